What follows belongs to an exercise in optimizing a design on an open flow for small area; a production flow would make more cautious choices.
At most, simulation tests tie the RTL to the original design; equivalence was not proved.
The runs stand in the order in which they began. Some may have run side by side, so a run need not build on the results above it, and the first need not be the original design.
Some runs may be left out. An edit can pass the tests and still lose a function that they never use.
For runs 3 to 8, only the layout was checked, not whether the RTL still works.
The flow treats the clock pin as an ideal source, which a real chip does not have.

### config.mk
export PLATFORM = sky130hd
export DESIGN_NAME = int_to_balanced_ternary_core
export DESIGN_NICKNAME = int_to_balanced_ternary_core
export VERILOG_FILES = /design/flow/design.v
export SDC_FILE = /design/flow/constraint.sdc
export NUM_CORES = 4
export LEC_CHECK = 0
export CAP_MARGIN = 20
export CORE_MARGIN = 2
export CORE_UTILIZATION = 40
export SLEW_MARGIN = 20
### constraint.sdc
create_clock -name core_clock -period 10.0 [get_ports {clock}]
set_input_delay 2.0000 -clock core_clock [delete_from_list [all_inputs] [get_ports {clock}]]
set_output_delay 2.0000 -clock core_clock [all_outputs]
set_load 0.01 [all_outputs]
### design.v
package itbt_pkg;
   localparam int VALUE_WIDTH = 32;
   localparam int MAX_TRITS   = 21;
   localparam int CNT_W = $clog2(MAX_TRITS + 1);
   localparam int IDX_W = $clog2(MAX_TRITS);
   localparam int RECIP_SHIFT = VALUE_WIDTH + 1;
   localparam logic [VALUE_WIDTH+1:0] RECIP_WIDE =
      (({2'b01, {(VALUE_WIDTH){1'b0}}} << 1) + (VALUE_WIDTH + 2)'(2)) / (VALUE_WIDTH + 2)'(3);
   localparam logic [VALUE_WIDTH:0] RECIP = RECIP_WIDE[VALUE_WIDTH:0];
   localparam logic [1:0] TRIT_ZERO = 2'b00;
   localparam logic [1:0] TRIT_POS  = 2'b01;
   localparam logic [1:0] TRIT_NEG  = 2'b11;
   typedef enum logic [1:0] {
      STEP_WAIT  = 2'd0,
      STEP_DIV   = 2'd1,
      STEP_DIGIT = 2'd2,
      STEP_EMIT  = 2'd3
   } step_type;
   typedef enum logic [1:0] {
      COND_ALWAYS   = 2'd0,
      COND_START    = 2'd1,
      COND_MORE     = 2'd2,
      COND_NOT_LAST = 2'd3
   } cond_type;
   typedef struct packed {
      logic     load;
      logic     div;
      logic     digit;
      logic     emit;
      cond_type cond;
      step_type jmp_true;
      step_type jmp_false;
   } ctrl_word_type;
   function automatic ctrl_word_type micro_rom(input step_type addr);
      case (addr)
         STEP_WAIT:  micro_rom = {1'b1, 1'b0, 1'b0, 1'b0, COND_START,    STEP_DIV,   STEP_WAIT};
         STEP_DIV:   micro_rom = {1'b0, 1'b1, 1'b0, 1'b0, COND_ALWAYS,   STEP_DIGIT, STEP_DIGIT};
         STEP_DIGIT: micro_rom = {1'b0, 1'b0, 1'b1, 1'b0, COND_MORE,     STEP_DIV,   STEP_EMIT};
         STEP_EMIT:  micro_rom = {1'b0, 1'b0, 1'b0, 1'b1, COND_NOT_LAST, STEP_EMIT,  STEP_WAIT};
         default:    micro_rom = {1'b0, 1'b0, 1'b0, 1'b0, COND_ALWAYS,   STEP_WAIT,  STEP_WAIT};
      endcase
   endfunction
endpackage
import itbt_pkg::*;
module int_to_balanced_ternary_core (
   input  logic                                   clock,
   input  logic                                   reset,
   input  logic                                   start,
   output logic                                   busy,
   input  logic signed [itbt_pkg::VALUE_WIDTH-1:0] req_value,
   output logic                                   rsp_strobe,
   output logic signed [1:0]                      rsp_trit,
   output logic                                   rsp_last_trit
);
   itbt_pkg::step_type                upc_ff, upc_in;
   logic [VALUE_WIDTH-1:0]    mag_ff, mag_in;
   logic [VALUE_WIDTH-1:0]    quot_ff, quot_in;
   logic                      neg_ff, neg_in;
   logic [CNT_W-1:0]          count_ff, count_in;
   logic [1:0]                store_ff [MAX_TRITS];
   logic                      strobe_ff, strobe_in;
   logic [1:0]                trit_ff, trit_in;
   logic                      last_ff, last_in;
   itbt_pkg::ctrl_word_type           ctrl;
   logic                      cond_true;
   logic [2*VALUE_WIDTH:0]    product;
   logic [VALUE_WIDTH-1:0]    triple;
   logic [VALUE_WIDTH-1:0]    diff;
   logic [1:0]                rem;
   logic                      carry;
   logic [1:0]                digit;
   logic [1:0]                digit_signed;
   logic [VALUE_WIDTH-1:0]    mag_next;
   logic [CNT_W-1:0]          count_inc;
   logic [CNT_W-1:0]          count_dec;
   logic [IDX_W-1:0]          wr_idx;
   logic [IDX_W-1:0]          rd_idx;
   assign ctrl = itbt_pkg::micro_rom(upc_ff);
   assign busy = (upc_ff != STEP_WAIT);
   assign product      = {{VALUE_WIDTH{1'b0}}, mag_ff} * {{VALUE_WIDTH{1'b0}}, RECIP};
   assign triple       = {quot_ff[VALUE_WIDTH-2:0], 1'b0} + quot_ff;
   assign diff         = mag_ff - triple;
   assign rem          = diff[1:0];
   assign carry        = (rem == 2'd2);
   assign mag_next     = quot_ff + {{(VALUE_WIDTH-1){1'b0}}, carry};
   assign digit        = carry ? TRIT_NEG : ((rem == 2'd1) ? TRIT_POS : TRIT_ZERO);
   assign digit_signed = neg_ff ? (~digit + 2'd1) : digit;
   assign count_inc = count_ff + CNT_W'(1);
   assign count_dec = count_ff - CNT_W'(1);
   assign wr_idx    = count_ff[IDX_W-1:0];
   assign rd_idx    = count_dec[IDX_W-1:0];
   always_comb begin
      case (ctrl.cond)
         COND_ALWAYS:   cond_true = 1'b1;
         COND_START:    cond_true = start;
         COND_MORE:     cond_true = (mag_next != '0) && (count_inc < CNT_W'(MAX_TRITS));
         COND_NOT_LAST: cond_true = (count_ff != CNT_W'(1));
         default:       cond_true = 1'b0;
      endcase
   end
   always_comb begin
      upc_in = cond_true ? ctrl.jmp_true : ctrl.jmp_false;
   end
   always_comb begin
      mag_in    = mag_ff;
      quot_in   = quot_ff;
      neg_in    = neg_ff;
      count_in  = count_ff;
      strobe_in = 1'b0;
      trit_in   = trit_ff;
      last_in   = last_ff;
      if (ctrl.load && start) begin
         neg_in   = req_value[VALUE_WIDTH-1];
         mag_in   = req_value[VALUE_WIDTH-1] ? (~req_value + VALUE_WIDTH'(1)) : req_value;
         count_in = '0;
      end
      if (ctrl.div) begin
         quot_in = product[RECIP_SHIFT +: VALUE_WIDTH];
      end
      if (ctrl.digit) begin
         mag_in   = mag_next;
         count_in = count_inc;
      end
      if (ctrl.emit) begin
         strobe_in = 1'b1;
         trit_in   = store_ff[rd_idx];
         last_in   = (count_ff == CNT_W'(1));
         count_in  = count_dec;
      end
   end
   always_ff @(posedge clock) begin
      if (reset) begin
         upc_ff    <= STEP_WAIT;
         strobe_ff <= 1'b0;
         count_ff  <= '0;
         neg_ff    <= 1'b0;
      end else begin
         upc_ff    <= upc_in;
         strobe_ff <= strobe_in;
         count_ff  <= count_in;
         neg_ff    <= neg_in;
      end
   end
   always_ff @(posedge clock) begin
      mag_ff  <= mag_in;
      quot_ff <= quot_in;
      trit_ff <= trit_in;
      last_ff <= last_in;
      if (ctrl.digit) begin
         store_ff[wr_idx] <= digit_signed;
      end
   end
   assign rsp_strobe    = strobe_ff;
   assign rsp_trit      = trit_ff;
   assign rsp_last_trit = last_ff;
endmodule
### run.sh
#!/bin/bash
# synth_recipe.tcl (not shown) runs the flow's synth.tcl, then flattens the netlist and writes it again
# the make line also repeats each setting of config.mk as NAME=value (left out here)
make -C /OpenROAD-flow-scripts/flow DESIGN_CONFIG=/design/flow/config.mk WORK_HOME=/design/flow/orfs CLKGATE_MAP_FILE= SYNTH_SCRIPT=/design/flow/synth_recipe.tcl finish
==> results of run 1 <==
worst max-delay path by stage:
stage | from | cells after the start | slack [ns] | end
floorplan | mag_ff[6]$_DFFE_PP_ | 26 | 2.65 | quot_ff[30]$_DFFE_PP_
finish | mag_ff[10]$_DFFE_PP_ | 25 | 1.35 | quot_ff[30]$_DFFE_PP_
global placement | mag_ff[10]$_DFFE_PP_ | 25 | 1.42 | quot_ff[30]$_DFFE_PP_
global route | mag_ff[10]$_DFFE_PP_ | 25 | 1.05 | quot_ff[30]$_DFFE_PP_
CTS | mag_ff[10]$_DFFE_PP_ | 25 | 1.31 | quot_ff[30]$_DFFE_PP_
detailed placement | mag_ff[10]$_DFFE_PP_ | 25 | 1.38 | quot_ff[30]$_DFFE_PP_
through the flow:
stage | util | setup WS, ns | hold slack [ns] | instance area, µm² | std cells
after floorplan | - | 2.65 | 0.441 | 22000 | 2149
after global placement | 0.424 | 1.42 | 0.463 | 23200 | 2869
after detailed placement | 0.424 | 1.38 | 0.467 | 23200 | 2869
after CTS | 0.435 | 1.31 | 0.479 | 23800 | 2901
after global routing | 0.435 | 1.05 | 0.501 | 23800 | 2901
final | 0.435 | 1.35 | 0.480 | 23800 | 2901
sequential cells by signal (all words and copies together), names as in the netlist:
name and cells:
store_ff 42, mag_ff 32, quot_ff 31, count_ff 5, trit_ff 2, upc_ff 2, last_ff 1, neg_ff 1
strobe_ff 1
logic make-up (layout without fill, tap and decap cells):
| kind of cell | Yosys count | in the layout | share of synthesized area |
|---|---|---|---|
| xor+xnor | 134 | 134 | 0.0533 |
| compound gates | 234 | 234 | 0.0646 |
| mux | 19 | 19 | 0.0156 |
| simple gates | 343 | 343 | 0.0786 |
| flops | 117 | 117 | 0.155 |
| buf+inv | 569 | 617 | 0.0969 |
| fa+ha+maj | 733 | 733 | 0.536 |
worst reg2reg max path, cell delays in order, from the launching register on:
cell      delay [ns]
edfxtp_1        0.63
ha_1            0.47
xor2_1          0.69
ha_1            0.28
nor2_1          0.09
fa_1            0.52
fa_1            0.54
inv_1           0.07
fa_1            0.49
fa_1            0.53
fa_1            0.55
inv_1           0.11
fa_1            0.56
inv_1           0.05
ha_1            0.35
nand4_1         0.12
nor4_1          0.07
a41o_1          0.25
or2_2           0.28
o31ai_1         0.35
a21oi_1         0.20
o311ai_1        0.40
a21oi_1         0.12
o32a_1          0.39
a21oi_1         0.19
xnor2_1         0.08
cell usage in the layout (no fill, tap or decap), drive strengths merged, types with 11 or more instances in the layout:
| cell type | count |
|---|---|
| and3 | 17 |
| nand2b | 25 |
| mux4 | 12 |
| ha | 382 |
| nand4 | 13 |
| a21o | 16 |
| and4 | 11 |
| nand2 | 87 |
| clkdlybuf4s50 | 39 |
| and2 | 17 |
| o21ai | 62 |
| nor3 | 12 |
| xnor2 | 80 |
| clkbuf | 17 |
| or3 | 12 |
| inv | 553 |
| a21oi | 84 |
| edfxtp | 108 |
| xor2 | 54 |
| nand3 | 34 |
| fa | 351 |
| nor2 | 83 |
| o31ai | 11 |
layer usage:
layer  share of wire  global-route usage
met5         0.00016                   0
met4           0.029              0.0712
met3           0.059              0.0382
met2            0.47               0.385
met1            0.44               0.318
area by class of cell:
| cell class | instances | area (µm²) | share of cell area |
|---|---|---|---|
| inverters | 542 | 2030 | 0.0855 |
| well taps | 704 | 881 | 0.0370 |
| clock buffers | 17 | 425 | 0.0179 |
| clock inverters | 15 | 131 | 0.00552 |
| flip-flops and latches | 117 | 3420 | 0.144 |
| multi-input cells | 1463 | 16500 | 0.693 |
| repair buffers | 43 | 420 | 0.0177 |
==> results_dict.tcl, run 1 <==
set metrics [dict create \
    synth-seq-cells 117 \
    status "complete, no violations" \
    gp_congestion 1.04 \
    dp_hpwl_mm 55.7 \
    h-tree-depth 4 \
    critical_path.startpoint_type "flip-flop" \
    hp-start "neg_ff$_SDFFE_PP0P_" \
    dr_total_vias 15072 \
    initial_core_util 0.402 \
    fp.dieW_um 239 \
    syn_to_final_growth_pct 7.99 \
    core_mm2 0.0548 \
    hold_viol_final 0 \
    synth-edff-count 108 \
    gr-total-overflow 0 \
    cp-end-kind "flip-flop" \
    fill_cells 5289 \
    path_delay_family "adder cells" \
    ant_nets 0 \
    regToRegStartpoint "mag_ff[10]$_DFFE_PP_" \
    synth.most_common_cell "inv_1" \
    io_pins 40 \
    ys.flop_type "edfxtp_1" \
    cts_hold_buf 0 \
    min_period_ns 8.65 \
    path_clk_slew_ns 0.07 \
    min_to "neg_ff$_SDFFE_PP0P_" \
    yosys.area.top_type "fa_1" \
    cts_root_buf "clkbuf_16" \
    fin_setup_tns_ns 0 \
    rsz0062_at_grt "false" \
    cpMostUsedCell "fa_1" \
    path_buf_inv 3 \
    syn_nets 2917 \
    yosys-top-cells-count "inv_1, ha_1, fa_1" \
    slowest_stage "xor2_1" \
    reg2regPathDepth 25 \
    avgSynthCellArea_um2 10.3 \
    clock_path_buffers 2 \
    port_buffers 39 \
    cap_violations 0 \
    gr-usage-all-layers 0.234 \
    synth_area_leaders "fa_1, ha_1, edfxtp_1" \
    clk_latency_ns 0.43 \
    synth_cells 2149 \
    reg2reg_slack_ns 1.35 \
    hold_class "flip-flop to flip-flop" \
    antenna_found_initial 1 \
    finalMaxSlewViolations 0 \
    yosysWarnings 1 \
    ys_async_sr_fraction 0 \
    path_max_fanout 8 \
    hold_path_depth 2 \
    setup_viol 0 \
    max_stage_delay_ns 0.69 \
    grt_pass1_vias 16303 \
    fin_crit_sh 0.865 \
    via_per_inst 5.20 \
    cts_tree "done" \
    fin_skew_ns 0.0133 \
    cts_resized 0 \
    fmax_mhz 116 \
    grt_max_degree 47 \
    max-slew-margin-rel 0.335 \
    seq_area_frac_synth 0.155 \
    dr.pass1.iters 5 \
    row_count 86 \
    r2r-end "quot_ff[30]$_DFFE_PP_" \
    antenna_cells 0 \
    fin_nets 2952 \
    yosys.area.top_type_share 0.319 \
    cts_buffers 17 \
    cp.arrival_ns 8.83 \
    wirelength_mm 63.3 \
    drive_gt1_frac 0.0296 \
    tightest_slew_ns 0.994 \
    cts_sinks 117 \
    die_y_um 239 \
    routedWlPerCell_um 21.8 \
    critPathRequiredTime_ns 10.17 \
    grt_pass1_wl_mm 98.7 \
    netlist_area_mm2 0.0220 \
    path_class "flip-flop to flip-flop" \
    drt_iter0_drc 980 \
    dieArea_mm2 0.0570 \
    cts_setup_buffers 0 \
    synth.distinct_cells 66 \
    drc_errors 0 \
]
Power of run 1 is not shown: default switching activity piles up to over one toggle a cycle in this logic, so the estimate is an artifact.
==> run 2, diff against run 1 <==
==> design.v (replaced) <==
package itbt_pkg;
   localparam int VALUE_WIDTH = 32;
   localparam int MAX_TRITS   = 21;
   localparam logic [31:0] POW    = 32'hcfd41b91;
   localparam logic [31:0] NEGPOW = 32'h302be46f;    
   localparam logic [31:0] THR_A  = 32'h67ea0dc9;
   localparam logic [31:0] THR_AN = 32'h1815f237;    
   localparam logic [31:0] THR_B  = 32'h22a359ee;
   localparam logic [31:0] THR_BN = 32'h5d5ca612;    
endpackage
import itbt_pkg::*;
module int_to_balanced_ternary_core (
   input  logic                                   clock,
   input  logic                                   reset,
   input  logic                                   start,
   output logic                                   busy,
   input  logic signed [itbt_pkg::VALUE_WIDTH-1:0] req_value,
   output logic                                   rsp_strobe,
   output logic signed [1:0]                      rsp_trit,
   output logic                                   rsp_last_trit
);
   logic        run_ff;
   logic [4:0]  pass_ff;
   logic [4:0]  bit_ff;
   logic [31:0] e_ff;
   logic        prev_ff;
   logic [1:0]  carry_ff;
   logic        ge_ff, le_ff;
   logic [1:0]  d_ff;           
   logic        started_ff;
   logic        first_bit, top_bit, last, pass0, mul3;
   logic        a, b, q, kge, kle;
   logic [2:0]  sum;
   logic        o, ge_in, le_in;
   assign first_bit = (bit_ff == 5'd0);
   assign top_bit   = (bit_ff == 5'd31);
   assign last      = (pass_ff == 5'd21);
   assign pass0     = (pass_ff == 5'd0);
   assign mul3      = (pass_ff[4:1] != 4'd0);
   assign busy          = run_ff & ~last;
   assign rsp_strobe    = run_ff & first_bit & (d_ff[0] | started_ff | last);
   assign rsp_trit      = d_ff;
   assign rsp_last_trit = last;
   assign a   = e_ff[0];
   assign b   = mul3 & ~first_bit & prev_ff;
   assign q   = d_ff[0] & (d_ff[1] ? itbt_pkg::POW[bit_ff] : itbt_pkg::NEGPOW[bit_ff]);
   assign sum = {2'b00, a} + {2'b00, b} + {2'b00, q} + (first_bit ? 3'd0 : {1'b0, carry_ff});
   assign o   = sum[0];
   assign kge = pass0 ? itbt_pkg::THR_A[bit_ff]  : itbt_pkg::THR_B[bit_ff];
   assign kle = pass0 ? itbt_pkg::THR_AN[bit_ff] : itbt_pkg::THR_BN[bit_ff];
   always_comb begin
      logic gp, lp;
      gp = first_bit | ge_ff;
      lp = first_bit | le_ff;
      if (top_bit) begin
         ge_in = ~o & gp;
         le_in = o & lp;
      end else begin
         ge_in = (o & ~kge) | (~(o ^ kge) & gp);
         le_in = (~o & kle) | (~(o ^ kle) & lp);
      end
   end
   always_ff @(posedge clock) begin
      if (reset) run_ff <= 1'b0;
      else       run_ff <= busy | start;
   end
   always_ff @(posedge clock) begin
      if (busy) begin
         {pass_ff, bit_ff} <= {pass_ff, bit_ff} + 10'd1;
         e_ff     <= {o, e_ff[31:1]};
         prev_ff  <= a;
         carry_ff <= sum[2:1];
         ge_ff    <= ge_in;
         le_ff    <= le_in;
         if (top_bit) d_ff <= {le_in, ge_in | le_in};
         if (first_bit & d_ff[0]) started_ff <= 1'b1;
      end else begin
         {pass_ff, bit_ff} <= 10'd0;
         e_ff       <= req_value;
         d_ff       <= 2'b00;
         started_ff <= 1'b0;
      end
   end
endmodule
==> run 2 against run 1 <==
Net effect:
- via count down 87%
- clock-buffer cell count down 12
- first-iteration DRC count down 91%
- flip-flop and latch count down 66
- routed wire length down 92%
- synthesized cell count down 86%
- fmax up 96%
- worst setup slack better by 4.2 ns
- area after synthesis down 89%
- sequential share of layout area up 22 points
- critical path type is now flip-flop to output pin
- highest routed layer is now met4
==> results_dict.tcl, run 2 <==
set metrics [dict create \
    clk_latency_ns 0.30 \
    synth.most_common_cell "nand2_1" \
    hold_viol_final 0 \
    gr-usage-all-layers 0.162 \
    seq_area_frac_synth 0.444 \
    largest_reg_flops 32 \
    ys.flop_type "dfxtp_1" \
    synth-seq-cells 51 \
    cts_buffers 5 \
    fin_skew_ns 0.00674 \
    hold_class "flip-flop to flip-flop" \
    hold_path_depth 2 \
    dieArea_mm2 0.00667 \
    critPathRequiredTime_ns 8.00 \
    tightest_slew_ns 0.690 \
    cts_hold_buf 0 \
    clock_path_buffers 2 \
    yosys.area.top_type_share 0.381 \
    routedWlPerCell_um 12.4 \
    synth.distinct_cells 46 \
    dr_total_vias 1991 \
    dp_hpwl_mm 3.42 \
    status "complete, no violations" \
    avgSynthCellArea_um2 8.27 \
    slowest_stage "clkdlybuf4s50_1" \
    fp.dieW_um 81.7 \
    cap_violations 0 \
    max-slew-margin-rel 0.539 \
    fmax_mhz 227 \
    drt_iter0_drc 90 \
    finalMaxSlewViolations 0 \
    cts_root_buf "clkbuf_8" \
    syn_nets 339 \
    antenna_found_initial 0 \
    mostFrequentLayoutCell "nand2_1" \
    fin_crit_sh 0.441 \
    cts_resized 0 \
    drive_gt1_frac 0.0675 \
    via_per_inst 4.97 \
    path_clk_slew_ns 0.09 \
    crit_chain "inv_2 -> ha_1 -> nor4b_4 -> o311a_1 -> clkdlybuf4s50_1" \
    die_y_um 81.7 \
    critical_path.startpoint_type "flip-flop" \
    cts_setup_buffers 0 \
    wirelength_mm 4.96 \
    gr-total-overflow 0 \
    yosys.area.top_type "dfxtp_1" \
    grt_pass1_wl_mm 8.23 \
    synth_cells 292 \
    setup_viol 0 \
    io_pins 40 \
    min_period_ns 4.41 \
    gp_congestion 0.812 \
    synth_area_leaders "dfxtp_1, nand2_1, edfxtp_1" \
    path_max_fanout 16 \
    syn_to_final_growth_pct 22.5 \
    dr.pass1.iters 4 \
    h-tree-depth 2 \
    cp.arrival_ns 2.41 \
    ys_async_sr_fraction 0 \
    hp-start "e_ff[7]$_DFF_P_" \
    netlist_area_mm2 0.00241 \
    cts_sinks 51 \
    core_mm2 0.00589 \
    max_stage_delay_ns 0.55 \
    cp-end-kind "output pin" \
    fin_setup_tns_ns 0 \
    cts_tree "done" \
    drc_errors 0 \
    synth-edff-count 5 \
    initial_core_util 0.410 \
    min_to "e_ff[6]$_DFF_P_" \
    regMostFlops "e_ff" \
    grt_max_degree 43 \
    grt_pass1_vias 1782 \
    final_cell_mix "nand2_1, dfxtp_1, clkdlybuf4s50_1" \
    rsz0062_at_grt "false" \
    reg2reg_slack_ns 6.49 \
    path_class "flip-flop to output pin" \
    port_buffers 39 \
    fin_nets 372 \
    ant_nets 0 \
    row_count 28 \
    r2r-end "le_ff$_DFFE_PP_" \
    reg2regPathDepth 14 \
    yosys-top-cells-count "nand2_1, dfxtp_1, nor2_1" \
    antenna_cells 0 \
    yosysWarnings 1 \
    regToRegStartpoint "bit_ff[0]$_SDFF_PN0_" \
]
[run 2: cell count changes in the layout (fill, tap and decap cells not counted), sizes merged, moves of 54 or more]
cell | before | now
inv | 553 | 13
ha | 382 | 10
fa | 351 | 2
edfxtp | 108 | 5
a21oi | 84 | 5
xnor2 | 80 | 5
nor2 | 83 | 17
o21ai | 62 | 8
[run 2: cell type report]
cell class                 instances  area, µm²
fill                             608       2930
multi-input combinational        214       1230
clock inverter                     3       46.3
clock buffer                       5       68.8
sequential                        51       1070
tap                               75       93.8
timing repair buffer              40        398
inverter                          13       50.0
[run 2: worst max path at each step]
stage                          from          to  slack (ns)  depth (start not counted)
2_1_floorplan  bit_ff[0]$_SDFF_PN0_  rsp_strobe        6.65                          5
3_3_place_gp   bit_ff[1]$_SDFF_PN0_  rsp_strobe        6.00                          5
4_1_cts        bit_ff[1]$_SDFF_PN0_  rsp_strobe        5.60                          5
5_1_grt        bit_ff[1]$_SDFF_PN0_  rsp_strobe        5.41                          5
6_report       bit_ff[1]$_SDFF_PN0_  rsp_strobe        5.59                          5
3_5_place_dp   bit_ff[1]$_SDFF_PN0_  rsp_strobe        5.96                          5
[run 2: metal layers]
| layer | share of wire | wire length, µm | GRT usage |
|---|---|---|---|
| met2 | 0.45 | 2240 | 0.254 |
| met1 | 0.49 | 2420 | 0.213 |
| met5 | 0 | 0 | 0 |
| met3 | 0.039 | 196 | 0.0385 |
| met4 | 0.022 | 110 | 0.0733 |
[run 2: metrics by stage]
stage / hold slack [ns] / cell area (µm²) / setup slack, ns / util / instances
final: 0.420 / 2960 / 5.59 / 0.503 / 401
after global routing: 0.437 / 2960 / 5.41 / 0.503 / 401
after CTS: 0.423 / 2960 / 5.60 / 0.503 / 401
after detailed placement: 0.400 / 2840 / 5.96 / 0.483 / 393
after global placement: 0.395 / 2840 / 6.00 / 0.483 / 393
after floorplan: 0.392 / 2410 / 6.65 / - / 292
[run 2: logic make-up after synthesis]
logic type | after synthesis | synth area share
and+or+nand+nor | 156 | 0.287
adders and majority gates | 12 | 0.0684
xor gates and xnor gates | 7 | 0.0254
buffers and inverters | 27 | 0.0466
DFF | 51 | 0.444
AOI/OAI and AO/OA | 39 | 0.129
[run 2: critical path: cells and delay by family (launching register included)]
kind / cells / cell delay (ns)
AOI/OAI and AO/OA: 1 / 0.25
buffers and inverters: 2 / 0.77
adders and majority gates: 1 / 0.18
and+or+nand+nor: 1 / 0.42
DFF: 1 / 0.49
Power of run 2 is not shown: the default activity estimate is doubtful for this run.
==> run 3, diff against run 2 <==
--- a/design.v
+++ b/design.v
@@ -2,12 +2,8 @@
    localparam int VALUE_WIDTH = 32;
    localparam int MAX_TRITS   = 21;
-   localparam logic [31:0] POW    = 32'hcfd41b91;
-   localparam logic [31:0] NEGPOW = 32'h302be46f;    
-   localparam logic [31:0] THR_A  = 32'h67ea0dc9;
-   localparam logic [31:0] THR_AN = 32'h1815f237;    
-   localparam logic [31:0] THR_B  = 32'h22a359ee;
-   localparam logic [31:0] THR_BN = 32'h5d5ca612;    
+   localparam logic [31:0] POW   = 32'hcfd41b91;
+   localparam logic [31:0] KA    = 32'h67ea0dc8;
+   localparam logic [31:0] KB    = 32'h22a359ed;
 endpackage
-import itbt_pkg::*;
 module int_to_balanced_ternary_core (
    input  logic                                   clock,
@@ -26,11 +22,11 @@
    logic        prev_ff;
    logic [1:0]  carry_ff;
-   logic        ge_ff, le_ff;
+   logic        gt_ff, le_ff;
    logic [1:0]  d_ff;           
    logic        started_ff;
    logic        first_bit, top_bit, last, pass0, mul3;
-   logic        a, b, q, kge, kle;
+   logic        a, b, q, k, gp, lp;
    logic [2:0]  sum;
-   logic        o, ge_in, le_in;
+   logic        o, gt_in, le_in;
    assign first_bit = (bit_ff == 5'd0);
    assign top_bit   = (bit_ff == 5'd31);
@@ -44,19 +40,17 @@
    assign a   = e_ff[0];
    assign b   = mul3 & ~first_bit & prev_ff;
-   assign q   = d_ff[0] & (d_ff[1] ? itbt_pkg::POW[bit_ff] : itbt_pkg::NEGPOW[bit_ff]);
+   assign q   = d_ff[0] & (first_bit | (itbt_pkg::POW[bit_ff] ^ ~d_ff[1]));
    assign sum = {2'b00, a} + {2'b00, b} + {2'b00, q} + (first_bit ? 3'd0 : {1'b0, carry_ff});
    assign o   = sum[0];
-   assign kge = pass0 ? itbt_pkg::THR_A[bit_ff]  : itbt_pkg::THR_B[bit_ff];
-   assign kle = pass0 ? itbt_pkg::THR_AN[bit_ff] : itbt_pkg::THR_BN[bit_ff];
+   assign k  = pass0 ? itbt_pkg::KA[bit_ff] : itbt_pkg::KB[bit_ff];
+   assign gp = ~first_bit & gt_ff;
+   assign lp = first_bit | le_ff;
    always_comb begin
-      logic gp, lp;
-      gp = first_bit | ge_ff;
-      lp = first_bit | le_ff;
       if (top_bit) begin
-         ge_in = ~o & gp;
+         gt_in = ~o & gp;
          le_in = o & lp;
       end else begin
-         ge_in = (o & ~kge) | (~(o ^ kge) & gp);
-         le_in = (~o & kle) | (~(o ^ kle) & lp);
+         gt_in = (o & ~k) | (~(o ^ k) & gp);
+         le_in = (~o & ~k) | ((o ^ k) & lp);
       end
    end
@@ -71,7 +65,7 @@
          prev_ff  <= a;
          carry_ff <= sum[2:1];
-         ge_ff    <= ge_in;
+         gt_ff    <= gt_in;
          le_ff    <= le_in;
-         if (top_bit) d_ff <= {le_in, ge_in | le_in};
+         if (top_bit) d_ff <= {le_in, gt_in | le_in};
          if (first_bit & d_ff[0]) started_ff <= 1'b1;
       end else begin
==> flow/run.sh (new file) <==
#!/bin/bash
# Standard ORFS layout, with plain buf_1 cells as the port buffers and a
# small clock tree without dummy loads. Each tool's output goes to its own log.
set -euo pipefail
export BUFFER_PORTS_ARGS="-buffer_cell sky130_fd_sc_hd__buf_1"
export CTS_ARGS="-sink_clustering_enable -repair_clock_nets -dont_use_dummy_load"
bash standard.sh synth > synth.log 2>&1
bash standard.sh finish > layout.log 2>&1
==> standard.sh (new file) <==
#!/bin/bash
# synth_recipe.tcl (not shown) runs the flow's synth.tcl, then flattens the netlist and writes it again
# the make line also repeats each setting of config.mk as NAME=value (left out here)
make -C /OpenROAD-flow-scripts/flow DESIGN_CONFIG=/design/flow/config.mk WORK_HOME=/design/flow/orfs CLKGATE_MAP_FILE= SYNTH_SCRIPT=/design/flow/synth_recipe.tcl "${@:-finish}"
removed: run.sh
==> run 3 against run 2 <==
Net effect:
- global-route usage shrank 2.3 points
- sequential share of layout area grew 8.1 points
- hold slack lost 0.0022 ns
- core utilization shrank 3.6 points
- final cell count shrank 9.7%
- critical endpoint unchanged
==> results_dict.tcl, run 3 <==
set metrics [dict create \
    dr.pass1.iters 4 \
    drc_errors 0 \
    synth.most_common_cell "nand2_1" \
    largest_reg_flops 32 \
    reg2reg_slack_ns 6.33 \
    yosysWarnings 1 \
    min_to "e_ff[2]$_DFF_P_" \
    final_cell_mix "nand2_1, dfxtp_1, buf_1" \
    synth_comb_area_leader "simple AND/OR/NAND/NOR gates" \
    synthMuxAreaShare 0.0203 \
    ant_nets 0 \
    drt_iter0_drc 62 \
    setup_viol 0 \
    fmax_mhz 248 \
    fin_nets 338 \
    port_buffers 39 \
    min_period_ns 4.04 \
    cts_hold_buf 0 \
    seq_area_frac_synth 0.496 \
    cts_sinks 51 \
    path_clk_slew_ns 0.09 \
    grt_max_degree 42 \
    dr_wl_met3_um 149 \
    dr_total_vias 1652 \
    syn_nets 305 \
    drive_gt1_frac 0.0411 \
    dr_wl_met2_mm 1.67 \
    dr.max_layer_used "met4" \
    cpMostUsedCell "inv_1" \
    antenna_cells 0 \
    yosys.area.top_type_share 0.426 \
    via_per_inst 4.56 \
    fin_util 0.467 \
    grt_pass1_vias 1558 \
    h-tree-depth 2 \
    critical_path.startpoint_type "flip-flop" \
    row_count 26 \
    cp-end-kind "output pin" \
    seq_area_mm2 0.00107 \
    synth_area_leaders "dfxtp_1, nand2_1, edfxtp_1" \
    max-slew-margin-rel 0.596 \
    wirelength_mm 3.80 \
    hp-start "e_ff[3]$_DFF_P_" \
    fin_crit_sh 0.404 \
    cts_root_buf "clkbuf_8" \
    status "complete, no violations" \
    gr-total-overflow 0 \
    synthXorXnorAreaFrac 0.0324 \
    cts_tree "done" \
    dieArea_mm2 0.00600 \
    path_max_fanout 12 \
    antenna_found_initial 0 \
    synth_compound_area_frac 0.0701 \
    max_stage_delay_ns 0.46 \
    rsz0062_at_grt "false" \
    syn_to_final_growth_pct 11.9 \
    clk_latency_ns 0.30 \
    synth-edff-count 5 \
    synth.distinct_cells 38 \
    cts_resized 0 \
    tightest_slew_ns 0.600 \
    gr-usage-all-layers 0.140 \
    reg2regPathDepth 12 \
    yosys-top-cells-count "nand2_1, dfxtp_1, nor2_1" \
    io_pins 40 \
    crit_chain "inv_1 -> ha_1 -> inv_1 -> nor4_1 -> o311a_1 -> buf_1" \
    wirelength_met1_mm 1.92 \
    fill_cells 538 \
    fin_setup_tns_ns 0 \
    critPathRequiredTime_ns 8.00 \
    ys_async_sr_fraction 0 \
    multi_input_area_um2 986 \
    routedWlPerCell_um 10.5 \
    regMostFlops "e_ff" \
    r2r-end "le_ff$_DFFE_PP_" \
    cts_buffers 5 \
    regToRegStartpoint "bit_ff[0]$_SDFF_PN0_" \
    fin_hold_ws_ns 0.418 \
    netlist_area_mm2 0.00216 \
    slowest_stage "nor4_1" \
    hold_viol_final 0 \
    grt_pass1_wl_mm 6.72 \
    mostFrequentLayoutCell "nand2_1" \
    dp_hpwl_mm 2.58 \
    fp.dieW_um 77.5 \
    clock_path_buffers 2 \
    initial_core_util 0.418 \
    hold_class "flip-flop to flip-flop" \
    die_y_um 77.5 \
    fin_skew_ns 0.0117 \
    synth-seq-cells 51 \
    cts_setup_buffers 0 \
    hold_path_depth 2 \
    cp.arrival_ns 2.04 \
    yosys.area.top_type "dfxtp_1" \
    ys.flop_type "dfxtp_1" \
    gp_congestion 0.787 \
    avgSynthCellArea_um2 8.27 \
    path_class "flip-flop to output pin" \
    synth_cells 261 \
    cap_violations 0 \
    synthAdderAreaFrac 0.0591 \
    finalMaxSlewViolations 0 \
    synth-simple-area-share 0.275 \
    core_mm2 0.00517 \
]
run 3: changes by cell type after synthesis, moves of 3 or more:
cell / delta
and3_1: +3
o31ai_1: +4
clkbuf_1: +3
nand3_1: -4
inv_2: -3
and2_1: -4
o21ai_0: -4
ha_1: -3
a211oi_1: -4
nand4_1: -3
o2111ai_1: -3
run 3: worst max-delay path by stage:
stage | from | endpoint | slack (ns) | depth (start not counted)
final | bit_ff[0]$_SDFF_PN0_ | rsp_strobe | 5.96 | 6
after global routing | bit_ff[0]$_SDFF_PN0_ | rsp_strobe | 5.81 | 6
after CTS | bit_ff[0]$_SDFF_PN0_ | rsp_strobe | 5.96 | 6
after detailed placement | bit_ff[0]$_SDFF_PN0_ | rsp_strobe | 6.28 | 6
after global placement | bit_ff[0]$_SDFF_PN0_ | rsp_strobe | 6.34 | 6
after floorplan | bit_ff[0]$_SDFF_PN0_ | le_ff$_DFFE_PP_ | 6.47 | 13
run 3: cell type report:
| cell class | count | share of cell area |
|---|---|---|
| well taps | 70 | 0.0363 |
| flip-flops and latches | 51 | 0.443 |
| multi-input cells | 184 | 0.408 |
| clock buffers | 5 | 0.0285 |
| inverters | 11 | 0.0171 |
| repair buffers | 41 | 0.0668 |
run 3: logic make-up after synthesis:
| group | Yosys count |
|---|---|
| AND/OR/NAND/NOR | 142 |
| flip-flops | 51 |
| buffers and inverters | 26 |
| AO/OA/AOI/OAI | 22 |
| adder cells (fa/ha/maj) | 9 |
| XOR/XNOR | 8 |
| multiplexers | 3 |
run 3: through the flow:
| step | setup WS [ns] | cells | instance area, µm² |
|---|---|---|---|
| 2_1_floorplan | 6.47 | 261 | 2160 |
| 3_3_place_gp | 6.34 | 357 | 2350 |
| 3_5_place_dp | 6.28 | 357 | 2350 |
| 4_1_cts | 5.96 | 362 | 2420 |
| 5_1_grt | 5.81 | 362 | 2420 |
| 6_report | 5.96 | 362 | 2420 |
run 3: layer usage:
metal | vias to the layer above | GRT usage
met2 | 26 | 0.224
met3 | 4 | 0.0372
met1 | 721 | 0.177
met5 | - | 0
li1 | 901 | -
met4 | 0 | 0.0589
run 3: critical path, delay by kind of cell (launching register included):
kind	cells	cell delay, ns
DFF	1	0.44
buffers and inverters	3	0.39
AOI/OAI and AO/OA	1	0.27
adders and majority gates	1	0.18
and+or+nand+nor	1	0.46
Power of run 3 is not shown: the default activity estimate is doubtful for this run.
==> run 4, diff against run 3 <==
==> flow/run.sh (replaced) <==
#!/bin/bash
# Standard ORFS layout, with plain buf_1 cells as the port buffers and a
# single-level clock tree of one strong buffer. Each tool's output goes to its own log.
set -euo pipefail
export BUFFER_PORTS_ARGS="-buffer_cell sky130_fd_sc_hd__buf_1"
export CTS_ARGS="-repair_clock_nets -dont_use_dummy_load -buf_list sky130_fd_sc_hd__clkbuf_16 -root_buf sky130_fd_sc_hd__clkbuf_16"
bash standard.sh synth > synth.log 2>&1
bash standard.sh finish > layout.log 2>&1
==> run 4 against run 3 <==
Net effect:
- clock skew fell by 0.0045 ns
- clock-buffer cell count unchanged
- flip-flop and latch count unchanged
- worst setup slack better by 0.022 ns
- critical endpoint unchanged
==> results_dict.tcl, run 4 <==
set metrics [dict create \
    grt_pass1_wl_mm 6.73 \
    dr.pass1.iters 4 \
    reg2reg_slack_ns 6.33 \
    gr-usage-all-layers 0.140 \
    cpMostUsedCell "inv_1" \
    min_period_ns 4.01 \
    critPathRequiredTime_ns 8.00 \
    cts_tree "done" \
    dp_hpwl_mm 2.58 \
    max_stage_delay_ns 0.46 \
    clk_latency_ns 0.28 \
    fin_crit_sh 0.401 \
    hold_path_depth 2 \
    clock_path_buffers 2 \
    hold_class "flip-flop to flip-flop" \
    syn_nets 305 \
    critical_path.startpoint_type "flip-flop" \
    fin_setup_tns_ns 0 \
    dieArea_mm2 0.00600 \
    gr-total-overflow 0 \
    yosysWarnings 1 \
    yosys.area.top_type "dfxtp_1" \
    ys_async_sr_fraction 0 \
    fill_cells 530 \
    core_mm2 0.00517 \
    routedWlPerCell_um 10.5 \
    cts_sinks 51 \
    cts_resized 0 \
    hold_viol_final 0 \
    row_count 26 \
    h-tree-depth 2 \
    cts_hold_buf 0 \
    tightest_slew_ns 0.597 \
    drt_iter0_drc 69 \
    synth_area_leaders "dfxtp_1, nand2_1, edfxtp_1" \
    reg2regPathDepth 12 \
    path_delay_family "simple AND/OR/NAND/NOR gates" \
    port_buffers 39 \
    setup_slack_ns 5.99 \
    largest_reg_flops 32 \
    path_max_fanout 12 \
    synth.distinct_cells 38 \
    antenna_cells 0 \
    cts_root_buf "clkbuf_16" \
    setup_viol 0 \
    path_class "flip-flop to output pin" \
    synth_cells 261 \
    initial_core_util 0.418 \
    drc_errors 0 \
    cts_setup_buffers 0 \
    antenna_found_initial 0 \
    ant_nets 0 \
    seq_area_frac_synth 0.496 \
    r2r-end "le_ff$_DFFE_PP_" \
    fp.dieW_um 77.5 \
    avgSynthCellArea_um2 8.27 \
    yosys-top-cells-count "nand2_1, dfxtp_1, nor2_1" \
    dr_total_vias 1660 \
    path_clk_slew_ns 0.06 \
    place_ws_ns 6.28 \
    slowest_stage "nor4_1" \
    cp-end-kind "output pin" \
    fin_skew_ns 0.00717 \
    grt_pass1_vias 1558 \
    crit_chain "inv_1 -> ha_1 -> inv_1 -> nor4_1 -> o311a_1 -> buf_1" \
    synth.most_common_cell "nand2_1" \
    wirelength_mm 3.81 \
    min_to "e_ff[12]$_DFF_P_" \
    rsz0062_at_grt "false" \
    hp-start "e_ff[13]$_DFF_P_" \
    fmax_mhz 249 \
    cts_buffers 5 \
    grt_max_degree 42 \
    via_per_inst 4.59 \
    regToRegStartpoint "bit_ff[0]$_SDFF_PN0_" \
    fin_area_mm2 0.00247 \
    fin_nets 338 \
    drive_gt1_frac 0.0411 \
    netlist_area_mm2 0.00216 \
    synth-edff-count 5 \
    syn_to_final_growth_pct 14.5 \
    yosys.area.top_type_share 0.426 \
    io_pins 40 \
    die_y_um 77.5 \
    finalMaxSlewViolations 0 \
    cap_violations 0 \
    placed_cell_area_mm2 0.00235 \
    mostFrequentLayoutCell "nand2_1" \
    ys.flop_type "dfxtp_1" \
    synth-seq-cells 51 \
    path_buf_inv 3 \
    cp.arrival_ns 2.01 \
    regMostFlops "e_ff" \
    status "complete, no violations" \
    max-slew-margin-rel 0.598 \
    gp_congestion 0.787 \
    final_cell_mix "nand2_1, dfxtp_1, buf_1" \
]
[run 4: cell counts after synthesis]
No cell type changed its count.
[run 4: metal layers]
| layer | global-route usage | wire (µm) | vias up |
|---|---|---|---|
| li1 | - | - | 903 |
| met3 | 0.0372 | 156 | 5 |
| met1 | 0.180 | 1940 | 725 |
| met5 | 0 | 0 | - |
| met2 | 0.223 | 1660 | 27 |
| met4 | 0.0589 | 55 | 0 |
[run 4: kinds of logic (layout without fill, tap and decap cells)]
family                   count (synthesis)  after routing  synth area share
adder cells (fa/ha/maj)                  9              9            0.0591
flip-flops                              51             51             0.496
buffers and inverters                   26             57            0.0475
multiplexers                             3              3            0.0203
XOR/XNOR                                 8              8            0.0324
AO/OA/AOI/OAI                           22             22            0.0701
AND/OR/NAND/NOR                        142            142             0.275
[run 4: through the flow]
stage | std cells | util | hold slack (ns)
after floorplan | 261 | - | 0.392
after global placement | 357 | 0.454 | 0.397
after detailed placement | 357 | 0.454 | 0.400
after CTS | 362 | 0.478 | 0.417
after global routing | 362 | 0.478 | 0.436
final | 362 | 0.478 | 0.414
[run 4: worst max-delay path by stage]
| stage | startpoint | to | slack [ns] | cells after the start |
|---|---|---|---|---|
| floorplan | bit_ff[0]$_SDFF_PN0_ | le_ff$_DFFE_PP_ | 6.47 | 13 |
| finish | bit_ff[0]$_SDFF_PN0_ | rsp_strobe | 5.99 | 6 |
| global route | bit_ff[0]$_SDFF_PN0_ | rsp_strobe | 5.84 | 6 |
| CTS | bit_ff[0]$_SDFF_PN0_ | rsp_strobe | 5.98 | 6 |
| detailed placement | bit_ff[0]$_SDFF_PN0_ | rsp_strobe | 6.28 | 6 |
| global placement | bit_ff[0]$_SDFF_PN0_ | rsp_strobe | 6.34 | 6 |
[run 4: cell type report]
type	count	area (µm²)	area share
timing repair buffer	41	161	0.0653
sequential	51	1070	0.433
clock buffer	5	125	0.0506
inverter	11	41.3	0.0167
tap	70	87.6	0.0354
multi-input combinational	184	986	0.399
[run 4: worst register-to-register path: cells and delay by family, from the launching register on]
family	cells	cell delay, ns
XOR/XNOR	1	0.14
multiplexers	1	0.45
AO/OA/AOI/OAI	4	0.65
buffers and inverters	2	0.21
flip-flops	1	0.57
adder cells (fa/ha/maj)	4	1.53
Power of run 4 is not shown: the default activity estimate is doubtful for this run.
==> run 5, diff against run 4 <==
==> flow/run.sh (replaced) <==
#!/bin/bash
# ORFS layout of the standard flow's config, with three changes: synthesis maps the logic with an
# area-oriented ABC script (flip-flops are mapped before ABC, exactly as in the standard
# synthesis), the port buffers are plain buf_1 cells, and the clock tree is built
# without dummy loads. Each tool's output goes to a log of its own.
set -euo pipefail
W=$(pwd)
export AREA_ABC_SCRIPT=$W/flow/area.abc
export BUFFER_PORTS_ARGS="-buffer_cell sky130_fd_sc_hd__buf_1"
export CTS_ARGS="${CTS_ARGS_OVERRIDE:--sink_clustering_enable -repair_clock_nets -dont_use_dummy_load -sink_clustering_size 30 -sink_clustering_max_diameter 300 -buf_list sky130_fd_sc_hd__clkbuf_8}"
sed "s#SYNTH_SCRIPT=[^ ]*#SYNTH_SCRIPT=$W/flow/synth_area.tcl#" standard.sh > synth_area.sh
bash synth_area.sh synth > synth.log 2>&1
bash standard.sh finish > layout.log 2>&1
==> flow/area.abc (new file) <==
strash
&get -n
&dch -f
&nf -R 1000
&put
topo
==> flow/synth_area.tcl (new file) <==
proc synth {args} { yosys synth -nofsm -noshare {*}$args }
proc abc {args} {
  set i [lsearch -exact $args -script]
  if { $i >= 0 } { set args [lreplace $args $i [expr { $i + 1 }]] }
  yosys abc -script $::env(AREA_ABC_SCRIPT) {*}$args
}
source $::env(SCRIPTS_DIR)/synth.tcl
# left out here: clear keep_hierarchy, flatten, clean up, hide names made inside functions, write 1_2_yosys.v
==> run 5 against run 4 <==
Net effect:
- critical path type unchanged
- critical path depth unchanged
- clock-buffer cell count unchanged
- non-clock buffer count unchanged
- highest routed layer unchanged
- die area decreased by 4.9%
- via count decreased by 2.0%
- critical endpoint is now busy
==> results_dict.tcl, run 5 <==
set metrics [dict create \
    cts_sinks 51 \
    path_max_fanout 43 \
    path_clk_slew_ns 0.08 \
    initial_core_util 0.409 \
    antenna_found_initial 0 \
    ant_nets 0 \
    cts_buffers 5 \
    cts_setup_buffers 0 \
    r2r-end "gt_ff$_DFFE_PP_" \
    drive_gt1_frac 0.0274 \
    synth_comb_area_leader "simple AND/OR/NAND/NOR gates" \
    use_met2 0.218 \
    cts_root_buf "clkbuf_8" \
    reg2reg_slack_ns 6.42 \
    path_buf_inv 3 \
    synth_cells 246 \
    netlist_area_mm2 0.00205 \
    synthXorXnorAreaFrac 0.0257 \
    antenna_cells 0 \
    hold_class "flip-flop to flip-flop" \
    synthAdderAreaFrac 0.0623 \
    gr-total-overflow 0 \
    synth_compound_area_frac 0.0752 \
    fin_area_mm2 0.00236 \
    grt_pass1_wl_mm 6.14 \
    dp_hpwl_mm 2.52 \
    hp-start "e_ff[10]$_DFF_P_" \
    clock_path_buffers 2 \
    mostFrequentLayoutCell "nor2_1" \
    avgSynthCellArea_um2 8.32 \
    path_class "flip-flop to output pin" \
    grt_max_degree 44 \
    synth.distinct_cells 29 \
    die_y_um 75.5 \
    syn_nets 290 \
    via_per_inst 4.49 \
    slowest_stage "dfxtp_1" \
    h-tree-depth 2 \
    use_met3 0.0331 \
    placed_cell_area_mm2 0.00230 \
    grt_pass1_vias 1419 \
    synth.most_common_cell "nor2_1" \
    critPathRequiredTime_ns 8.00 \
    dr_total_vias 1626 \
    min_to "e_ff[9]$_DFF_P_" \
    wirelength_mm 3.68 \
    core_mm2 0.00501 \
    setup_viol 0 \
    port_buffers 39 \
    fmax_mhz 258 \
    clk_latency_ns 0.30 \
    hold_path_depth 2 \
    cts_resized 0 \
    cp-end-kind "output pin" \
    status "complete, no violations" \
    gp_congestion 0.745 \
    yosys.area.top_type "dfxtp_1" \
    regToRegStartpoint "bit_ff[0]$_SDFF_PN0_" \
    io_pins 40 \
    fin_crit_sh 0.387 \
    busiest_layer "met2" \
    final_cell_mix "nor2_1, dfxtp_1, buf_1" \
    synth-edff-count 5 \
    synth-seq-cells 51 \
    largest_reg_flops 32 \
    yosysWarnings 1 \
    hold_viol_final 0 \
    cts_hold_buf 0 \
    path_delay_family "simple AND/OR/NAND/NOR gates" \
    fin_setup_tns_ns 0 \
    row_count 26 \
    ys_async_sr_fraction 0 \
    rsz0062_at_grt "false" \
    drc_errors 0 \
    tightest_slew_ns 0.487 \
    synth_area_leaders "dfxtp_1, nor2_1, edfxtp_1" \
    dr.pass1.iters 4 \
    routedWlPerCell_um 10.2 \
    syn_to_final_growth_pct 15.5 \
    regMostFlops "e_ff" \
    max_stage_delay_ns 0.42 \
    fp.dieW_um 75.5 \
    ys.flop_type "dfxtp_1" \
    use_met1 0.191 \
    critical_path.startpoint_type "flip-flop" \
    seq_area_frac_synth 0.523 \
    cap_violations 0 \
    dieArea_mm2 0.00571 \
    synth-simple-area-share 0.286 \
    gr-usage-all-layers 0.141 \
    synthMuxAreaShare 0.0110 \
    cp.arrival_ns 1.87 \
    crit_chain "nand2_1 -> nor4b_1 -> nand2b_1 -> clkinv_1 -> buf_4 -> buf_1" \
    finalMaxSlewViolations 0 \
    reg2regPathDepth 13 \
    yosys.area.top_type_share 0.450 \
    fill_cells 518 \
    cts_tree "done" \
    drt_iter0_drc 68 \
    fin_skew_ns 0.0187 \
    max-slew-margin-rel 0.673 \
    yosys-top-cells-count "nor2_1, dfxtp_1, nand2_1" \
    fin_nets 338 \
    min_period_ns 3.87 \
]
## run 5: worst max-delay path by stage
stage	to	slack, ns	from	cells after the start
floorplan	busy	5.06	pass_ff[0]$_SDFF_PN0_	4
global placement	busy	6.44	pass_ff[0]$_SDFF_PN0_	6
detailed placement	gt_ff$_DFFE_PP_	6.41	bit_ff[0]$_SDFF_PN0_	13
CTS	busy	6.10	pass_ff[0]$_SDFF_PN0_	6
global route	busy	5.99	pass_ff[0]$_SDFF_PN0_	6
finish	busy	6.13	pass_ff[0]$_SDFF_PN0_	6
## run 5: logic make-up (layout without fill, tap and decap cells)
logic type               after synthesis  count (layout)
AO/OA/AOI/OAI                         26              26
XOR/XNOR                               6               6
adder cells (fa/ha/maj)                9               9
buffers and inverters                  9              55
flip-flops                            51              51
multiplexers                           1               1
AND/OR/NAND/NOR                      144             144
## run 5: layer usage
layer	wire length, µm	vias to the layer above
li1	-	886
met2	1560	40
met4	66	0
met1	1900	695
met5	0	-
met3	157	5
## run 5: cell type report
class | instances | area, µm² | share of cell area
multi-input cells | 186 | 942 | 0.398
well taps | 70 | 87.6 | 0.0370
flip-flops and latches | 51 | 1070 | 0.453
inverters | 9 | 33.8 | 0.0143
repair buffers | 41 | 161 | 0.0683
clock buffers | 5 | 68.8 | 0.0291
## run 5: metrics by stage
step	util	std cells	setup WS (ns)	hold slack [ns]
5_1_grt	0.472	362	5.99	0.469
6_report	0.472	362	6.13	0.440
3_3_place_gp	0.458	357	6.44	0.423
2_1_floorplan	-	246	5.06	0.415
3_5_place_dp	0.458	357	6.41	0.429
4_1_cts	0.472	362	6.10	0.440
## run 5: worst reg2reg max path: stages, from the launching register on
cell	delay [ns]
dfxtp_1	0.54
clkinv_1	0.20
ha_1	0.23
nand2_1	0.09
o21ai_0	0.08
mux4_2	0.46
xnor2_1	0.15
o21ai_0	0.12
fa_1	0.52
clkinv_1	0.06
ha_1	0.31
ha_1	0.33
a311oi_1	0.21
a21oi_1	0.06
Power of run 5 is not shown: the default activity estimate is doubtful for this run.
==> run 6, diff against run 5 <==
--- a/design.v
+++ b/design.v
@@ -16,15 +16,14 @@
    output logic                                   rsp_last_trit
 );
-   logic        run_ff;
    logic [4:0]  pass_ff;
    logic [4:0]  bit_ff;
    logic [31:0] e_ff;
-   logic        prev_ff;
-   logic [1:0]  carry_ff;
+   logic [1:0]  acc_ff;         
    logic        gt_ff, le_ff;
    logic [1:0]  d_ff;           
    logic        started_ff;
-   logic        first_bit, top_bit, last, pass0, mul3;
-   logic        a, b, q, k, gp, lp;
+   logic        first_bit, top_bit, last, live, pass0, mul3;
+   logic        a, q, k, gp, lp;
+   logic [1:0]  acc;
    logic [2:0]  sum;
    logic        o, gt_in, le_in;
@@ -32,14 +31,15 @@
    assign top_bit   = (bit_ff == 5'd31);
    assign last      = (pass_ff == 5'd21);
+   assign live      = (pass_ff <= 5'd21);
    assign pass0     = (pass_ff == 5'd0);
-   assign mul3      = (pass_ff[4:1] != 4'd0);
-   assign busy          = run_ff & ~last;
-   assign rsp_strobe    = run_ff & first_bit & (d_ff[0] | started_ff | last);
+   assign mul3      = (pass_ff >= 5'd2);
+   assign busy          = ~&{pass_ff, bit_ff};
+   assign rsp_strobe    = first_bit & live & (d_ff[0] | started_ff | last);
    assign rsp_trit      = d_ff;
    assign rsp_last_trit = last;
    assign a   = e_ff[0];
-   assign b   = mul3 & ~first_bit & prev_ff;
    assign q   = d_ff[0] & (first_bit | (itbt_pkg::POW[bit_ff] ^ ~d_ff[1]));
-   assign sum = {2'b00, a} + {2'b00, b} + {2'b00, q} + (first_bit ? 3'd0 : {1'b0, carry_ff});
+   assign acc = first_bit ? 2'd0 : acc_ff;
+   assign sum = {2'b00, a} + {2'b00, q} + {1'b0, acc};
    assign o   = sum[0];
    assign k  = pass0 ? itbt_pkg::KA[bit_ff] : itbt_pkg::KB[bit_ff];
@@ -56,19 +56,16 @@
    end
    always_ff @(posedge clock) begin
-      if (reset) run_ff <= 1'b0;
-      else       run_ff <= busy | start;
+      if (reset) {pass_ff, bit_ff} <= '1;
+      else       {pass_ff, bit_ff} <= {pass_ff, bit_ff} + {9'd0, busy | start};
    end
    always_ff @(posedge clock) begin
       if (busy) begin
-         {pass_ff, bit_ff} <= {pass_ff, bit_ff} + 10'd1;
-         e_ff     <= {o, e_ff[31:1]};
-         prev_ff  <= a;
-         carry_ff <= sum[2:1];
-         gt_ff    <= gt_in;
-         le_ff    <= le_in;
+         e_ff   <= {o, e_ff[31:1]};
+         acc_ff <= sum[2:1] + {1'b0, mul3 & a};
+         gt_ff  <= gt_in;
+         le_ff  <= le_in;
          if (top_bit) d_ff <= {le_in, gt_in | le_in};
          if (first_bit & d_ff[0]) started_ff <= 1'b1;
       end else begin
-         {pass_ff, bit_ff} <= 10'd0;
          e_ff       <= req_value;
          d_ff       <= 2'b00;
--- a/flow/run.sh
+++ b/flow/run.sh
@@ -8,5 +8,8 @@
 export AREA_ABC_SCRIPT=$W/flow/area.abc
 export BUFFER_PORTS_ARGS="-buffer_cell sky130_fd_sc_hd__buf_1"
-export CTS_ARGS="${CTS_ARGS_OVERRIDE:--sink_clustering_enable -repair_clock_nets -dont_use_dummy_load -sink_clustering_size 30 -sink_clustering_max_diameter 300 -buf_list sky130_fd_sc_hd__clkbuf_8}"
+export CLOCK_ROOT_BUF=sky130_fd_sc_hd__clkbuf_8
+export CLOCK_GROUPS=3
+export PRE_CTS_TCL=$W/flow/clock.tcl
+export CTS_ARGS="-sink_clustering_enable -repair_clock_nets -dont_use_dummy_load"
 sed "s#SYNTH_SCRIPT=[^ ]*#SYNTH_SCRIPT=$W/flow/synth_area.tcl#" standard.sh > synth_area.sh
 bash synth_area.sh synth > synth.log 2>&1
==> flow/clock.tcl (new file) <==
# Clock distribution: the flip-flops are split into CLOCK_GROUPS groups by position
# (k-means), and one clock buffer at the centre of each group drives its clock pins.
# The clock port drives only these buffers.
set block [ord::get_db_block]
set dbu [[ord::get_db_tech] getDbUnitsPerMicron]
set k $::env(CLOCK_GROUPS)
set pts {}
foreach inst [$block getInsts] {
  if { [[$inst getMaster] isSequential] } {
    set box [$inst getBBox]
    lappend pts [list $inst [expr { ([$box xMin] + [$box xMax]) / 2.0 / $dbu }] \
      [expr { ([$box yMin] + [$box yMax]) / 2.0 / $dbu }]]
  }
}
set pts [lsort -real -index 1 $pts]
set n [llength $pts]
# seed the centres along x
set cs {}
for { set j 0 } { $j < $k } { incr j } {
  set p [lindex $pts [expr { int(($j + 0.5) * $n / $k) }]]
  lappend cs [list [lindex $p 1] [lindex $p 2]]
}
for { set it 0 } { $it < 50 } { incr it } {
  set groups [lrepeat $k {}]
  foreach p $pts {
    set best 0
    set bd 1e30
    for { set j 0 } { $j < $k } { incr j } {
      set c [lindex $cs $j]
      set d [expr { abs([lindex $p 1] - [lindex $c 0]) + abs([lindex $p 2] - [lindex $c 1]) }]
      if { $d < $bd } { set bd $d; set best $j }
    }
    lset groups $best [concat [lindex $groups $best] [list $p]]
  }
  set cs {}
  foreach g $groups {
    set sx 0.0
    set sy 0.0
    foreach p $g { set sx [expr { $sx + [lindex $p 1] }]; set sy [expr { $sy + [lindex $p 2] }] }
    set m [expr { max(1, [llength $g]) }]
    lappend cs [list [expr { $sx / $m }] [expr { $sy / $m }]]
  }
}
for { set j 0 } { $j < $k } { incr j } {
  set g [lindex $groups $j]
  if { [llength $g] == 0 } { continue }
  set pins {}
  foreach p $g { lappend pins [get_pins -of_objects [get_cells [[lindex $p 0] getName]] -filter "is_clock"] }
  set c [lindex $cs $j]
  puts "clock buffer $j at $c for [llength $g] registers"
  insert_buffer -buffer_cell $::env(CLOCK_ROOT_BUF) -net clock -load_pins [concat {*}$pins] \
    -location $c -buffer_name clkbuf_grp$j -net_name clk_grp$j
}
detailed_placement
--- a/config.mk
+++ b/config.mk
@@ -8,4 +8,4 @@
 export CAP_MARGIN = 20
 export CORE_MARGIN = 2
-export CORE_UTILIZATION = 40
+export CORE_UTILIZATION = 65
 export SLEW_MARGIN = 20
==> run 6 against run 5 <==
Net effect:
- still clean
- die area decreased by 37%
- final area decreased by 4.1%
- via count decreased by 7.0%
- global-route usage increased by 4.6 points
- final cell count decreased by 26%
- critical path type unchanged
- largest cell class unchanged
==> results_dict.tcl, run 6 <==
set metrics [dict create \
    status "complete, no violations" \
    syn_to_final_growth_pct 11.6 \
    r2r-end "gt_ff$_DFFE_PP_" \
    fmax_mhz 242 \
    cap_violations 0 \
    regToRegStartpoint "bit_ff[1]$_SDFF_PP1_" \
    fin_util 0.755 \
    dieArea_mm2 0.00359 \
    synth.most_common_cell "dfxtp_1" \
    antenna_cells 0 \
    critical_path.startpoint_type "flip-flop" \
    core_mm2 0.00300 \
    yosys-top-cells-count "dfxtp_1, mux2_1, nand2_1" \
    ys_async_sr_fraction 0 \
    drive_gt1_frac 0.0171 \
    reg2regPathDepth 12 \
    cp.arrival_ns 2.14 \
    synth.distinct_cells 28 \
    fin_crit_sh 0.414 \
    seq_area_frac_synth 0.502 \
    regMostFlops "e_ff" \
    grt_pass1_wl_mm 5.35 \
    fin_setup_tns_ns 0 \
    cp-end-kind "output pin" \
    yosys.area.top_type_share 0.443 \
    initial_core_util 0.677 \
    dp_hpwl_mm 2.62 \
    final_cell_mix "dfxtp_1, buf_1, mux2_1" \
    yosys.area.top_type "dfxtp_1" \
    wirelength_mm 3.40 \
    tightest_slew_ns 0.537 \
    synth_cells 191 \
    avgSynthCellArea_um2 10.6 \
    min_period_ns 4.14 \
    antenna_found_initial 0 \
    drt_iter0_drc 76 \
    via_per_inst 5.66 \
    netlist_area_mm2 0.00203 \
    syn_nets 235 \
    critPathRequiredTime_ns 8.00 \
    dp_cells 264 \
    io_pins 40 \
    gp_congestion 0.878 \
    synth-seq-cells 49 \
    synth_area_leaders "dfxtp_1, mux2_1, edfxtp_1" \
    reg2reg_slack_ns 6.48 \
    routedWlPerCell_um 12.7 \
    hold_viol_final 0 \
    die_y_um 59.9 \
    setup_viol 0 \
    cts_setup_buffers 0 \
    max-slew-margin-rel 0.641 \
    fin_skew_ns 0.0163 \
    path_max_fanout 37 \
    ant_nets 0 \
    fp.dieW_um 59.9 \
    gr-usage-all-layers 0.188 \
    port_buffers 39 \
    gr-total-overflow 0 \
    grt_pass1_vias 1324 \
    ys.flop_type "dfxtp_1" \
    dr_total_vias 1512 \
    hold_class "flip-flop to flip-flop" \
    path_class "flip-flop to output pin" \
    critPathCapture "busy" \
    mostFrequentLayoutCell "dfxtp_1" \
    largest_reg_flops 32 \
    path_clk_slew_ns 0.09 \
    cts_hold_buf 0 \
    row_count 20 \
    drc_errors 0 \
    finalMaxSlewViolations 0 \
    rsz0062_at_grt "false" \
    cts_resized 0 \
    placed_cell_area_mm2 0.00223 \
    grt_max_degree 38 \
    dr.pass1.iters 4 \
    final_cells 267 \
    fin_nets 280 \
    synth-edff-count 4 \
    yosysWarnings 1 \
    clk_latency_ns 0.16 \
    fin_area_mm2 0.00227 \
    critPathLaunch "bit_ff[3]$_SDFF_PP1_" \
]
## run 6: routing by layer
metal  share of wire  vias up  track usage  routed length [µm]
met5               0        -            0                   0
met4           0.021        0       0.0476                  73
met3           0.047        7       0.0260                 161
met2            0.51       38        0.348                1740
met1            0.42      697        0.226                1430
li1                -      770            -                   -
## run 6: cell families (layout without fill, tap and decap cells)
kind of cell,Yosys count,count (layout),synth area share
AND/OR/NAND/NOR,53,53,0.126
flip-flops,49,49,0.502
AO/OA/AOI/OAI,37,37,0.104
multiplexers,33,33,0.182
adder cells (fa/ha/maj),9,9,0.0628
buffers and inverters,8,51,0.0148
XOR/XNOR,2,2,0.00862
## run 6: stage by stage
| stage | hold slack, ns | setup WS, ns |
|---|---|---|
| floorplan | 0.417 | 5.99 |
| global placement | 0.418 | 6.15 |
| detailed placement | 0.427 | 6.03 |
| CTS | 0.427 | 6.03 |
| global route | 0.459 | 5.63 |
| finish | 0.448 | 5.86 |
## run 6: final cells by class, clock buffers not listed
| cell class | count | area [µm²] |
|---|---|---|
| timing repair buffer | 40 | 154 |
| fill | 223 | 734 |
| multi-input combinational | 134 | 981 |
| inverter | 8 | 30.0 |
| tap | 33 | 41.3 |
| sequential | 49 | 1020 |
## run 6: worst max-delay path, stage by stage (launching register included)
cell      delay, ns
dfxtp_1        0.56
and2_0         0.27
nand3_1        0.10
nor3_1         0.21
and3_1         0.31
clkinv_1       0.09
buf_4          0.27
buf_1          0.18
## run 6: worst min path at each step
stage                                 from               end  slack (ns)  cells after the start
after floorplan            e_ff[1]$_DFF_P_   e_ff[0]$_DFF_P_        0.42                      1
after global placement    e_ff[10]$_DFF_P_   e_ff[9]$_DFF_P_        0.42                      1
after detailed placement  e_ff[16]$_DFF_P_  e_ff[15]$_DFF_P_        0.43                      1
after CTS                 e_ff[16]$_DFF_P_  e_ff[15]$_DFF_P_        0.43                      1
after global routing      e_ff[16]$_DFF_P_  e_ff[15]$_DFF_P_        0.46                      1
final                     e_ff[16]$_DFF_P_  e_ff[15]$_DFF_P_        0.45                      1
Power of run 6 is not shown: the default activity estimate is doubtful for this run.
==> run 7, diff against run 6 <==
--- a/design.v
+++ b/design.v
@@ -2,7 +2,9 @@
    localparam int VALUE_WIDTH = 32;
    localparam int MAX_TRITS   = 21;
-   localparam logic [31:0] POW   = 32'hcfd41b91;
-   localparam logic [31:0] KA    = 32'h67ea0dc8;
-   localparam logic [31:0] KB    = 32'h22a359ed;
+   localparam logic [4:0] S_FIRST = 5'd12;
+   localparam logic [4:0] S_TOP   = 5'd22;
+   localparam logic [31:0] T_POW = 32'h1173ba57;
+   localparam logic [31:0] T_KA  = 32'h55010dff;
+   localparam logic [31:0] T_KB  = 32'hf58831e5;
 endpackage
 module int_to_balanced_ternary_core (
@@ -23,25 +25,26 @@
    logic [1:0]  d_ff;           
    logic        started_ff;
-   logic        first_bit, top_bit, last, live, pass0, mul3;
+   logic        first_bit, top_bit, idle, last, live, pass0, mul3;
    logic        a, q, k, gp, lp;
    logic [1:0]  acc;
    logic [2:0]  sum;
    logic        o, gt_in, le_in;
-   assign first_bit = (bit_ff == 5'd0);
-   assign top_bit   = (bit_ff == 5'd31);
+   assign first_bit = (bit_ff == itbt_pkg::S_FIRST);
+   assign top_bit   = (bit_ff == itbt_pkg::S_TOP);
+   assign idle      = (pass_ff == 5'd31);
    assign last      = (pass_ff == 5'd21);
    assign live      = (pass_ff <= 5'd21);
    assign pass0     = (pass_ff == 5'd0);
    assign mul3      = (pass_ff >= 5'd2);
-   assign busy          = ~&{pass_ff, bit_ff};
+   assign busy          = ~(idle & top_bit);
    assign rsp_strobe    = first_bit & live & (d_ff[0] | started_ff | last);
    assign rsp_trit      = d_ff;
    assign rsp_last_trit = last;
    assign a   = e_ff[0];
-   assign q   = d_ff[0] & (first_bit | (itbt_pkg::POW[bit_ff] ^ ~d_ff[1]));
+   assign q   = d_ff[0] & (first_bit | (itbt_pkg::T_POW[bit_ff] ^ ~d_ff[1]));
    assign acc = first_bit ? 2'd0 : acc_ff;
    assign sum = {2'b00, a} + {2'b00, q} + {1'b0, acc};
    assign o   = sum[0];
-   assign k  = pass0 ? itbt_pkg::KA[bit_ff] : itbt_pkg::KB[bit_ff];
+   assign k  = pass0 ? itbt_pkg::T_KA[bit_ff] : itbt_pkg::T_KB[bit_ff];
    assign gp = ~first_bit & gt_ff;
    assign lp = first_bit | le_ff;
@@ -56,6 +59,11 @@
    end
    always_ff @(posedge clock) begin
-      if (reset) {pass_ff, bit_ff} <= '1;
-      else       {pass_ff, bit_ff} <= {pass_ff, bit_ff} + {9'd0, busy | start};
+      if (reset) begin
+         bit_ff  <= itbt_pkg::S_TOP;
+         pass_ff <= 5'd31;
+      end else begin
+         bit_ff  <= {bit_ff[3:0], bit_ff[4] ^ bit_ff[2] ^ (bit_ff[3:0] == 4'd0)};
+         pass_ff <= pass_ff + {4'd0, top_bit & (~idle | start)};
+      end
    end
    always_ff @(posedge clock) begin
--- a/flow/run.sh
+++ b/flow/run.sh
@@ -8,6 +8,6 @@
 export AREA_ABC_SCRIPT=$W/flow/area.abc
 export BUFFER_PORTS_ARGS="-buffer_cell sky130_fd_sc_hd__buf_1"
-export CLOCK_ROOT_BUF=sky130_fd_sc_hd__clkbuf_8
-export CLOCK_GROUPS=3
+export CLOCK_ROOT_BUF=sky130_fd_sc_hd__buf_4
+export CLOCK_GROUPS=4
 export PRE_CTS_TCL=$W/flow/clock.tcl
 export CTS_ARGS="-sink_clustering_enable -repair_clock_nets -dont_use_dummy_load"
==> flow/area.abc (replaced) <==
strash
&get -n
&deepsyn -T 20
&dch -f
&nf -R 1000
&put
topo
==> run 7 against run 6 <==
Net effect:
- critical path type unchanged
- core utilization grew 5.1 points
- first-iteration DRC count up 99%
- global-route usage increased by 6.2 points
- routed wire length up 6.6%
- register-to-register slack improved by 0.64 ns
- clock skew up 0.020 ns
- worst setup slack got worse by 0.92 ns
- flip-flop and latch count unchanged
- synthesized cell count down 13%
- area after synthesis down 8.0%
==> results_dict.tcl, run 7 <==
set metrics [dict create \
    status "complete, no violations" \
    mostFrequentLayoutCell "dfxtp_1" \
    synth_cells 167 \
    port_buffers 39 \
    r2r-end "gt_ff$_DFFE_PN_" \
    rsz0062_at_grt "false" \
    fp.dieW_um 57.6 \
    final_cell_mix "dfxtp_1, buf_1, mux2_1" \
    max-slew-margin-rel 0.370 \
    dr.pass1.iters 4 \
    setup_viol 0 \
    ys.flop_type "dfxtp_1" \
    synth.most_common_cell "dfxtp_1" \
    cts_hold_buf 0 \
    synth-edff-count 4 \
    hp-start "e_ff[17]$_DFF_P_" \
    hold_viol_final 0 \
    die_y_um 57.6 \
    avgSynthCellArea_um2 11.2 \
    critical_path.startpoint_type "flip-flop" \
    via_per_inst 5.58 \
    antenna_found_initial 0 \
    cpMostUsedCell "clkinv_1" \
    synth_area_leaders "dfxtp_1, mux2_1, edfxtp_1" \
    dp_hpwl_mm 2.44 \
    critPathLaunch "bit_ff[4]$_SDFF_PP1_" \
    seq_area_frac_synth 0.546 \
    yosys-top-cells-count "dfxtp_1, mux2_1, nor2_1" \
    cts_setup_buffers 0 \
    min_to "e_ff[16]$_DFF_P_" \
    multi_input_area_um2 830 \
    fin_setup_tns_ns 0 \
    grt_pass1_vias 1548 \
    drive_gt1_frac 0.0889 \
    max_stage_delay_ns 0.78 \
    grt_pass1_wl_mm 6.16 \
    antenna_cells 0 \
    gr-usage-all-layers 0.250 \
    crit_chain "clkinv_1 -> a21oi_1 -> nand3_1 -> nor2_4 -> clkinv_1 -> buf_1" \
    netlist_area_mm2 0.00187 \
    hold_class "flip-flop to flip-flop" \
    regMostFlops "e_ff" \
    io_pins 40 \
    clk_latency_ns 0.63 \
    synth.distinct_cells 26 \
    fin_crit_sh 0.505 \
    core_mm2 0.00273 \
    drt_iter0_drc 151 \
    regToRegStartpoint "bit_ff[4]$_SDFF_PP1_" \
    tightest_slew_ns 0.943 \
    cp.arrival_ns 3.05 \
    yosys.area.top_type "dfxtp_1" \
    ant_nets 0 \
    dr_total_vias 1429 \
    reg2regPathDepth 12 \
    cts_resized 0 \
    seq_area_mm2 0.00102 \
    reg2reg_slack_ns 7.12 \
    dieArea_mm2 0.00332 \
    cts_tree "done" \
    path_clk_slew_ns 0.07 \
    slowest_stage "nor2_4" \
    finalMaxSlewViolations 0 \
    gr-total-overflow 0 \
    fill_cells 188 \
    syn_nets 207 \
    min_period_ns 5.05 \
    initial_core_util 0.684 \
    fmax_mhz 198 \
    drc_errors 0 \
    hold_path_depth 1 \
    cap_violations 0 \
    fin_nets 267 \
    synth-seq-cells 49 \
    grt_max_degree 38 \
    syn_to_final_growth_pct 17.9 \
    yosys.area.top_type_share 0.482 \
    cp-end-kind "output pin" \
    path_max_fanout 37 \
    yosysWarnings 1 \
    wirelength_mm 3.63 \
    fin_skew_ns 0.0361 \
    row_count 19 \
    largest_reg_flops 32 \
    path_class "flip-flop to output pin" \
    gp_congestion 0.996 \
    ys_async_sr_fraction 0 \
    critPathRequiredTime_ns 8.00 \
    routedWlPerCell_um 14.2 \
]
run 7: changes by cell type in the layout (fill, tap and decap cells not counted), sizes merged, moves of 2 or more:
cell and change:
clkbuf +12, o21ai -8, nand2 -6, a21oi -4
ha -4, nor2 +4, buf +3, or2 +3
a31oi -2, and3 -2, mux2i -2, o21bai +2
run 7: how the worst max path moves through the flow:
stage	endpoint	slack (ns)
floorplan	busy	4.92
global placement	busy	5.70
detailed placement	busy	5.59
CTS	busy	4.91
global route	busy	4.55
finish	busy	4.95
run 7: logic make-up (layout without fill, tap and decap cells):
group | after synthesis | count (layout) | share of synthesized area
AO/OA/AOI/OAI | 25 | 25 | 0.0810
XOR/XNOR | 2 | 2 | 0.00937
adder cells (fa/ha/maj) | 5 | 5 | 0.0415
buffers and inverters | 7 | 65 | 0.0141
flip-flops | 49 | 49 | 0.546
multiplexers | 31 | 31 | 0.187
AND/OR/NAND/NOR | 48 | 48 | 0.121
run 7: cell type report, clock buffers not listed:
type / instances / area share
Sequential cell: 49 / 0.463
Multi-Input combinational cell: 111 / 0.376
Timing Repair Buffer: 39 / 0.0664
Tap cell: 31 / 0.0176
Inverter: 7 / 0.0119
run 7: critical path: cells and delay by family (launching register included):
family / cells / cell delay, ns
compound gates: 1 / 0.25
buf+inv: 3 / 0.76
flops: 1 / 0.42
simple gates: 2 / 0.97
run 7: routing by layer:
layer  wire length, µm  vias up  GRT usage
li1                  -      709          -
met1              1480      666      0.251
met2              1860       43      0.419
met3               197       11      0.116
met4                85        0      0.156
met5                 0        -          0
run 7: per-stage QoR:
stage          std cells  hold WS, ns  utilization  cell area (µm²)  setup WS (ns)
2_1_floorplan        167        0.410            -             1870           4.92
3_3_place_gp         237        0.413        0.754             2060           5.70
3_5_place_dp         237        0.423        0.754             2060           5.59
4_1_cts              256        0.441        0.806             2200           4.91
5_1_grt              256        0.454        0.806             2200           4.55
6_report             256        0.436        0.806             2200           4.95
Power of run 7 is not shown: the default activity estimate is doubtful for this run.
==> run 8, diff against run 7 <==
--- a/flow/run.sh
+++ b/flow/run.sh
@@ -8,6 +8,6 @@
 export AREA_ABC_SCRIPT=$W/flow/area.abc
 export BUFFER_PORTS_ARGS="-buffer_cell sky130_fd_sc_hd__buf_1"
-export CLOCK_ROOT_BUF=sky130_fd_sc_hd__buf_4
-export CLOCK_GROUPS=4
+export CLOCK_ROOT_BUF=sky130_fd_sc_hd__clkbuf_8
+export CLOCK_GROUPS=3
 export PRE_CTS_TCL=$W/flow/clock.tcl
 export CTS_ARGS="-sink_clustering_enable -repair_clock_nets -dont_use_dummy_load"
==> run 8 against run 7 <==
Net effect:
- core utilization fell by 3.7 points
- hold slack improved by 0.0012 ns
- flip-flop and latch count did not move
- worst setup slack improved by 0.47 ns
- still clean
- clock skew fell by 0.016 ns
- critical path depth did not move
- final area fell by 4.6%
- routed wire length fell by 10%
- via count fell by 6.2%
- fmax rose by 10%
==> results_dict.tcl, run 8 <==
set metrics [dict create \
    ys.flop_type "dfxtp_1" \
    netlist_area_mm2 0.00187 \
    fin_nets 251 \
    grt_max_degree 38 \
    synth_area_leaders "dfxtp_1, mux2_1, edfxtp_1" \
    cap_violations 0 \
    yosys.area.top_type_share 0.482 \
    dr_total_vias 1340 \
    regMostFlops "e_ff" \
    cp-end-kind "output pin" \
    r2r-end "gt_ff$_DFFE_PN_" \
    port_buffers 39 \
    fill_cells 202 \
    fin_area_mm2 0.00210 \
    grt_pass1_vias 1361 \
    slowest_stage "nor2_4" \
    synth.distinct_cells 26 \
    path_buf_inv 3 \
    placed_cell_area_mm2 0.00206 \
    synth_cells 167 \
    finalMaxSlewViolations 0 \
    crit_chain "clkinv_1 -> a21oi_1 -> nand3_1 -> nor2_4 -> clkinv_1 -> buf_1" \
    reg2reg_slack_ns 7.13 \
    yosysWarnings 1 \
    grt_pass1_wl_mm 5.60 \
    clk_latency_ns 0.16 \
    dp_hpwl_mm 2.44 \
    drt_iter0_drc 104 \
    path_delay_family "simple AND/OR/NAND/NOR gates" \
    dr.pass1.iters 4 \
    ant_nets 0 \
    status "complete, no violations" \
    cts_resized 0 \
    gp_congestion 0.996 \
    path_max_fanout 37 \
    max_stage_delay_ns 0.77 \
    fin_skew_ns 0.0197 \
    gr-total-overflow 0 \
    setup_viol 0 \
    reg2regPathDepth 11 \
    drc_errors 0 \
    ys_async_sr_fraction 0 \
    path_class "flip-flop to output pin" \
    seq_area_mm2 0.00102 \
    synth-edff-count 4 \
    final_cell_mix "dfxtp_1, buf_1, mux2_1" \
    via_per_inst 5.58 \
    drive_gt1_frac 0.0191 \
    seq_area_frac_synth 0.546 \
    dieArea_mm2 0.00332 \
    die_y_um 57.6 \
    gr-usage-all-layers 0.205 \
    initial_core_util 0.684 \
    avgSynthCellArea_um2 11.2 \
    synth-seq-cells 49 \
    yosys.area.top_type "dfxtp_1" \
    fp.dieW_um 57.6 \
    wirelength_mm 3.25 \
    routedWlPerCell_um 13.6 \
    hold_path_depth 1 \
    multi_input_area_um2 830 \
    io_pins 40 \
    critPathRequiredTime_ns 8.00 \
    hold_class "flip-flop to flip-flop" \
    syn_to_final_growth_pct 12.5 \
    fin_setup_tns_ns 0 \
    fin_crit_sh 0.458 \
    cp.arrival_ns 2.58 \
    core_mm2 0.00273 \
    min_period_ns 4.58 \
    yosys-top-cells-count "dfxtp_1, mux2_1, nor2_1" \
    antenna_found_initial 0 \
    hp-start "e_ff[17]$_DFF_P_" \
    tightest_slew_ns 0.940 \
    mostFrequentLayoutCell "dfxtp_1" \
    antenna_cells 0 \
    row_count 19 \
    synth.most_common_cell "dfxtp_1" \
    path_clk_slew_ns 0.10 \
    syn_nets 207 \
    regToRegStartpoint "bit_ff[0]$_SDFF_PP0_" \
    cts_setup_buffers 0 \
    cpMostUsedCell "clkinv_1" \
    critical_path.startpoint_type "flip-flop" \
    cts_hold_buf 0 \
    max-slew-margin-rel 0.372 \
    fmax_mhz 218 \
    hold_viol_final 0 \
    min_to "e_ff[16]$_DFF_P_" \
    rsz0062_at_grt "false" \
    largest_reg_flops 32 \
]
[run 8: cell counts after synthesis]
No cell type changed its count.
[run 8: cell type report, clock buffers not listed]
type | instances | area share
inverter | 7 | 0.0125
multi-input combinational | 111 | 0.394
sequential | 49 | 0.485
tap | 31 | 0.0184
timing repair buffer | 39 | 0.0696
[run 8: how the worst max path moves through the flow]
| stage | start | to | depth (start not counted) |
|---|---|---|---|
| after floorplan | bit_ff[4]$_SDFF_PP1_ | busy | 5 |
| final | bit_ff[4]$_SDFF_PP1_ | busy | 6 |
| after global routing | bit_ff[4]$_SDFF_PP1_ | busy | 6 |
| after CTS | bit_ff[4]$_SDFF_PP1_ | busy | 6 |
| after detailed placement | bit_ff[4]$_SDFF_PP1_ | busy | 6 |
| after global placement | bit_ff[4]$_SDFF_PP1_ | busy | 6 |
[run 8: kinds of logic after synthesis]
group | count (synthesis) | share of synthesized area
xor gates and xnor gates | 2 | 0.00937
AOI/OAI and AO/OA | 25 | 0.0810
adders and majority gates | 5 | 0.0415
muxes | 31 | 0.187
and+or+nand+nor | 48 | 0.121
DFF | 49 | 0.546
buffers and inverters | 7 | 0.0141
[run 8: through the flow]
step | setup slack, ns | instances | hold WS [ns] | util
global route | 5.04 | 240 | 0.453 | 0.769
detailed placement | 5.59 | 237 | 0.423 | 0.754
floorplan | 4.92 | 167 | 0.410 | -
CTS | 5.59 | 240 | 0.423 | 0.769
global placement | 5.70 | 237 | 0.413 | 0.754
finish | 5.42 | 240 | 0.437 | 0.769
[run 8: worst reg2reg max path: cells and delay by family, from the launching register on]
kind / cells / cell delay, ns
AO/OA/AOI/OAI: 4 / 0.67
XOR/XNOR: 1 / 0.20
adder cells (fa/ha/maj): 2 / 0.88
buffers and inverters: 1 / 0.11
AND/OR/NAND/NOR: 3 / 0.26
flip-flops: 1 / 0.49
[run 8: per-layer routing]
metal	vias to the layer above	GRT usage	wire (µm)
li1	674	-	-
met1	614	0.246	1380
met2	50	0.396	1650
met3	2	0.0268	195
met4	0	0.0299	34
met5	-	0	0
Power of run 8 is not shown: the default activity estimate is doubtful for this run.
==> run 9, diff against run 8 <==
--- a/design.v
+++ b/design.v
@@ -68,9 +68,11 @@
    end
    always_ff @(posedge clock) begin
+      acc_ff <= sum[2:1] + {1'b0, mul3 & a};
+      gt_ff  <= gt_in;
+      le_ff  <= le_in;
+   end
+   always_ff @(posedge clock) begin
       if (busy) begin
          e_ff   <= {o, e_ff[31:1]};
-         acc_ff <= sum[2:1] + {1'b0, mul3 & a};
-         gt_ff  <= gt_in;
-         le_ff  <= le_in;
          if (top_bit) d_ff <= {le_in, gt_in | le_in};
          if (first_bit & d_ff[0]) started_ff <= 1'b1;
==> flow/run.sh (replaced) <==
#!/bin/bash
# ORFS layout of the standard flow's config, with three changes: synthesis maps the logic with an
# area-oriented ABC script (flip-flops are mapped before ABC, exactly as in the standard
# synthesis), the port buffers are plain buf_1 cells, and before CTS the flip-flops are
# split into CLOCK_GROUPS groups, each clocked by one CLOCK_ROOT_BUF buffer that the
# clock port drives (flow/clock.tcl), so CTS finds the clock already buffered.
# Each tool's output goes to a log of its own.
set -euo pipefail
W=$(pwd)
export AREA_ABC_SCRIPT=$W/flow/area.abc
export BUFFER_PORTS_ARGS="-buffer_cell sky130_fd_sc_hd__buf_1"
export CLOCK_ROOT_BUF=sky130_fd_sc_hd__clkbuf_8
export CLOCK_GROUPS=3
export PRE_CTS_TCL=$W/flow/clock.tcl
sed "s#SYNTH_SCRIPT=[^ ]*#SYNTH_SCRIPT=$W/flow/synth_area.tcl#" standard.sh > synth_area.sh
bash synth_area.sh synth > synth.log 2>&1
bash standard.sh finish > layout.log 2>&1
==> flow/area.abc (replaced) <==
strash
&get -n
&deepsyn -T 60
&put
amap
topo
--- a/config.mk
+++ b/config.mk
@@ -7,5 +7,5 @@
 export LEC_CHECK = 0
 export CAP_MARGIN = 20
-export CORE_MARGIN = 2
-export CORE_UTILIZATION = 65
+export CORE_AREA = 2 2 59 59
+export DIE_AREA = 0 0 61 61
 export SLEW_MARGIN = 20
==> run 9 against run 8 <==
Net effect:
- synthesized cell count is 3.0% higher
- register-to-register slack worse by 0.65 ns
- critical path depth is 3 higher
- sequential share of layout area is 0.49 points higher
- routed wire length is 2.4% lower
- flip-flop and latch count stayed put
- die area is 12% higher
- hold slack better by 0.012 ns
- critical endpoint unchanged
- largest cell class unchanged
==> results_dict.tcl, run 9 <==
set metrics [dict create \
    status "complete, no violations" \
    grt_pass1_wl_mm 5.13 \
    cp.arrival_ns 2.90 \
    via_per_inst 5.39 \
    reg2regPathDepth 12 \
    seq_area_um2 981 \
    hold_path_depth 1 \
    fill_cells 285 \
    finalMaxSlewViolations 0 \
    synth_area_leaders "dfxtp_1, a22o_1, clkinv_1" \
    fin_crit_sh 0.490 \
    fin_skew_ns 0.0148 \
    fp.dieW_um 61 \
    synth.most_common_cell "dfxtp_1" \
    dieArea_mm2 0.00372 \
    row_count 20 \
    ys.flop_type "dfxtp_1" \
    yosys.area.top_type_share 0.561 \
    setup_viol 0 \
    dr.pass1.iters 4 \
    synth-edff-count 0 \
    avgSynthCellArea_um2 10.2 \
    gp_congestion 0.831 \
    seq_area_frac_synth 0.561 \
    fin_nets 257 \
    gr-total-overflow 0 \
    die_y_um 61 \
    dr_total_vias 1396 \
    tightest_slew_ns 0.847 \
    dp_hpwl_mm 2.32 \
    fmax_mhz 204 \
    cts_setup_buffers 0 \
    syn_to_final_growth_pct 14.5 \
    fin_setup_tns_ns 0 \
    drc_errors 0 \
    critical_path.startpoint_type "flip-flop" \
    mostFrequentLayoutCell "dfxtp_1" \
    grt_max_degree 35 \
    synth-seq-cells 49 \
    multi_input_area_um2 687 \
    ys_async_sr_fraction 0 \
    use_met1 0.254 \
    yosys.area.top_type "dfxtp_1" \
    synth_cells 172 \
    initial_core_util 0.568 \
    hold_viol_final 0 \
    yosys-top-cells-count "dfxtp_1, a22o_1, clkinv_1" \
    min_period_ns 4.90 \
    routedWlPerCell_um 12.3 \
    synth.distinct_cells 22 \
    port_buffers 39 \
    use_met3 0.0192 \
    path_clk_slew_ns 0.10 \
    largest_reg_flops 32 \
    cap_violations 0 \
    path_class "flip-flop to output pin" \
    netlist_area_mm2 0.00175 \
    grt_pass1_vias 1195 \
    wirelength_mm 3.17 \
    max-slew-margin-rel 0.432 \
    cts_hold_buf 0 \
    yosysWarnings 1 \
    rsz0062_at_grt "false" \
    core_mm2 0.00308 \
    final_cell_mix "dfxtp_1, buf_1, a22o_1" \
    drive_gt1_frac 0.0233 \
    cp-end-kind "output pin" \
    drt_iter0_drc 54 \
    antenna_found_initial 0 \
    hold_class "flip-flop to flip-flop" \
    path_max_fanout 34 \
    io_pins 40 \
    regMostFlops "e_ff" \
    syn_nets 212 \
    critPathRequiredTime_ns 8.00 \
    busiest_layer "met2" \
    antenna_cells 0 \
    ant_nets 0 \
    use_met2 0.286 \
    clk_latency_ns 0.16 \
    gr-usage-all-layers 0.174 \
    cts_resized 0 \
]
-- run 9: kinds of logic (layout without fill, tap and decap cells) --
group	Yosys count	in the layout	synth area share
and+or+nand+nor	36	36	0.0909
AOI/OAI and AO/OA	60	60	0.256
DFF	49	49	0.561
buffers and inverters	22	65	0.0472
adders and majority gates	5	5	0.0444
-- run 9: layout make-up, clock buffers not listed --
type / instances / area share
inverter: 22 / 0.0413
sequential: 49 / 0.490
timing repair buffer: 40 / 0.0769
tap: 44 / 0.0275
multi-input combinational: 101 / 0.343
-- run 9: worst paths after layout --
kind | from | end | slack [ns]
max | bit_ff[3]$_SDFF_PP0_ | busy | 5.10
min | e_ff[16]$_DFF_P_ | e_ff[15]$_DFF_P_ | 0.45
max reg2reg | bit_ff[3]$_SDFF_PP0_ | gt_ff$_DFF_P_ | 6.48
min reg2reg | e_ff[16]$_DFF_P_ | e_ff[15]$_DFF_P_ | 0.45
-- run 9: stage by stage --
step	setup WS, ns	hold WS, ns	instances	util	cell area, µm²
floorplan	4.59	0.424	172	-	1750
detailed placement	5.34	0.437	256	0.637	1960
global placement	5.54	0.429	256	0.637	1960
global route	4.73	0.467	259	0.650	2000
CTS	5.33	0.438	259	0.650	2000
finish	5.10	0.450	259	0.650	2000
-- run 9: metal layers --
| layer | up-vias | routed length [µm] |
|---|---|---|
| li1 | 710 | - |
| met1 | 629 | 1550 |
| met2 | 53 | 1400 |
| met3 | 4 | 206 |
| met4 | 0 | 24 |
| met5 | - | 0 |
-- run 9: worst max-delay path: stages, from the launching register on --
cell and delay, ns:
dfxtp_1 0.34, nor2_1 0.19, clkinv_1 0.12, a21oi_1 0.15, a31oi_1 0.08, nor3_1 0.39, clkinv_1 0.27, nor2_2 0.18
clkinv_1 0.68, buf_1 0.33
Power of run 9 is not shown: the default activity estimate is doubtful for this run.
==> run 10, diff against run 9 <==
==> flow/run.sh (replaced) <==
#!/bin/bash
# ORFS layout of the standard flow's config, with three changes:
# - synthesis maps the logic with area-oriented ABC scripts (flow/area*.abc, the same
#   script with four random seeds for ABC's &deepsyn), run side by side, and keeps the
#   smallest netlist; flip-flops are mapped before ABC, exactly as in the standard synthesis;
# - the port buffers are plain buf_1 cells;
# - before CTS the flip-flops are split into CLOCK_GROUPS groups, each clocked by one
#   CLOCK_ROOT_BUF buffer that the clock port drives (flow/clock.tcl), so CTS finds the
#   clock already buffered.
# Each tool's output goes to a log of its own.
set -euo pipefail
W=$(pwd)
export BUFFER_PORTS_ARGS="-buffer_cell sky130_fd_sc_hd__buf_1"
export CLOCK_ROOT_BUF=sky130_fd_sc_hd__clkbuf_8
export CLOCK_GROUPS=3
export PRE_CTS_TCL=$W/flow/clock.tcl
best=""
best_area=""
for s in 1 2 3 4; do
  sed -e "s#SYNTH_SCRIPT=[^ ]*#SYNTH_SCRIPT=$W/flow/synth_area.tcl#" \
      -e "s#WORK_HOME=[^ ]*#WORK_HOME=$W/trial$s#" standard.sh > synth_trial$s.sh
  AREA_ABC_SCRIPT=$W/flow/area$s.abc bash synth_trial$s.sh synth > synth_trial$s.log 2>&1 &
done
wait
for s in 1 2 3 4; do
  stat=$W/trial$s/reports/$FLOW_PLATFORM/int_to_balanced_ternary_core/base/synth_stat.txt
  [[ -f $stat ]] || continue
  a=$(awk '/Chip area for module/ {print $NF}' "$stat")
  echo "trial $s: synthesised area $a" >> synth_choice.log
  if [[ -z "$best" ]] || awk -v a="$a" -v b="$best_area" 'BEGIN {exit !(a < b)}'; then
    best=$s
    best_area=$a
  fi
done
echo "kept trial $best" >> synth_choice.log
mv "$W/trial$best" "$W/orfs"
for s in 1 2 3 4; do rm -rf "$W/trial$s"; done
bash standard.sh finish > layout.log 2>&1
==> flow/area1.abc (new file) <==
strash
&get -n
&deepsyn -T 60 -S 1
&put
dch -f
amap -F 20 -A 30
topo
==> flow/area2.abc (new file) <==
strash
&get -n
&deepsyn -T 60 -S 2
&put
dch -f
amap -F 20 -A 30
topo
==> flow/area3.abc (new file) <==
strash
&get -n
&deepsyn -T 60 -S 3
&put
dch -f
amap -F 20 -A 30
topo
==> flow/area4.abc (new file) <==
strash
&get -n
&deepsyn -T 60 -S 4
&put
dch -f
amap -F 20 -A 30
topo
--- a/flow/synth_area.tcl
+++ b/flow/synth_area.tcl
@@ -3,4 +3,5 @@
   set i [lsearch -exact $args -script]
   if { $i >= 0 } { set args [lreplace $args $i [expr { $i + 1 }]] }
+  if { [info exists ::env(AREA_ABC_EXTRA)] } { lappend args {*}$::env(AREA_ABC_EXTRA) }
   yosys abc -script $::env(AREA_ABC_SCRIPT) {*}$args
 }
removed: flow/area.abc
==> run 10 against run 9 <==
Net effect:
- core utilization is 0.24 points lower
- register-to-register slack improved by 0.04 ns
- flip-flop and latch count is the same
- synthesized cell count down 2.9%
- clock skew down 0.0090 ns
- critical endpoint unchanged
- area after synthesis down 0.43%
==> results_dict.tcl, run 10 <==
set metrics [dict create \
    fp.dieW_um 61 \
    min_period_ns 4.45 \
    regMostFlops "e_ff" \
    hold_class "flip-flop to flip-flop" \
    ys.flop_type "dfxtp_1" \
    fmax_mhz 225 \
    syn_nets 207 \
    cts_resized 0 \
    wirelength_mm 3.05 \
    initial_core_util 0.565 \
    hold_viol_final 0 \
    cp-end-kind "output pin" \
    ys_async_sr_fraction 0 \
    reg2regPathDepth 11 \
    r2r-end "le_ff$_DFF_P_" \
    gr-usage-all-layers 0.167 \
    die_y_um 61 \
    max-slew-margin-rel 0.473 \
    status "complete, no violations" \
    fin_crit_sh 0.445 \
    grt_pass1_wl_mm 4.91 \
    crit_chain "clkinv_1 -> o21ai_0 -> a31oi_1 -> nor2_1 -> clkinv_1 -> nor2_2 -> clkinv_1 -> buf_1" \
    max_stage_delay_ns 0.63 \
    setup_viol 0 \
    synth_cells 167 \
    synth_area_leaders "dfxtp_1, o22a_1, clkinv_1" \
    via_per_inst 5.28 \
    yosys.area.top_type_share 0.564 \
    multi_input_area_um2 706 \
    routedWlPerCell_um 12.0 \
    fin_skew_ns 0.00581 \
    dr.pass1.iters 4 \
    finalMaxSlewViolations 0 \
    io_pins 40 \
    gr-total-overflow 0 \
    critPathCapture "busy" \
    grt_max_degree 37 \
    fin_setup_tns_ns 0 \
    final_cell_mix "dfxtp_1, buf_1, o22a_1" \
    antenna_found_initial 0 \
    critPathRequiredTime_ns 8.00 \
    seq_area_um2 981 \
    grt_pass1_vias 1231 \
    cts_setup_buffers 0 \
    row_count 20 \
    core_mm2 0.00308 \
    synth.distinct_cells 27 \
    syn_to_final_growth_pct 14.5 \
    cp.arrival_ns 2.45 \
    cpMostUsedCell "clkinv_1" \
    port_buffers 39 \
    path_clk_slew_ns 0.09 \
    synth-seq-cells 49 \
    yosys-top-cells-count "dfxtp_1, o22a_1, clkinv_1" \
    reg2reg_slack_ns 6.52 \
    largest_reg_flops 32 \
    slowest_stage "clkinv_1" \
    critPathLaunch "bit_ff[3]$_SDFF_PP0_" \
    mostFrequentLayoutCell "dfxtp_1" \
    critical_path.startpoint_type "flip-flop" \
    fin_nets 252 \
    seq_area_frac_synth 0.564 \
    ant_nets 0 \
    cts_hold_buf 0 \
    fill_cells 273 \
    cap_violations 0 \
    yosysWarnings 1 \
    synth-edff-count 0 \
    netlist_area_mm2 0.00174 \
    dp_cells 251 \
    drive_gt1_frac 0.0238 \
    dr_total_vias 1341 \
    path_class "flip-flop to output pin" \
    avgSynthCellArea_um2 10.4 \
    drt_iter0_drc 80 \
    synth.most_common_cell "dfxtp_1" \
    path_max_fanout 32 \
    final_cells 254 \
    dieArea_mm2 0.00372 \
    clk_latency_ns 0.15 \
    regToRegStartpoint "bit_ff[4]$_SDFF_PP1_" \
    tightest_slew_ns 0.786 \
    rsz0062_at_grt "false" \
    dp_hpwl_mm 2.24 \
    yosys.area.top_type "dfxtp_1" \
    antenna_cells 0 \
    drc_errors 0 \
    gp_congestion 0.838 \
]
run 10: logic make-up (layout without fill, tap and decap cells):
| logic type | Yosys count | count (layout) | share of synthesized area |
|---|---|---|---|
| AOI/OAI and AO/OA | 62 | 62 | 0.265 |
| adders and majority gates | 5 | 5 | 0.0446 |
| buffers and inverters | 15 | 58 | 0.0323 |
| DFF | 49 | 49 | 0.564 |
| and+or+nand+nor | 36 | 36 | 0.0949 |
run 10: per-stage QoR:
step	instance area, µm²	hold slack (ns)	utilization	worst slack [ns]
2_1_floorplan	1740	0.424	-	4.71
3_3_place_gp	1950	0.439	0.634	5.87
3_5_place_dp	1950	0.441	0.634	5.71
4_1_cts	1990	0.445	0.648	5.71
5_1_grt	1990	0.489	0.648	5.25
6_report	1990	0.464	0.648	5.55
run 10: final cells by class, clock buffers not listed:
type                       instances  area share
sequential                        49       0.492
multi-input combinational        103       0.354
inverter                          15      0.0282
timing repair buffer              40      0.0772
tap                               44      0.0276
run 10: worst min path at each step:
stage                             from                       to  slack, ns  cells past startpoint
6_report              e_ff[28]$_DFF_P_         e_ff[27]$_DFF_P_       0.46                      1
4_1_cts               e_ff[25]$_DFF_P_         e_ff[24]$_DFF_P_       0.45                      1
5_1_grt               e_ff[24]$_DFF_P_         e_ff[23]$_DFF_P_       0.49                      1
3_3_place_gp           e_ff[3]$_DFF_P_          e_ff[2]$_DFF_P_       0.44                      1
2_1_floorplan  started_ff$_SDFFE_PP0P_  started_ff$_SDFFE_PP0P_       0.42                      2
3_5_place_dp          e_ff[12]$_DFF_P_         e_ff[11]$_DFF_P_       0.44                      1
run 10: metal layers:
| metal | share of wire | up-vias | GRT usage |
|---|---|---|---|
| li1 | - | 704 | - |
| met1 | 0.50 | 588 | 0.229 |
| met2 | 0.43 | 43 | 0.296 |
| met3 | 0.049 | 6 | 0.0128 |
| met4 | 0.014 | 0 | 0.0217 |
| met5 | 0 | - | 0 |
run 10: critical path: cells and delay by family, from the launching register on:
family,cells,cell delay (ns)
AOI/OAI and AO/OA,2,0.29
and+or+nand+nor,2,0.31
DFF,1,0.36
buffers and inverters,4,1.32
Power of run 10 is not shown: the default activity estimate is doubtful for this run.
==> run 11, diff against run 10 <==
--- a/config.mk
+++ b/config.mk
@@ -9,3 +9,4 @@
 export CORE_AREA = 2 2 59 59
 export DIE_AREA = 0 0 61 61
+export PLACE_DENSITY = 0.85
 export SLEW_MARGIN = 20
==> run 11 against run 10 <==
Net effect:
- still clean
- routed wire length grew 4.5%
- final cell count stayed put
- core utilization stayed put
- worst setup slack worse by 0.48 ns
==> results_dict.tcl, run 11 <==
set metrics [dict create \
    setup_viol 0 \
    fp.dieW_um 61 \
    synth-seq-cells 49 \
    fin_util 0.648 \
    path_clk_slew_ns 0.10 \
    grt_max_degree 38 \
    drc_errors 0 \
    dr.pass1.iters 4 \
    fin_nets 252 \
    tightest_slew_ns 0.801 \
    yosys.area.top_type "dfxtp_1" \
    fin_skew_ns 0.00614 \
    synth.most_common_cell "dfxtp_1" \
    placed_cell_area_mm2 0.00195 \
    fin_crit_sh 0.492 \
    final_cell_mix "dfxtp_1, buf_1, o22a_1" \
    cts_setup_buffers 0 \
    dr_total_vias 1367 \
    clk_latency_ns 0.15 \
    critPathRequiredTime_ns 8.00 \
    row_count 20 \
    drt_iter0_drc 68 \
    antenna_found_initial 0 \
    drive_gt1_frac 0.0238 \
    finalMaxSlewViolations 0 \
    syn_to_final_growth_pct 14.5 \
    min_period_ns 4.92 \
    yosys.area.top_type_share 0.564 \
    avgSynthCellArea_um2 10.4 \
    ys_async_sr_fraction 0 \
    netlist_area_mm2 0.00174 \
    synth_cells 167 \
    largest_reg_flops 32 \
    die_y_um 61 \
    rsz0062_at_grt "false" \
    ys.flop_type "dfxtp_1" \
    port_buffers 39 \
    routedWlPerCell_um 12.5 \
    hold_viol_final 0 \
    path_class "flip-flop to output pin" \
    gp_congestion 0.953 \
    mostFrequentLayoutCell "dfxtp_1" \
    synth_area_leaders "dfxtp_1, o22a_1, clkinv_1" \
    fill_cells 263 \
    initial_core_util 0.565 \
    core_mm2 0.00308 \
    cap_violations 0 \
    gr-total-overflow 0 \
    cts_resized 0 \
    gr-usage-all-layers 0.175 \
    hold_class "flip-flop to flip-flop" \
    regMostFlops "e_ff" \
    grt_pass1_vias 1203 \
    max-slew-margin-rel 0.463 \
    critical_path.startpoint_type "flip-flop" \
    status "complete, no violations" \
    yosys-top-cells-count "dfxtp_1, o22a_1, clkinv_1" \
    ant_nets 0 \
    cp.arrival_ns 2.92 \
    synth.distinct_cells 27 \
    grt_pass1_wl_mm 5.15 \
    fmax_mhz 203 \
    path_max_fanout 37 \
    dp_hpwl_mm 2.34 \
    fin_area_mm2 0.00199 \
    fin_setup_tns_ns 0 \
    dieArea_mm2 0.00372 \
    cts_hold_buf 0 \
    wirelength_mm 3.19 \
    synth-edff-count 0 \
    seq_area_frac_synth 0.564 \
    cp-end-kind "output pin" \
    syn_nets 207 \
    via_per_inst 5.38 \
    io_pins 40 \
    antenna_cells 0 \
    yosysWarnings 1 \
]
-- run 11: cell counts in the layout (fill, tap and decap cells not counted) --
Identical to the previous run, type by type.
-- run 11: final timing paths --
check	slack, ns	start	end	cells after the start
worst max-delay path	5.08	bit_ff[3]$_SDFF_PP0_	busy	9
worst min-delay path	0.46	e_ff[28]$_DFF_P_	e_ff[27]$_DFF_P_	1
worst max register to register	6.52	bit_ff[4]$_SDFF_PP1_	le_ff$_DFF_P_	11
worst min register to register	0.46	e_ff[28]$_DFF_P_	e_ff[27]$_DFF_P_	1
-- run 11: per-stage QoR --
step,hold WS [ns],std cells,setup slack (ns)
final,0.463,254,5.08
after global routing,0.475,254,4.81
after CTS,0.446,254,5.27
after detailed placement,0.446,251,5.28
after global placement,0.441,251,5.39
after floorplan,0.424,167,4.71
-- run 11: cells by family after synthesis --
kind of cell	after synthesis	share of synthesized area
adder cells (fa/ha/maj)	5	0.0446
flip-flops	49	0.564
buffers and inverters	15	0.0323
AO/OA/AOI/OAI	62	0.265
AND/OR/NAND/NOR	36	0.0949
-- run 11: worst max-delay path, stage by stage, from the launching register on --
cell      delay [ns]
dfxtp_1         0.35
clkinv_1        0.16
o21ai_0         0.17
a31oi_1         0.15
nor2_1          0.15
clkinv_1        0.21
nor2_2          0.15
buf_4           0.35
clkinv_1        0.74
buf_1           0.32
-- run 11: per-layer routing --
layer / wire length, µm / track usage
met1: 1510 / 0.250
met2: 1440 / 0.281
met3: 193 / 0.0277
met4: 40 / 0.0373
met5: 0 / 0
-- run 11: area by class of cell, clock buffers not listed --
type | instances | area [µm²] | share of cell area
flip-flops and latches | 49 | 981 | 0.492
inverters | 15 | 56.3 | 0.0282
well taps | 44 | 55.1 | 0.0276
repair buffers | 40 | 154 | 0.0772
multi-input cells | 103 | 706 | 0.354
Power of run 11 is not shown: the default activity estimate is doubtful for this run.
==> run 12, diff against run 11 <==
--- a/config.mk
+++ b/config.mk
@@ -6,7 +6,6 @@
 export NUM_CORES = 4
 export LEC_CHECK = 0
-export CAP_MARGIN = 20
+export CAP_MARGIN = 0
 export CORE_AREA = 2 2 59 59
 export DIE_AREA = 0 0 61 61
-export PLACE_DENSITY = 0.85
-export SLEW_MARGIN = 20
+export SLEW_MARGIN = 0
==> run 12 against run 11 <==
Net effect:
- final cell count unchanged
- synthesized cell count unchanged
- area after synthesis unchanged
- clock skew about the same
- die area unchanged
- worst setup slack improved by 0.48 ns
- hold slack about the same
- sequential share of layout area unchanged
- critical path type unchanged
==> results_dict.tcl, run 12 <==
set metrics [dict create \
    row_count 20 \
    fin_nets 252 \
    multi_input_area_um2 706 \
    syn_to_final_growth_pct 14.5 \
    antenna_found_initial 0 \
    max-slew-margin-rel 0.473 \
    dieArea_mm2 0.00372 \
    max_stage_delay_ns 0.63 \
    cp-end-kind "output pin" \
    status "complete, no violations" \
    ys.flop_type "dfxtp_1" \
    cts_resized 0 \
    ant_nets 0 \
    path_max_fanout 32 \
    cts_setup_buffers 0 \
    die_y_um 61 \
    critPathRequiredTime_ns 8.00 \
    yosys-top-cells-count "dfxtp_1, o22a_1, clkinv_1" \
    avgSynthCellArea_um2 10.4 \
    gr-usage-all-layers 0.167 \
    path_clk_slew_ns 0.09 \
    drc_errors 0 \
    setup_slack_ns 5.55 \
    core_mm2 0.00308 \
    seq_area_frac_synth 0.564 \
    grt_pass1_vias 1231 \
    synth.most_common_cell "dfxtp_1" \
    yosysWarnings 1 \
    fin_util 0.648 \
    path_class "flip-flop to output pin" \
    fin_setup_tns_ns 0 \
    place_ws_ns 5.71 \
    largest_reg_flops 32 \
    io_pins 40 \
    dr.pass1.iters 4 \
    synth_area_leaders "dfxtp_1, o22a_1, clkinv_1" \
    port_buffers 39 \
    seq_area_um2 981 \
    yosys.area.top_type_share 0.564 \
    setup_viol 0 \
    cpMostUsedCell "clkinv_1" \
    dp_hpwl_mm 2.24 \
    cp.arrival_ns 2.45 \
    rsz0062_at_grt "false" \
    grt_max_degree 37 \
    finalMaxSlewViolations 0 \
    tightest_slew_ns 0.786 \
    fin_crit_sh 0.445 \
    fin_skew_ns 0.00581 \
    fp.dieW_um 61 \
    min_period_ns 4.45 \
    netlist_area_mm2 0.00174 \
    regMostFlops "e_ff" \
    wirelength_mm 3.05 \
    mostFrequentLayoutCell "dfxtp_1" \
    ys_async_sr_fraction 0 \
    gr-total-overflow 0 \
    fmax_mhz 225 \
    antenna_cells 0 \
    fill_cells 273 \
    cts_hold_buf 0 \
    synth-seq-cells 49 \
    synth_cells 167 \
    via_per_inst 5.28 \
    crit_chain "clkinv_1 -> o21ai_0 -> a31oi_1 -> nor2_1 -> clkinv_1 -> nor2_2 -> clkinv_1 -> buf_1" \
    final_cell_mix "dfxtp_1, buf_1, o22a_1" \
    initial_core_util 0.565 \
    drive_gt1_frac 0.0238 \
    hold_class "flip-flop to flip-flop" \
    yosys.area.top_type "dfxtp_1" \
    synth.distinct_cells 27 \
    synth-edff-count 0 \
    grt_pass1_wl_mm 4.91 \
    gp_congestion 0.838 \
    cap_violations 0 \
    dr_total_vias 1341 \
    slowest_stage "clkinv_1" \
    drt_iter0_drc 80 \
    hold_viol_final 0 \
    clk_latency_ns 0.15 \
    critical_path.startpoint_type "flip-flop" \
    routedWlPerCell_um 12.0 \
    syn_nets 207 \
]
run 12: cell counts in the layout (fill, tap and decap cells not counted):
Identical to the previous run, type by type.
run 12: per-layer routing:
metal	GRT usage	vias to the layer above	routed length [µm]
met4	0.0217	0	42
li1	-	704	-
met5	0	-	0
met3	0.0128	6	149
met2	0.296	43	1320
met1	0.229	588	1530
run 12: area by class of cell, clock buffers not listed:
type | instances | share of cell area
inverters | 15 | 0.0282
multi-input cells | 103 | 0.354
flip-flops and latches | 49 | 0.492
well taps | 44 | 0.0276
repair buffers | 40 | 0.0772
run 12: final timing paths:
path	startpoint	slack, ns	cells past startpoint	to
max	bit_ff[3]$_SDFF_PP0_	5.55	8	busy
min	e_ff[28]$_DFF_P_	0.46	1	e_ff[27]$_DFF_P_
max reg2reg	bit_ff[4]$_SDFF_PP1_	6.52	11	le_ff$_DFF_P_
min reg2reg	e_ff[28]$_DFF_P_	0.46	1	e_ff[27]$_DFF_P_
run 12: metrics by stage:
| step | instance area [µm²] | std cells | hold WS, ns |
|---|---|---|---|
| after global placement | 1950 | 251 | 0.439 |
| after floorplan | 1740 | 167 | 0.424 |
| final | 1990 | 254 | 0.464 |
| after CTS | 1990 | 254 | 0.445 |
| after detailed placement | 1950 | 251 | 0.441 |
| after global routing | 1990 | 254 | 0.489 |
run 12: cells by family (layout without fill, tap and decap cells):
logic type	Yosys count	in the layout	synth area share
AND/OR/NAND/NOR	36	36	0.0949
adder cells (fa/ha/maj)	5	5	0.0446
AO/OA/AOI/OAI	62	62	0.265
flip-flops	49	49	0.564
buffers and inverters	15	58	0.0323
run 12: worst max-delay path, delay by kind of cell (launching register included):
| family | cells | cell delay [ns] |
|---|---|---|
| AOI/OAI and AO/OA | 2 | 0.29 |
| and+or+nand+nor | 2 | 0.31 |
| buffers and inverters | 4 | 1.32 |
| DFF | 1 | 0.36 |
Power of run 12 is not shown: the default activity estimate is doubtful for this run.
==> run 13, diff against run 12 <==
--- a/design.v
+++ b/design.v
@@ -20,5 +20,5 @@
    logic [4:0]  pass_ff;
    logic [4:0]  bit_ff;
-   logic [31:0] e_ff;
+   logic [31:0] e_ff;           
    logic [1:0]  acc_ff;         
    logic        gt_ff, le_ff;
@@ -41,5 +41,5 @@
    assign rsp_trit      = d_ff;
    assign rsp_last_trit = last;
-   assign a   = e_ff[0];
+   assign a   = e_ff[0];       
    assign q   = d_ff[0] & (first_bit | (itbt_pkg::T_POW[bit_ff] ^ ~d_ff[1]));
    assign acc = first_bit ? 2'd0 : acc_ff;
@@ -74,9 +74,9 @@
    always_ff @(posedge clock) begin
       if (busy) begin
-         e_ff   <= {o, e_ff[31:1]};
+         e_ff   <= {~o, ~e_ff[31:1]};
          if (top_bit) d_ff <= {le_in, gt_in | le_in};
          if (first_bit & d_ff[0]) started_ff <= 1'b1;
       end else begin
-         e_ff       <= req_value;
+         e_ff       <= req_value ^ 32'haaaaaaaa;
          d_ff       <= 2'b00;
          started_ff <= 1'b0;
--- a/flow/clock.tcl
+++ b/flow/clock.tcl
@@ -1,4 +1,5 @@
 # Clock distribution: the flip-flops are split into CLOCK_GROUPS groups by position
-# (k-means), and one clock buffer at the centre of each group drives its clock pins.
+# (k-means with equal group sizes), and one clock buffer at the centre of each
+# group drives its clock pins.
 # The clock port drives only these buffers.
 set block [ord::get_db_block]
@@ -21,15 +22,32 @@
   lappend cs [list [lindex $p 1] [lindex $p 2]]
 }
+# balanced k-means: each group takes at most ceil(n / k) flip-flops, assigned
+# greedily by distance to the group centres
+set cap [expr { ($n + $k - 1) / $k }]
 for { set it 0 } { $it < 50 } { incr it } {
-  set groups [lrepeat $k {}]
+  set pairs {}
+  set pi 0
   foreach p $pts {
-    set best 0
-    set bd 1e30
     for { set j 0 } { $j < $k } { incr j } {
       set c [lindex $cs $j]
-      set d [expr { abs([lindex $p 1] - [lindex $c 0]) + abs([lindex $p 2] - [lindex $c 1]) }]
-      if { $d < $bd } { set bd $d; set best $j }
+      lappend pairs [list [expr { abs([lindex $p 1] - [lindex $c 0]) + abs([lindex $p 2] - [lindex $c 1]) }] $pi $j]
     }
-    lset groups $best [concat [lindex $groups $best] [list $p]]
+    incr pi
+  }
+  set pairs [lsort -real -index 0 $pairs]
+  set owner [lrepeat $n -1]
+  set fill [lrepeat $k 0]
+  foreach pr $pairs {
+    lassign $pr d pi j
+    if { [lindex $owner $pi] >= 0 || [lindex $fill $j] >= $cap } { continue }
+    lset owner $pi $j
+    lset fill $j [expr { [lindex $fill $j] + 1 }]
+  }
+  set groups [lrepeat $k {}]
+  set pi 0
+  foreach p $pts {
+    set j [lindex $owner $pi]
+    lset groups $j [concat [lindex $groups $j] [list $p]]
+    incr pi
   }
   set cs {}
--- a/config.mk
+++ b/config.mk
@@ -6,6 +6,6 @@
 export NUM_CORES = 4
 export LEC_CHECK = 0
-export CAP_MARGIN = 0
+export CAP_MARGIN = 20
 export CORE_AREA = 2 2 59 59
 export DIE_AREA = 0 0 61 61
-export SLEW_MARGIN = 0
+export SLEW_MARGIN = 20
==> run 13 against run 12 <==
Net effect:
- still clean
- register-to-register slack better by 0.17 ns
- routed wire length grew 13%
- first-iteration DRC count grew 16%
- via count rose by 6.4%
- worst setup slack improved by 0.17 ns
- global-route usage increased by 3.2 points
- largest cell class unchanged
==> results_dict.tcl, run 13 <==
set metrics [dict create \
    die_y_um 61 \
    clk_latency_ns 0.16 \
    initial_core_util 0.552 \
    synth.distinct_cells 26 \
    synth_area_leaders "dfxtp_1, o21ai_0, o22ai_1" \
    fp.dieW_um 61 \
    syn_to_final_growth_pct 14.9 \
    drive_gt1_frac 0.0222 \
    synth_cells 182 \
    busiest_layer "met2" \
    wirelength_mm 3.45 \
    grt_pass1_vias 1346 \
    avgSynthCellArea_um2 9.34 \
    use_met3 0.0213 \
    critPathLaunch "bit_ff[3]$_SDFF_PP0_" \
    io_pins 40 \
    grt_pass1_wl_mm 5.75 \
    final_cell_mix "dfxtp_1, buf_1, nand2_1, o21ai_0, o22ai_1" \
    min_period_ns 4.28 \
    cts_hold_buf 0 \
    yosys.area.top_type_share 0.577 \
    seq_area_um2 981 \
    critical_path.startpoint_type "flip-flop" \
    drt_iter0_drc 93 \
    synth-seq-cells 49 \
    core_mm2 0.00308 \
    row_count 20 \
    cp.arrival_ns 2.28 \
    hp-start "e_ff[9]$_DFF_P_" \
    port_buffers 39 \
    dr.pass1.iters 4 \
    grt_max_degree 52 \
    hold_viol_final 0 \
    dr_total_vias 1427 \
    synth-edff-count 0 \
    fin_skew_ns 0.0199 \
    cap_violations 0 \
    ys_async_sr_fraction 0 \
    fin_util 0.635 \
    tightest_slew_ns 0.487 \
    status "complete, no violations" \
    regMostFlops "e_ff" \
    fmax_mhz 234 \
    rsz0062_at_grt "false" \
    gr-usage-all-layers 0.199 \
    gr-total-overflow 0 \
    netlist_area_mm2 0.00170 \
    max-slew-margin-rel 0.673 \
    fin_nets 267 \
    yosysWarnings 1 \
    antenna_cells 0 \
    cts_setup_buffers 0 \
    regToRegStartpoint "bit_ff[4]$_SDFF_PP1_" \
    yosys.area.top_type "dfxtp_1" \
    cp-end-kind "output pin" \
    antenna_found_initial 0 \
    largest_reg_flops 32 \
    use_met2 0.367 \
    path_max_fanout 17 \
    routedWlPerCell_um 12.8 \
    dp_cells 266 \
    mostFrequentLayoutCell "dfxtp_1" \
    use_met1 0.258 \
    syn_nets 222 \
    fin_crit_sh 0.428 \
    cts_resized 0 \
    gp_congestion 0.878 \
    ys.flop_type "dfxtp_1" \
    via_per_inst 5.30 \
    fill_cells 302 \
    dieArea_mm2 0.00372 \
    seq_area_frac_synth 0.577 \
    finalMaxSlewViolations 0 \
    dp_hpwl_mm 2.52 \
    drc_errors 0 \
    ant_nets 0 \
    yosys-top-cells-count "dfxtp_1, nand2_1, o21ai_0" \
    setup_viol 0 \
    synth.most_common_cell "dfxtp_1" \
    path_class "flip-flop to output pin" \
    critPathRequiredTime_ns 8.00 \
    multi_input_area_um2 666 \
    path_clk_slew_ns 0.10 \
    hold_class "flip-flop to flip-flop" \
    setup_slack_ns 5.72 \
    place_ws_ns 5.95 \
    fin_setup_tns_ns 0 \
    final_cells 269 \
]
run 13: layout make-up, clock buffers not listed:
class | count | share of cell area
inverters | 15 | 0.0288
multi-input cells | 118 | 0.341
flip-flops and latches | 49 | 0.502
well taps | 44 | 0.0282
repair buffers | 40 | 0.0788
run 13: critical path, cell delays in order, from the launching register on:
cell	delay, ns
dfxtp_1	0.36
clkinv_1	0.19
o21ai_0	0.20
a31oi_1	0.17
nor2_1	0.16
clkinv_1	0.20
nor2_2	0.18
clkinv_1	0.41
buf_1	0.26
run 13: cells by family after synthesis:
group	share of synthesized area
AOI/OAI and AO/OA	0.214
and+or+nand+nor	0.130
DFF	0.577
buffers and inverters	0.0331
adders and majority gates	0.0456
run 13: metal layers:
metal | wire [µm] | up-vias | share of wire
met2 | 1710 | 40 | 0.50
met4 | 26 | 0 | 0.0075
met3 | 180 | 4 | 0.052
met1 | 1540 | 655 | 0.44
li1 | - | 728 | -
met5 | 0 | - | 0
run 13: stage by stage:
stage | hold WS, ns | instance area, µm²
3_3_place_gp | 0.405 | 1910
4_1_cts | 0.414 | 1950
5_1_grt | 0.434 | 1950
2_1_floorplan | 0.403 | 1700
6_report | 0.407 | 1950
3_5_place_dp | 0.413 | 1910
run 13: worst paths after layout:
check                           depth (start not counted)               to  slack, ns
worst min register to register                          1  e_ff[8]$_DFF_P_       0.41
worst max-delay path                                    8             busy       5.72
worst min-delay path                                    1  e_ff[8]$_DFF_P_       0.41
worst max register to register                         11    le_ff$_DFF_P_       6.69
Power of run 13 is not shown: the default activity estimate is doubtful for this run.
==> run 14, diff against run 13 <==
--- a/flow/run.sh
+++ b/flow/run.sh
@@ -14,4 +14,6 @@
 export CLOCK_ROOT_BUF=sky130_fd_sc_hd__clkbuf_8
 export CLOCK_GROUPS=3
+export CLOCK_GROUP_SIZES="20 20 9"
+export CLOCK_GROUP_BUFS="sky130_fd_sc_hd__clkbuf_8 sky130_fd_sc_hd__clkbuf_8 sky130_fd_sc_hd__clkbuf_4"
 export PRE_CTS_TCL=$W/flow/clock.tcl
 best=""
--- a/flow/clock.tcl
+++ b/flow/clock.tcl
@@ -24,5 +24,10 @@
 # balanced k-means: each group takes at most ceil(n / k) flip-flops, assigned
 # greedily by distance to the group centres
-set cap [expr { ($n + $k - 1) / $k }]
+set caps {}
+if { [info exists ::env(CLOCK_GROUP_SIZES)] } {
+  set caps $::env(CLOCK_GROUP_SIZES)
+} else {
+  for { set j 0 } { $j < $k } { incr j } { lappend caps [expr { ($n + $k - 1) / $k }] }
+}
 for { set it 0 } { $it < 50 } { incr it } {
   set pairs {}
@@ -40,5 +45,5 @@
   foreach pr $pairs {
     lassign $pr d pi j
-    if { [lindex $owner $pi] >= 0 || [lindex $fill $j] >= $cap } { continue }
+    if { [lindex $owner $pi] >= 0 || [lindex $fill $j] >= [lindex $caps $j] } { continue }
     lset owner $pi $j
     lset fill $j [expr { [lindex $fill $j] + 1 }]
@@ -67,5 +72,7 @@
   set c [lindex $cs $j]
   puts "clock buffer $j at $c for [llength $g] registers"
-  insert_buffer -buffer_cell $::env(CLOCK_ROOT_BUF) -net clock -load_pins [concat {*}$pins] \
+  set bufcell $::env(CLOCK_ROOT_BUF)
+  if { [info exists ::env(CLOCK_GROUP_BUFS)] } { set bufcell [lindex $::env(CLOCK_GROUP_BUFS) $j] }
+  insert_buffer -buffer_cell $bufcell -net clock -load_pins [concat {*}$pins] \
     -location $c -buffer_name clkbuf_grp$j -net_name clk_grp$j
 }
==> run 14 against run 13 <==
Net effect:
- routed wire length fell by 3.1%
- clock skew fell by 0.010 ns
- worst setup slack improved by 0.055 ns
- largest cell class unchanged
- final area fell by 0.32%
- via count rose by 0.21%
- still clean
- synthesized cell count did not move
- first-iteration DRC count rose by 1.1%
- fmax rose by 1.3%
==> results_dict.tcl, run 14 <==
set metrics [dict create \
    status "complete, no violations" \
    drive_gt1_frac 0.0222 \
    fmax_mhz 237 \
    r2r-end "le_ff$_DFF_P_" \
    largest_reg_flops 32 \
    path_delay_family "buffers and inverters" \
    routedWlPerCell_um 12.4 \
    min_period_ns 4.23 \
    cts_setup_buffers 0 \
    tightest_slew_ns 0.487 \
    syn_nets 222 \
    finalMaxSlewViolations 0 \
    via_per_inst 5.32 \
    gr-total-overflow 0 \
    cts_hold_buf 0 \
    yosys.area.top_type "dfxtp_1" \
    fin_crit_sh 0.423 \
    max_stage_delay_ns 0.42 \
    setup_viol 0 \
    path_clk_slew_ns 0.11 \
    wirelength_mm 3.34 \
    port_buffers 39 \
    ys_async_sr_fraction 0 \
    fin_util 0.633 \
    dr.pass1.iters 4 \
    core_mm2 0.00308 \
    max-slew-margin-rel 0.673 \
    reg2reg_slack_ns 6.70 \
    clk_latency_ns 0.16 \
    synth-seq-cells 49 \
    netlist_area_mm2 0.00170 \
    gr-usage-all-layers 0.194 \
    hold_path_depth 1 \
    dieArea_mm2 0.00372 \
    dp_cells 266 \
    path_class "flip-flop to output pin" \
    dp_hpwl_mm 2.52 \
    dr_total_vias 1430 \
    crit_chain "clkinv_1 -> a21oi_1 -> a31oi_1 -> nor2_1 -> clkinv_1 -> nor2_2 -> clkinv_1 -> buf_1" \
    synthAdderAreaFrac 0.0456 \
    drt_iter0_drc 94 \
    cp-end-kind "output pin" \
    hold_viol_final 0 \
    synth_compound_area_frac 0.214 \
    gp_congestion 0.878 \
    ant_nets 0 \
    hold_class "flip-flop to flip-flop" \
    critical_path.startpoint_type "flip-flop" \
    synth-edff-count 0 \
    row_count 20 \
    path_max_fanout 17 \
    cp.arrival_ns 2.23 \
    path_buf_inv 4 \
    final_cell_mix "dfxtp_1, buf_1, nand2_1, o21ai_0, o22ai_1" \
    final_cells 269 \
    synth.most_common_cell "dfxtp_1" \
    syn_to_final_growth_pct 14.5 \
    io_pins 40 \
    yosysWarnings 1 \
    hp-start "e_ff[9]$_DFF_P_" \
    grt_pass1_vias 1347 \
    fin_hold_ws_ns 0.425 \
    synthMuxAreaShare 0 \
    yosys-top-cells-count "dfxtp_1, nand2_1, o21ai_0" \
    drc_errors 0 \
    min_to "e_ff[8]$_DFF_P_" \
    yosys.area.top_type_share 0.577 \
    synth_comb_area_leader "compound AO/OA/AOI/OAI gates" \
    cpMostUsedCell "clkinv_1" \
    fin_skew_ns 0.00976 \
    synth_cells 182 \
    antenna_cells 0 \
    slowest_stage "dfxtp_1" \
    grt_pass1_wl_mm 5.66 \
    fp.dieW_um 61 \
    synth_area_leaders "dfxtp_1, o21ai_0, o22ai_1" \
    grt_max_degree 52 \
    critPathRequiredTime_ns 8.00 \
    cap_violations 0 \
    reg2regPathDepth 11 \
    synth-simple-area-share 0.130 \
    seq_area_frac_synth 0.577 \
    regToRegStartpoint "bit_ff[4]$_SDFF_PP1_" \
    regMostFlops "e_ff" \
    avgSynthCellArea_um2 9.34 \
    mostFrequentLayoutCell "dfxtp_1" \
    ys.flop_type "dfxtp_1" \
    initial_core_util 0.552 \
    fin_nets 267 \
    synth.distinct_cells 26 \
    die_y_um 61 \
    fin_setup_tns_ns 0 \
    cts_resized 0 \
    synthXorXnorAreaFrac 0 \
    rsz0062_at_grt "false" \
    antenna_found_initial 0 \
]
run 14: cell counts after synthesis:
Identical to the previous run, type by type.
run 14: area by class of cell, clock buffers not listed:
| class | count | area, µm² |
|---|---|---|
| fillers | 309 | 1130 |
| flip-flops and latches | 49 | 981 |
| multi-input cells | 118 | 666 |
| repair buffers | 40 | 154 |
| inverters | 15 | 56.3 |
| well taps | 44 | 55.1 |
run 14: worst max-delay path by stage:
stage | startpoint | to | slack [ns] | cells after the start
2_1_floorplan | bit_ff[3]$_SDFF_PP0_ | busy | 4.59 | 7
4_1_cts | bit_ff[2]$_SDFF_PP1_ | busy | 5.94 | 8
6_report | bit_ff[2]$_SDFF_PP1_ | busy | 5.77 | 8
3_3_place_gp | bit_ff[4]$_SDFF_PP1_ | rsp_strobe | 6.08 | 6
3_5_place_dp | bit_ff[2]$_SDFF_PP1_ | busy | 5.95 | 8
5_1_grt | bit_ff[3]$_SDFF_PP0_ | busy | 5.49 | 8
run 14: worst reg2reg max path: cells and delay by family, from the launching register on:
| kind | cells | cell delay [ns] |
|---|---|---|
| adder cells (fa/ha/maj) | 2 | 0.88 |
| AO/OA/AOI/OAI | 5 | 0.82 |
| AND/OR/NAND/NOR | 2 | 0.63 |
| flip-flops | 1 | 0.50 |
| buffers and inverters | 2 | 0.42 |
run 14: logic make-up (layout without fill, tap and decap cells):
kind of cell	Yosys count	in the layout
fa+ha+maj	5	5
buf+inv	15	58
compound gates	62	62
simple gates	51	51
flops	49	49
run 14: per-stage QoR:
stage	setup slack, ns	cell area, µm²
after floorplan	4.59	1700
after global placement	6.08	1910
after detailed placement	5.95	1910
after CTS	5.94	1950
after global routing	5.49	1950
final	5.77	1950
run 14: metal layers:
metal | up-vias | GRT usage | wire (µm)
met3 | 7 | 0.0192 | 144
met4 | 0 | 0.0342 | 54
li1 | 729 | - | -
met5 | - | 0 | 0
met2 | 35 | 0.356 | 1610
met1 | 659 | 0.250 | 1540
Power of run 14 is not shown: the default activity estimate is doubtful for this run.
==> run 15, diff against run 14 <==
--- a/flow/run.sh
+++ b/flow/run.sh
@@ -6,5 +6,6 @@
 # - the port buffers are plain buf_1 cells;
 # - before CTS the flip-flops are split into CLOCK_GROUPS groups, each clocked by one
-#   CLOCK_ROOT_BUF buffer that the clock port drives (flow/clock.tcl), so CTS finds the
+#   buffer (CLOCK_GROUP_BUFS, else CLOCK_ROOT_BUF) that the clock port drives, with at most
+#   CLOCK_GROUP_SIZES flip-flops per group (flow/clock.tcl), so CTS finds the
 #   clock already buffered.
 # Each tool's output goes to a log of its own.
==> run 15 against run 14 <==
Net effect:
- area after synthesis unchanged
- fmax is the same
- clock skew stayed put
- critical path depth is the same
- largest cell class unchanged
- via count unchanged
- flip-flop and latch count did not move
- worst setup slack unchanged
==> results_dict.tcl, run 15 <==
set metrics [dict create \
    placed_cell_area_mm2 0.00191 \
    dr.pass1.iters 4 \
    final_cell_mix "dfxtp_1, buf_1, nand2_1, o21ai_0, o22ai_1" \
    fmax_mhz 237 \
    synth.distinct_cells 26 \
    cts_hold_buf 0 \
    syn_nets 222 \
    initial_core_util 0.552 \
    yosys.area.top_type "dfxtp_1" \
    use_met1 0.250 \
    yosys-top-cells-count "dfxtp_1, nand2_1, o21ai_0" \
    via_per_inst 5.32 \
    largest_reg_flops 32 \
    status "complete, no violations" \
    seq_area_frac_synth 0.577 \
    mostFrequentLayoutCell "dfxtp_1" \
    synthAdderAreaFrac 0.0456 \
    grt_pass1_vias 1347 \
    max-slew-margin-rel 0.673 \
    path_clk_slew_ns 0.11 \
    dp_cells 266 \
    crit_chain "clkinv_1 -> a21oi_1 -> a31oi_1 -> nor2_1 -> clkinv_1 -> nor2_2 -> clkinv_1 -> buf_1" \
    drive_gt1_frac 0.0222 \
    avgSynthCellArea_um2 9.34 \
    synth-simple-area-share 0.130 \
    path_depth 8 \
    hold_path_depth 1 \
    synth_area_leaders "dfxtp_1, o21ai_0, o22ai_1" \
    busiest_layer "met2" \
    use_met3 0.0192 \
    synth-edff-count 0 \
    critPathRequiredTime_ns 8.00 \
    place_ws_ns 5.95 \
    fin_area_mm2 0.00195 \
    drt_iter0_drc 94 \
    rsz0062_at_grt "false" \
    slowest_stage "dfxtp_1" \
    fin_nets 267 \
    drc_errors 0 \
    fin_setup_tns_ns 0 \
    yosys.area.top_type_share 0.577 \
    port_buffers 39 \
    cp-end-kind "output pin" \
    gp_congestion 0.878 \
    path_buf_inv 4 \
    syn_to_final_growth_pct 14.5 \
    core_mm2 0.00308 \
    finalMaxSlewViolations 0 \
    cts_setup_buffers 0 \
    cts_resized 0 \
    setup_viol 0 \
    cpMostUsedCell "clkinv_1" \
    ys.flop_type "dfxtp_1" \
    path_max_fanout 17 \
    max_stage_delay_ns 0.42 \
    antenna_cells 0 \
    synth.most_common_cell "dfxtp_1" \
    synthMuxAreaShare 0 \
    critical_path.startpoint_type "flip-flop" \
    io_pins 40 \
    netlist_area_mm2 0.00170 \
    dieArea_mm2 0.00372 \
    hold_viol_final 0 \
    tightest_slew_ns 0.487 \
    path_class "flip-flop to output pin" \
    routedWlPerCell_um 12.4 \
    dr_total_vias 1430 \
    wirelength_mm 3.34 \
    fin_skew_ns 0.00976 \
    gr-total-overflow 0 \
    synth_comb_area_leader "compound AO/OA/AOI/OAI gates" \
    synth_cells 182 \
    cp.arrival_ns 2.23 \
    synth-seq-cells 49 \
    fill_cells 309 \
    grt_pass1_wl_mm 5.66 \
    clk_latency_ns 0.16 \
    gr-usage-all-layers 0.194 \
    cap_violations 0 \
    ys_async_sr_fraction 0 \
    regMostFlops "e_ff" \
    path_delay_family "buffers and inverters" \
    hold_class "flip-flop to flip-flop" \
    setup_slack_ns 5.77 \
    synth_compound_area_frac 0.214 \
    antenna_found_initial 0 \
    fin_crit_sh 0.423 \
    dp_hpwl_mm 2.52 \
    yosysWarnings 1 \
    use_met2 0.356 \
    die_y_um 61 \
    ant_nets 0 \
    final_cells 269 \
    reg2regPathDepth 11 \
    synthXorXnorAreaFrac 0 \
    min_period_ns 4.23 \
    grt_max_degree 52 \
    fp.dieW_um 61 \
    row_count 20 \
]
## run 15: cell counts in the layout (fill, tap and decap cells not counted)
No cell type changed its count.
## run 15: metrics by stage
stage | hold slack, ns | utilization
3_5_place_dp | 0.413 | 0.621
2_1_floorplan | 0.403 | -
4_1_cts | 0.414 | 0.633
5_1_grt | 0.446 | 0.633
6_report | 0.425 | 0.633
3_3_place_gp | 0.405 | 0.621
## run 15: worst reg2reg max path: stages, from the launching register on
cell      delay [ns]
dfxtp_1         0.50
a21oi_1         0.15
or2_0           0.25
nor4_1          0.38
clkinv_1        0.28
a31oi_1         0.21
o21ai_0         0.12
fa_1            0.54
clkinv_1        0.14
ha_1            0.34
o21bai_1        0.16
a31oi_1         0.18
## run 15: path summary, 6_finish.rpt
kind                                           start               to  slack (ns)
worst min-delay path                 e_ff[9]$_DFF_P_  e_ff[8]$_DFF_P_        0.43
worst min register to register       e_ff[9]$_DFF_P_  e_ff[8]$_DFF_P_        0.43
worst max register to register  bit_ff[4]$_SDFF_PP1_    le_ff$_DFF_P_        6.70
worst max-delay path            bit_ff[2]$_SDFF_PP1_             busy        5.77
## run 15: area by class of cell, clock buffers not listed
class,count,area [µm²],area share
multi-input combinational,118,666,0.342
tap,44,55.1,0.0283
sequential,49,981,0.504
inverter,15,56.3,0.0289
timing repair buffer,40,154,0.0790
## run 15: cells by family (layout without fill, tap and decap cells)
logic type | after synthesis | in the layout
compound gates | 62 | 62
fa+ha+maj | 5 | 5
buf+inv | 15 | 58
flops | 49 | 49
simple gates | 51 | 51
## run 15: routing by layer
metal,share of wire,up-vias
met5,0,-
met4,0.016,0
met3,0.043,7
met2,0.48,35
met1,0.46,659
li1,-,729
Power of run 15 is not shown: the default activity estimate is doubtful for this run.
==> run 16, diff against run 15 <==
--- a/config.mk
+++ b/config.mk
@@ -9,3 +9,4 @@
 export CORE_AREA = 2 2 59 59
 export DIE_AREA = 0 0 61 61
+export GPL_TIMING_DRIVEN = 0
 export SLEW_MARGIN = 20
==> run 16 against run 15 <==
Net effect:
- still clean on timing, DRC and antenna
- global-route usage down 1.7 points
- final area up 1.3%
- flip-flop and latch count unchanged
- fmax down 8.4%
- synthesized cell count unchanged
- via count down 3.1%
- largest cell class unchanged
==> results_dict.tcl, run 16 <==
set metrics [dict create \
    dr.pass1.iters 4 \
    synthXorXnorAreaFrac 0 \
    cts_resized 0 \
    reg2regPathDepth 11 \
    seq_area_frac_synth 0.577 \
    gp_congestion 0.778 \
    avgSynthCellArea_um2 9.34 \
    netlist_area_mm2 0.00170 \
    row_count 20 \
    die_y_um 61 \
    port_buffers 39 \
    fill_cells 288 \
    drive_gt1_frac 0.0222 \
    critical_path.startpoint_type "flip-flop" \
    fp.dieW_um 61 \
    synth_area_leaders "dfxtp_1, o21ai_0, o22ai_1" \
    fin_nets 267 \
    regToRegStartpoint "bit_ff[4]$_SDFF_PP1_" \
    drc_errors 0 \
    synth-seq-cells 49 \
    routedWlPerCell_um 11.5 \
    synthAdderAreaFrac 0.0456 \
    antenna_found_initial 0 \
    fin_crit_sh 0.461 \
    tightest_slew_ns 0.502 \
    drt_iter0_drc 46 \
    min_to "e_ff[0]$_DFF_P_" \
    finalMaxSlewViolations 0 \
    use_met3 0.0362 \
    grt_max_degree 36 \
    gr-total-overflow 0 \
    setup_viol 0 \
    r2r-end "le_ff$_DFF_P_" \
    synth-edff-count 0 \
    use_met1 0.225 \
    via_per_inst 5.15 \
    ant_nets 0 \
    syn_nets 222 \
    busiest_layer "met2" \
    fin_skew_ns 0.0120 \
    ys.flop_type "dfxtp_1" \
    yosys-top-cells-count "dfxtp_1, nand2_1, o21ai_0" \
    status "complete, no violations" \
    antenna_cells 0 \
    fmax_mhz 217 \
    synth_cells 182 \
    final_cell_mix "dfxtp_1, buf_1, nand2_1, o21ai_0, o22ai_1" \
    hold_viol_final 0 \
    synth_comb_area_leader "compound AO/OA/AOI/OAI gates" \
    synth-simple-area-share 0.130 \
    path_max_fanout 18 \
    core_mm2 0.00308 \
    grt_pass1_vias 1242 \
    mostFrequentLayoutCell "dfxtp_1" \
    fin_setup_tns_ns 0 \
    path_depth 8 \
    clk_latency_ns 0.17 \
    path_clk_slew_ns 0.12 \
    io_pins 40 \
    use_met2 0.315 \
    cp-end-kind "output pin" \
    reg2reg_slack_ns 6.65 \
    hold_class "flip-flop to flip-flop" \
    gr-usage-all-layers 0.178 \
    path_class "flip-flop to output pin" \
    slowest_stage "clkinv_1" \
    multi_input_area_um2 671 \
    cp.arrival_ns 2.61 \
    path_delay_family "buffers and inverters" \
    dp_hpwl_mm 2.30 \
    yosysWarnings 1 \
    cpMostUsedCell "clkinv_1" \
    cts_hold_buf 0 \
    initial_core_util 0.552 \
    regMostFlops "e_ff" \
    largest_reg_flops 32 \
    grt_pass1_wl_mm 5.20 \
    cap_violations 0 \
    rsz0062_at_grt "false" \
    dr_total_vias 1386 \
    crit_chain "clkinv_1 -> o21ai_0 -> a31oi_1 -> nor2_1 -> clkinv_1 -> nor2_4 -> clkinv_1 -> buf_1" \
    hold_path_depth 1 \
    synthMuxAreaShare 0 \
    dieArea_mm2 0.00372 \
    synth.distinct_cells 26 \
    yosys.area.top_type "dfxtp_1" \
    hp-start "e_ff[1]$_DFF_P_" \
    yosys.area.top_type_share 0.577 \
    ys_async_sr_fraction 0 \
    synth.most_common_cell "dfxtp_1" \
    path_buf_inv 4 \
    syn_to_final_growth_pct 16.0 \
    critPathRequiredTime_ns 8.00 \
    min_period_ns 4.61 \
    cts_setup_buffers 0 \
    max-slew-margin-rel 0.662 \
    wirelength_mm 3.09 \
    seq_area_um2 981 \
    synth_compound_area_frac 0.214 \
    max_stage_delay_ns 0.51 \
]
[run 16: cell counts after synthesis]
Identical to the previous run, type by type.
[run 16: through the flow]
| stage | std cells | util | area, µm² | hold slack [ns] | setup WS [ns] |
|---|---|---|---|---|---|
| after floorplan | 182 | - | 1700 | 0.403 | 4.59 |
| after global placement | 265 | 0.618 | 1900 | 0.405 | 3.35 |
| after detailed placement | 266 | 0.629 | 1940 | 0.411 | 5.54 |
| after CTS | 269 | 0.641 | 1970 | 0.414 | 5.55 |
| after global routing | 269 | 0.641 | 1970 | 0.439 | 5.07 |
| final | 269 | 0.641 | 1970 | 0.424 | 5.39 |
[run 16: cell type report, clock buffers not listed]
| class | instances | area share |
|---|---|---|
| Sequential cell | 49 | 0.497 |
| Multi-Input combinational cell | 118 | 0.340 |
| Inverter | 15 | 0.0286 |
| Tap cell | 44 | 0.0279 |
| Timing Repair Buffer | 40 | 0.0882 |
[run 16: worst register-to-register path, stage by stage, from the launching register on]
cell,delay [ns]
dfxtp_1,0.51
a21oi_1,0.13
or2_0,0.23
nor4_1,0.39
clkinv_1,0.31
a31oi_1,0.22
o21ai_0,0.13
fa_1,0.54
clkinv_1,0.15
ha_1,0.33
o21bai_1,0.16
a31oi_1,0.19
[run 16: layer usage]
metal  vias up  part of all wire
met2        36              0.48
li1        730                 -
met4         0             0.010
met5         -                 0
met1       614              0.45
met3         6             0.055
[run 16: worst max-delay path by stage]
stage,slack [ns],end,from
after floorplan,4.59,busy,bit_ff[3]$_SDFF_PP0_
after global placement,3.35,busy,bit_ff[3]$_SDFF_PP0_
after detailed placement,5.54,busy,bit_ff[3]$_SDFF_PP0_
after CTS,5.55,busy,bit_ff[3]$_SDFF_PP0_
after global routing,5.07,busy,bit_ff[3]$_SDFF_PP0_
final,5.39,busy,bit_ff[3]$_SDFF_PP0_
[run 16: cells by family after synthesis]
group                    count (synthesis)
AO/OA/AOI/OAI                           62
adder cells (fa/ha/maj)                  5
buffers and inverters                   15
flip-flops                              49
AND/OR/NAND/NOR                         51
Power of run 16 is not shown: the default activity estimate is doubtful for this run.

-- separate check: timing with driven ports --
The results above use ideal ports. As a check the final layouts listed here were re-extracted and re-timed, cells and wires unchanged.
Step 1 sets driving cells, clkbuf_16 on the clock port and buf_2 on the other inputs (assumed; they add their load-dependent delay and slew).
Step 2, shift: input delay + t, output delay - t, t = (earliest + latest rising clock arrival at the registers) / 2. This alone moves slack from input paths to output paths.
Slacks: ideal ports / drivers / drivers and shift; pairs: ideal ports / drivers.
| run | t, ns | slack for setup (ns) | hold slack, ns | pins driven straight from the clock port |
|---|---|---|---|---|
| run 1 | 0.472 | 1.345 / 1.345 / 1.345 | 0.480 / 0.480 / 0.480 | 1 |
| run 2 | 0.331 | 5.589 / 5.559 / 5.890 | 0.420 / 0.420 / 0.420 | 1 |
| run 3 | 0.320 | 5.965 / 5.937 / 6.257 | 0.418 / 0.418 / 0.418 | 1 |
| run 4 | 0.309 | 5.987 / 5.954 / 6.264 | 0.414 / 0.414 / 0.414 | 1 |
| run 5 | 0.315 | 6.129 / 6.103 / 6.415 | 0.440 / 0.440 / 0.440 | 1 |
| run 6 | 0.192 | 5.861 / 5.819 / 6.011 | 0.448 / 0.448 / 0.448 | 3 |
| run 7 | 0.643 | 4.946 / 4.918 / 5.561 | 0.436 / 0.436 / 0.436 | 1 |
| run 8 | 0.193 | 5.420 / 5.375 / 5.568 | 0.437 / 0.437 / 0.437 | 3 |
| run 9 | 0.190 | 5.099 / 5.058 / 5.247 | 0.450 / 0.450 / 0.450 | 3 |
| run 10 | 0.192 | 5.555 / 5.512 / 5.704 | 0.464 / 0.464 / 0.464 | 3 |
| run 11 | 0.194 | 5.076 / 5.033 / 5.227 | 0.463 / 0.463 / 0.463 | 3 |
| run 12 | 0.192 | 5.555 / 5.512 / 5.704 | 0.464 / 0.464 / 0.464 | 3 |
| run 13 | 0.189 | 5.720 / 5.682 / 5.871 | 0.407 / 0.407 / 0.407 | 3 |
| run 14 | 0.203 | 5.775 / 5.730 / 5.933 | 0.425 / 0.425 / 0.425 | 3 |
| run 15 | 0.203 | 5.775 / 5.730 / 5.933 | 0.425 / 0.425 / 0.425 | 3 |
| run 16 | 0.203 | 5.388 / 5.352 / 5.554 | 0.424 / 0.424 / 0.424 | 3 |
After both steps every run listed still meets setup and hold.
